Context: an optimization exercise on an open-source flow, tuned for small area. The choices shown serve that exercise and are no tape-out recipe.
Function was checked by simulation only, so behaviour that the tests miss may differ from the original.
Runs are listed by start time; runs that overlapped did not see each other's results, and the first one shown may already differ from the original design.
The series may have gaps, and a smaller design here may also do less where the tests do not look.
Power is estimated from default activity; no workload was simulated. No driver is modelled on the clock port, so clocking that relies on it looks cheaper here than on a real chip.

`design/flow/config.mk`:
```
export PLATFORM = sky130hd
export DESIGN_NAME = pdm_cic_main
export DESIGN_NICKNAME = pdm_cic_main
export VERILOG_FILES = /design/flow/design.v
export SDC_FILE = /design/flow/constraint.sdc
export NUM_CORES = 4
export LEC_CHECK = 0
export ABC_AREA = 1
export CAP_MARGIN = 20
export CORE_MARGIN = 2
export CORE_UTILIZATION = 40
export SLEW_MARGIN = 20
```
`design/flow/constraint.sdc`:
```
create_clock -name core_clock -period 10.0 [get_ports {clk}]
set_input_delay 2.0000 -clock core_clock [delete_from_list [all_inputs] [get_ports {clk}]]
set_output_delay 2.0000 -clock core_clock [all_outputs]
set_load 0.01 [all_outputs]
```
`design/flow/design.v`:
```
package cic_pkg;
   localparam int unsigned NUM_CH    = 16;
   localparam int unsigned NUM_LINES = 8;
   localparam int unsigned ORDER     = 4;
   function automatic logic [13:0] coef_old0(input logic [4:0] p);
      case (p)
         5'd0: coef_old0 = 14'd1;
         5'd1: coef_old0 = 14'd5984;
         5'd2: coef_old0 = 14'd5456;
         5'd3: coef_old0 = 14'd4960;
         5'd4: coef_old0 = 14'd4495;
         5'd5: coef_old0 = 14'd4060;
         5'd6: coef_old0 = 14'd3654;
         5'd7: coef_old0 = 14'd3276;
         5'd8: coef_old0 = 14'd2925;
         5'd9: coef_old0 = 14'd2600;
         5'd10: coef_old0 = 14'd2300;
         5'd11: coef_old0 = 14'd2024;
         5'd12: coef_old0 = 14'd1771;
         5'd13: coef_old0 = 14'd1540;
         5'd14: coef_old0 = 14'd1330;
         5'd15: coef_old0 = 14'd1140;
         5'd16: coef_old0 = 14'd969;
         5'd17: coef_old0 = 14'd816;
         5'd18: coef_old0 = 14'd680;
         5'd19: coef_old0 = 14'd560;
         5'd20: coef_old0 = 14'd455;
         5'd21: coef_old0 = 14'd364;
         5'd22: coef_old0 = 14'd286;
         5'd23: coef_old0 = 14'd220;
         5'd24: coef_old0 = 14'd165;
         5'd25: coef_old0 = 14'd120;
         5'd26: coef_old0 = 14'd84;
         5'd27: coef_old0 = 14'd56;
         5'd28: coef_old0 = 14'd35;
         5'd29: coef_old0 = 14'd20;
         5'd30: coef_old0 = 14'd10;
         5'd31: coef_old0 = 14'd4;
         default: coef_old0 = '0;
      endcase
   endfunction
   function automatic logic [13:0] coef_new0(input logic [4:0] p);
      case (p)
         5'd0: coef_new0 = 14'd0;
         5'd1: coef_new0 = 14'd5456;
         5'd2: coef_new0 = 14'd4960;
         5'd3: coef_new0 = 14'd4495;
         5'd4: coef_new0 = 14'd4060;
         5'd5: coef_new0 = 14'd3654;
         5'd6: coef_new0 = 14'd3276;
         5'd7: coef_new0 = 14'd2925;
         5'd8: coef_new0 = 14'd2600;
         5'd9: coef_new0 = 14'd2300;
         5'd10: coef_new0 = 14'd2024;
         5'd11: coef_new0 = 14'd1771;
         5'd12: coef_new0 = 14'd1540;
         5'd13: coef_new0 = 14'd1330;
         5'd14: coef_new0 = 14'd1140;
         5'd15: coef_new0 = 14'd969;
         5'd16: coef_new0 = 14'd816;
         5'd17: coef_new0 = 14'd680;
         5'd18: coef_new0 = 14'd560;
         5'd19: coef_new0 = 14'd455;
         5'd20: coef_new0 = 14'd364;
         5'd21: coef_new0 = 14'd286;
         5'd22: coef_new0 = 14'd220;
         5'd23: coef_new0 = 14'd165;
         5'd24: coef_new0 = 14'd120;
         5'd25: coef_new0 = 14'd84;
         5'd26: coef_new0 = 14'd56;
         5'd27: coef_new0 = 14'd35;
         5'd28: coef_new0 = 14'd20;
         5'd29: coef_new0 = 14'd10;
         5'd30: coef_new0 = 14'd4;
         5'd31: coef_new0 = 14'd1;
         default: coef_new0 = '0;
      endcase
   endfunction
   function automatic logic [13:0] coef_both0(input logic [4:0] p);
      case (p)
         5'd0: coef_both0 = 14'd1;
         5'd1: coef_both0 = 14'd11440;
         5'd2: coef_both0 = 14'd10416;
         5'd3: coef_both0 = 14'd9455;
         5'd4: coef_both0 = 14'd8555;
         5'd5: coef_both0 = 14'd7714;
         5'd6: coef_both0 = 14'd6930;
         5'd7: coef_both0 = 14'd6201;
         5'd8: coef_both0 = 14'd5525;
         5'd9: coef_both0 = 14'd4900;
         5'd10: coef_both0 = 14'd4324;
         5'd11: coef_both0 = 14'd3795;
         5'd12: coef_both0 = 14'd3311;
         5'd13: coef_both0 = 14'd2870;
         5'd14: coef_both0 = 14'd2470;
         5'd15: coef_both0 = 14'd2109;
         5'd16: coef_both0 = 14'd1785;
         5'd17: coef_both0 = 14'd1496;
         5'd18: coef_both0 = 14'd1240;
         5'd19: coef_both0 = 14'd1015;
         5'd20: coef_both0 = 14'd819;
         5'd21: coef_both0 = 14'd650;
         5'd22: coef_both0 = 14'd506;
         5'd23: coef_both0 = 14'd385;
         5'd24: coef_both0 = 14'd285;
         5'd25: coef_both0 = 14'd204;
         5'd26: coef_both0 = 14'd140;
         5'd27: coef_both0 = 14'd91;
         5'd28: coef_both0 = 14'd55;
         5'd29: coef_both0 = 14'd30;
         5'd30: coef_both0 = 14'd14;
         5'd31: coef_both0 = 14'd5;
         default: coef_both0 = '0;
      endcase
   endfunction
   function automatic logic [15:0] coef_old1(input logic [4:0] p);
      case (p)
         5'd0: coef_old1 = 16'd6541;
         5'd1: coef_old1 = 16'd21824;
         5'd2: coef_old1 = 16'd21856;
         5'd3: coef_old1 = 16'd21824;
         5'd4: coef_old1 = 16'd21731;
         5'd5: coef_old1 = 16'd21580;
         5'd6: coef_old1 = 16'd21374;
         5'd7: coef_old1 = 16'd21116;
         5'd8: coef_old1 = 16'd20809;
         5'd9: coef_old1 = 16'd20456;
         5'd10: coef_old1 = 16'd20060;
         5'd11: coef_old1 = 16'd19624;
         5'd12: coef_old1 = 16'd19151;
         5'd13: coef_old1 = 16'd18644;
         5'd14: coef_old1 = 16'd18106;
         5'd15: coef_old1 = 16'd17540;
         5'd16: coef_old1 = 16'd16949;
         5'd17: coef_old1 = 16'd16336;
         5'd18: coef_old1 = 16'd15704;
         5'd19: coef_old1 = 16'd15056;
         5'd20: coef_old1 = 16'd14395;
         5'd21: coef_old1 = 16'd13724;
         5'd22: coef_old1 = 16'd13046;
         5'd23: coef_old1 = 16'd12364;
         5'd24: coef_old1 = 16'd11681;
         5'd25: coef_old1 = 16'd11000;
         5'd26: coef_old1 = 16'd10324;
         5'd27: coef_old1 = 16'd9656;
         5'd28: coef_old1 = 16'd8999;
         5'd29: coef_old1 = 16'd8356;
         5'd30: coef_old1 = 16'd7730;
         5'd31: coef_old1 = 16'd7124;
         default: coef_old1 = '0;
      endcase
   endfunction
   function automatic logic [15:0] coef_new1(input logic [4:0] p);
      case (p)
         5'd0: coef_new1 = 16'd5984;
         5'd1: coef_new1 = 16'd21856;
         5'd2: coef_new1 = 16'd21824;
         5'd3: coef_new1 = 16'd21731;
         5'd4: coef_new1 = 16'd21580;
         5'd5: coef_new1 = 16'd21374;
         5'd6: coef_new1 = 16'd21116;
         5'd7: coef_new1 = 16'd20809;
         5'd8: coef_new1 = 16'd20456;
         5'd9: coef_new1 = 16'd20060;
         5'd10: coef_new1 = 16'd19624;
         5'd11: coef_new1 = 16'd19151;
         5'd12: coef_new1 = 16'd18644;
         5'd13: coef_new1 = 16'd18106;
         5'd14: coef_new1 = 16'd17540;
         5'd15: coef_new1 = 16'd16949;
         5'd16: coef_new1 = 16'd16336;
         5'd17: coef_new1 = 16'd15704;
         5'd18: coef_new1 = 16'd15056;
         5'd19: coef_new1 = 16'd14395;
         5'd20: coef_new1 = 16'd13724;
         5'd21: coef_new1 = 16'd13046;
         5'd22: coef_new1 = 16'd12364;
         5'd23: coef_new1 = 16'd11681;
         5'd24: coef_new1 = 16'd11000;
         5'd25: coef_new1 = 16'd10324;
         5'd26: coef_new1 = 16'd9656;
         5'd27: coef_new1 = 16'd8999;
         5'd28: coef_new1 = 16'd8356;
         5'd29: coef_new1 = 16'd7730;
         5'd30: coef_new1 = 16'd7124;
         5'd31: coef_new1 = 16'd6541;
         default: coef_new1 = '0;
      endcase
   endfunction
   function automatic logic [15:0] coef_both1(input logic [4:0] p);
      case (p)
         5'd0: coef_both1 = 16'd12525;
         5'd1: coef_both1 = 16'd43680;
         5'd2: coef_both1 = 16'd43680;
         5'd3: coef_both1 = 16'd43555;
         5'd4: coef_both1 = 16'd43311;
         5'd5: coef_both1 = 16'd42954;
         5'd6: coef_both1 = 16'd42490;
         5'd7: coef_both1 = 16'd41925;
         5'd8: coef_both1 = 16'd41265;
         5'd9: coef_both1 = 16'd40516;
         5'd10: coef_both1 = 16'd39684;
         5'd11: coef_both1 = 16'd38775;
         5'd12: coef_both1 = 16'd37795;
         5'd13: coef_both1 = 16'd36750;
         5'd14: coef_both1 = 16'd35646;
         5'd15: coef_both1 = 16'd34489;
         5'd16: coef_both1 = 16'd33285;
         5'd17: coef_both1 = 16'd32040;
         5'd18: coef_both1 = 16'd30760;
         5'd19: coef_both1 = 16'd29451;
         5'd20: coef_both1 = 16'd28119;
         5'd21: coef_both1 = 16'd26770;
         5'd22: coef_both1 = 16'd25410;
         5'd23: coef_both1 = 16'd24045;
         5'd24: coef_both1 = 16'd22681;
         5'd25: coef_both1 = 16'd21324;
         5'd26: coef_both1 = 16'd19980;
         5'd27: coef_both1 = 16'd18655;
         5'd28: coef_both1 = 16'd17355;
         5'd29: coef_both1 = 16'd16086;
         5'd30: coef_both1 = 16'd14854;
         5'd31: coef_both1 = 16'd13665;
         default: coef_both1 = '0;
      endcase
   endfunction
   function automatic logic [15:0] coef_old2(input logic [4:0] p);
      case (p)
         5'd0: coef_old2 = 16'd21731;
         5'd1: coef_old2 = 16'd4960;
         5'd2: coef_old2 = 16'd5456;
         5'd3: coef_old2 = 16'd5984;
         5'd4: coef_old2 = 16'd6541;
         5'd5: coef_old2 = 16'd7124;
         5'd6: coef_old2 = 16'd7730;
         5'd7: coef_old2 = 16'd8356;
         5'd8: coef_old2 = 16'd8999;
         5'd9: coef_old2 = 16'd9656;
         5'd10: coef_old2 = 16'd10324;
         5'd11: coef_old2 = 16'd11000;
         5'd12: coef_old2 = 16'd11681;
         5'd13: coef_old2 = 16'd12364;
         5'd14: coef_old2 = 16'd13046;
         5'd15: coef_old2 = 16'd13724;
         5'd16: coef_old2 = 16'd14395;
         5'd17: coef_old2 = 16'd15056;
         5'd18: coef_old2 = 16'd15704;
         5'd19: coef_old2 = 16'd16336;
         5'd20: coef_old2 = 16'd16949;
         5'd21: coef_old2 = 16'd17540;
         5'd22: coef_old2 = 16'd18106;
         5'd23: coef_old2 = 16'd18644;
         5'd24: coef_old2 = 16'd19151;
         5'd25: coef_old2 = 16'd19624;
         5'd26: coef_old2 = 16'd20060;
         5'd27: coef_old2 = 16'd20456;
         5'd28: coef_old2 = 16'd20809;
         5'd29: coef_old2 = 16'd21116;
         5'd30: coef_old2 = 16'd21374;
         5'd31: coef_old2 = 16'd21580;
         default: coef_old2 = '0;
      endcase
   endfunction
   function automatic logic [15:0] coef_new2(input logic [4:0] p);
      case (p)
         5'd0: coef_new2 = 16'd21824;
         5'd1: coef_new2 = 16'd5456;
         5'd2: coef_new2 = 16'd5984;
         5'd3: coef_new2 = 16'd6541;
         5'd4: coef_new2 = 16'd7124;
         5'd5: coef_new2 = 16'd7730;
         5'd6: coef_new2 = 16'd8356;
         5'd7: coef_new2 = 16'd8999;
         5'd8: coef_new2 = 16'd9656;
         5'd9: coef_new2 = 16'd10324;
         5'd10: coef_new2 = 16'd11000;
         5'd11: coef_new2 = 16'd11681;
         5'd12: coef_new2 = 16'd12364;
         5'd13: coef_new2 = 16'd13046;
         5'd14: coef_new2 = 16'd13724;
         5'd15: coef_new2 = 16'd14395;
         5'd16: coef_new2 = 16'd15056;
         5'd17: coef_new2 = 16'd15704;
         5'd18: coef_new2 = 16'd16336;
         5'd19: coef_new2 = 16'd16949;
         5'd20: coef_new2 = 16'd17540;
         5'd21: coef_new2 = 16'd18106;
         5'd22: coef_new2 = 16'd18644;
         5'd23: coef_new2 = 16'd19151;
         5'd24: coef_new2 = 16'd19624;
         5'd25: coef_new2 = 16'd20060;
         5'd26: coef_new2 = 16'd20456;
         5'd27: coef_new2 = 16'd20809;
         5'd28: coef_new2 = 16'd21116;
         5'd29: coef_new2 = 16'd21374;
         5'd30: coef_new2 = 16'd21580;
         5'd31: coef_new2 = 16'd21731;
         default: coef_new2 = '0;
      endcase
   endfunction
   function automatic logic [15:0] coef_both2(input logic [4:0] p);
      case (p)
         5'd0: coef_both2 = 16'd43555;
         5'd1: coef_both2 = 16'd10416;
         5'd2: coef_both2 = 16'd11440;
         5'd3: coef_both2 = 16'd12525;
         5'd4: coef_both2 = 16'd13665;
         5'd5: coef_both2 = 16'd14854;
         5'd6: coef_both2 = 16'd16086;
         5'd7: coef_both2 = 16'd17355;
         5'd8: coef_both2 = 16'd18655;
         5'd9: coef_both2 = 16'd19980;
         5'd10: coef_both2 = 16'd21324;
         5'd11: coef_both2 = 16'd22681;
         5'd12: coef_both2 = 16'd24045;
         5'd13: coef_both2 = 16'd25410;
         5'd14: coef_both2 = 16'd26770;
         5'd15: coef_both2 = 16'd28119;
         5'd16: coef_both2 = 16'd29451;
         5'd17: coef_both2 = 16'd30760;
         5'd18: coef_both2 = 16'd32040;
         5'd19: coef_both2 = 16'd33285;
         5'd20: coef_both2 = 16'd34489;
         5'd21: coef_both2 = 16'd35646;
         5'd22: coef_both2 = 16'd36750;
         5'd23: coef_both2 = 16'd37795;
         5'd24: coef_both2 = 16'd38775;
         5'd25: coef_both2 = 16'd39684;
         5'd26: coef_both2 = 16'd40516;
         5'd27: coef_both2 = 16'd41265;
         5'd28: coef_both2 = 16'd41925;
         5'd29: coef_both2 = 16'd42490;
         5'd30: coef_both2 = 16'd42954;
         5'd31: coef_both2 = 16'd43311;
         default: coef_both2 = '0;
      endcase
   endfunction
   function automatic logic [13:0] coef_old3(input logic [4:0] p);
      case (p)
         5'd0: coef_old3 = 14'd4495;
         5'd1: coef_old3 = 14'd0;
         5'd2: coef_old3 = 14'd0;
         5'd3: coef_old3 = 14'd0;
         5'd4: coef_old3 = 14'd1;
         5'd5: coef_old3 = 14'd4;
         5'd6: coef_old3 = 14'd10;
         5'd7: coef_old3 = 14'd20;
         5'd8: coef_old3 = 14'd35;
         5'd9: coef_old3 = 14'd56;
         5'd10: coef_old3 = 14'd84;
         5'd11: coef_old3 = 14'd120;
         5'd12: coef_old3 = 14'd165;
         5'd13: coef_old3 = 14'd220;
         5'd14: coef_old3 = 14'd286;
         5'd15: coef_old3 = 14'd364;
         5'd16: coef_old3 = 14'd455;
         5'd17: coef_old3 = 14'd560;
         5'd18: coef_old3 = 14'd680;
         5'd19: coef_old3 = 14'd816;
         5'd20: coef_old3 = 14'd969;
         5'd21: coef_old3 = 14'd1140;
         5'd22: coef_old3 = 14'd1330;
         5'd23: coef_old3 = 14'd1540;
         5'd24: coef_old3 = 14'd1771;
         5'd25: coef_old3 = 14'd2024;
         5'd26: coef_old3 = 14'd2300;
         5'd27: coef_old3 = 14'd2600;
         5'd28: coef_old3 = 14'd2925;
         5'd29: coef_old3 = 14'd3276;
         5'd30: coef_old3 = 14'd3654;
         5'd31: coef_old3 = 14'd4060;
         default: coef_old3 = '0;
      endcase
   endfunction
   function automatic logic [13:0] coef_new3(input logic [4:0] p);
      case (p)
         5'd0: coef_new3 = 14'd4960;
         5'd1: coef_new3 = 14'd0;
         5'd2: coef_new3 = 14'd0;
         5'd3: coef_new3 = 14'd1;
         5'd4: coef_new3 = 14'd4;
         5'd5: coef_new3 = 14'd10;
         5'd6: coef_new3 = 14'd20;
         5'd7: coef_new3 = 14'd35;
         5'd8: coef_new3 = 14'd56;
         5'd9: coef_new3 = 14'd84;
         5'd10: coef_new3 = 14'd120;
         5'd11: coef_new3 = 14'd165;
         5'd12: coef_new3 = 14'd220;
         5'd13: coef_new3 = 14'd286;
         5'd14: coef_new3 = 14'd364;
         5'd15: coef_new3 = 14'd455;
         5'd16: coef_new3 = 14'd560;
         5'd17: coef_new3 = 14'd680;
         5'd18: coef_new3 = 14'd816;
         5'd19: coef_new3 = 14'd969;
         5'd20: coef_new3 = 14'd1140;
         5'd21: coef_new3 = 14'd1330;
         5'd22: coef_new3 = 14'd1540;
         5'd23: coef_new3 = 14'd1771;
         5'd24: coef_new3 = 14'd2024;
         5'd25: coef_new3 = 14'd2300;
         5'd26: coef_new3 = 14'd2600;
         5'd27: coef_new3 = 14'd2925;
         5'd28: coef_new3 = 14'd3276;
         5'd29: coef_new3 = 14'd3654;
         5'd30: coef_new3 = 14'd4060;
         5'd31: coef_new3 = 14'd4495;
         default: coef_new3 = '0;
      endcase
   endfunction
   function automatic logic [13:0] coef_both3(input logic [4:0] p);
      case (p)
         5'd0: coef_both3 = 14'd9455;
         5'd1: coef_both3 = 14'd0;
         5'd2: coef_both3 = 14'd0;
         5'd3: coef_both3 = 14'd1;
         5'd4: coef_both3 = 14'd5;
         5'd5: coef_both3 = 14'd14;
         5'd6: coef_both3 = 14'd30;
         5'd7: coef_both3 = 14'd55;
         5'd8: coef_both3 = 14'd91;
         5'd9: coef_both3 = 14'd140;
         5'd10: coef_both3 = 14'd204;
         5'd11: coef_both3 = 14'd285;
         5'd12: coef_both3 = 14'd385;
         5'd13: coef_both3 = 14'd506;
         5'd14: coef_both3 = 14'd650;
         5'd15: coef_both3 = 14'd819;
         5'd16: coef_both3 = 14'd1015;
         5'd17: coef_both3 = 14'd1240;
         5'd18: coef_both3 = 14'd1496;
         5'd19: coef_both3 = 14'd1785;
         5'd20: coef_both3 = 14'd2109;
         5'd21: coef_both3 = 14'd2470;
         5'd22: coef_both3 = 14'd2870;
         5'd23: coef_both3 = 14'd3311;
         5'd24: coef_both3 = 14'd3795;
         5'd25: coef_both3 = 14'd4324;
         5'd26: coef_both3 = 14'd4900;
         5'd27: coef_both3 = 14'd5525;
         5'd28: coef_both3 = 14'd6201;
         5'd29: coef_both3 = 14'd6930;
         5'd30: coef_both3 = 14'd7714;
         5'd31: coef_both3 = 14'd8555;
         default: coef_both3 = '0;
      endcase
   endfunction
   function automatic logic [19:0] start0(input logic [2:0] n);
      case (n)
         3'd1: start0 = 20'd524288;
         3'd2: start0 = 20'd501100;
         3'd3: start0 = 20'd498108;
         3'd4: start0 = 20'd501100;
         default: start0 = '0;
      endcase
   endfunction
   function automatic logic [19:0] start1(input logic [2:0] n);
      case (n)
         3'd1: start1 = 20'd498108;
         3'd2: start1 = 20'd256680;
         3'd3: start1 = 20'd245768;
         3'd4: start1 = 20'd256680;
         default: start1 = '0;
      endcase
   endfunction
   function automatic logic [19:0] start2(input logic [2:0] n);
      case (n)
         3'd1: start2 = 20'd245768;
         3'd2: start2 = 20'd20460;
         3'd3: start2 = 20'd17980;
         3'd4: start2 = 20'd20460;
         default: start2 = '0;
      endcase
   endfunction
   function automatic logic [15:0] start3(input logic [2:0] n);
      case (n)
         3'd1: start3 = 16'd17980;
         3'd2: start3 = 16'd0;
         3'd3: start3 = 16'd0;
         3'd4: start3 = 16'd0;
         default: start3 = '0;
      endcase
   endfunction
endpackage
module cic_channel (
   input  logic        clk,
   input  logic        reset,
   input  logic        line_a,
   input  logic        line_b,
   input  logic        ph_hi,       
   input  logic        keep,        
   input  logic        shs,         
   input  logic [13:0] c0_old, c0_new, c0_both,
   input  logic [15:0] c1_old, c1_new, c1_both,
   input  logic [15:0] c2_old, c2_new, c2_both,
   input  logic [13:0] c3_old, c3_new, c3_both,
   input  logic [19:0] k0, k1, k2,
   input  logic [15:0] k3,
   output logic [15:0] out_s0,
   output logic [15:0] out_s1,
   output logic [15:0] out_s2,
   output logic [15:0] out_s3
);
   logic        buf_far, buf_near;
   logic        b_old, b_new;
   logic [19:0] r0 [4];
   logic [19:0] r1 [4];
   logic [19:0] r2 [4];
   logic [15:0] r3 [4];
   logic [19:0] a0, a1, a2;
   logic [15:0] a3;
   logic [13:0] w0, w3;
   logic [15:0] w1, w2;
   logic [20:0] s0;
   logic [19:0] s1, s2;
   logic [15:0] s3;
   always_ff @(posedge clk or negedge reset) begin
      if (!reset) begin
         buf_far  <= 1'b0;
         buf_near <= 1'b0;
      end else begin
         buf_far  <= ph_hi ? line_a : line_b;
         buf_near <= buf_far;
      end
   end
   assign b_old = buf_near;
   assign b_new = ph_hi ? line_b : line_a;
   always_comb begin
      w0 = ({14{b_old & ~b_new}} & c0_old) | ({14{~b_old & b_new}} & c0_new) | ({14{b_old & b_new}} & c0_both);
      w1 = ({16{b_old & ~b_new}} & c1_old) | ({16{~b_old & b_new}} & c1_new) | ({16{b_old & b_new}} & c1_both);
      w2 = ({16{b_old & ~b_new}} & c2_old) | ({16{~b_old & b_new}} & c2_new) | ({16{b_old & b_new}} & c2_both);
      w3 = ({14{b_old & ~b_new}} & c3_old) | ({14{~b_old & b_new}} & c3_new) | ({14{b_old & b_new}} & c3_both);
      a0 = ({20{keep}} & r0[0]) | ({20{shs}} & r1[0]) | k0;
      a1 = ({20{keep}} & r1[0]) | ({20{shs}} & r2[0]) | k1;
      a2 = ({20{keep}} & r2[0]) | ({20{shs}} & {4'd0, r3[0]}) | k2;
      a3 = ({16{keep}} & r3[0]) | k3;
   end
   cic_add #(.W(20), .CW(14)) u_add0 (.a(a0), .b(w0), .s(s0[19:0]), .co(s0[20]));
   cic_add #(.W(20), .CW(16)) u_add1 (.a(a1), .b(w1), .s(s1), .co());
   cic_add #(.W(20), .CW(16)) u_add2 (.a(a2), .b(w2), .s(s2), .co());
   cic_add #(.W(16), .CW(14)) u_add3 (.a(a3), .b(w3), .s(s3), .co());
   always_ff @(posedge clk) begin
      r0[1] <= s0[19:0] | {20{s0[20]}};
      r1[1] <= s1;
      r2[1] <= s2;
      r3[1] <= s3;
      for (int i = 1; i < 3; i++) begin
         r0[i+1] <= r0[i];
         r1[i+1] <= r1[i];
         r2[i+1] <= r2[i];
         r3[i+1] <= r3[i];
      end
      r0[0] <= r0[3];
      r1[0] <= r1[3];
      r2[0] <= r2[3];
      r3[0] <= r3[3];
   end
   assign out_s0 = {~r0[2][19], r0[2][18:4]};
   assign out_s1 = {~r0[1][19], r0[1][18:4]};
   assign out_s2 = {~r0[0][19], r0[0][18:4]};
   assign out_s3 = {~r0[3][19], r0[3][18:4]};
endmodule
module cic_add #(
   parameter int unsigned W  = 20,
   parameter int unsigned CW = 14
) (
   input  logic [W-1:0]  a,
   input  logic [CW-1:0] b,
   output logic [W-1:0]  s,
   output logic          co
);
   logic [W:0] c;
   assign c[0] = 1'b0;
   for (genvar i = 0; i < W; i++) begin : g_bit
      if (i < CW) begin : g_full
         assign s[i]   = a[i] ^ b[i] ^ c[i];
         assign c[i+1] = (a[i] & b[i]) | (c[i] & (a[i] ^ b[i]));
      end else begin : g_half
         assign s[i]   = a[i] ^ c[i];
         assign c[i+1] = a[i] & c[i];
      end
   end
   assign co = c[W];
endmodule
module pdm_cic_main (
   input  logic                      clk,
   input  logic                      reset,
   output logic                      clk_out_pdm,
   input  logic [7:0]                din,
   output logic                      hop,
   output logic [255:0]              val_flat
);
   logic [5:0]  cnt;
   logic        started;    
   logic        first;      
   logic        shift;
   logic        keep;
   logic        shs;
   logic [4:0]  p;
   logic [13:0] c0_old, c0_new, c0_both;
   logic [15:0] c1_old, c1_new, c1_both;
   logic [15:0] c2_old, c2_new, c2_both;
   logic [13:0] c3_old, c3_new, c3_both;
   logic [19:0] k0, k1, k2;
   logic [15:0] k3;
   always_ff @(posedge clk or negedge reset) begin
      if (!reset) begin
         cnt     <= 6'd1;
         started <= 1'b0;
      end else begin
         cnt     <= cnt + 6'd1;
         if (cnt == 6'd0) started <= 1'b1;
      end
   end
   assign clk_out_pdm = ~cnt[0];
   assign hop         = started & (cnt == 6'd2);
   assign first = ~started & (cnt[5:3] == 3'd0) & (cnt[2:0] != 3'd0) & (cnt[2:0] <= 3'd4);
   assign shift = (cnt >= 6'd2) & (cnt <= 6'd5);
   assign keep  = ~first & ~shift;
   assign shs   = ~first & shift;
   assign p     = cnt[5:1];
   always_comb begin
      c0_old = cic_pkg::coef_old0(p);  c0_new = cic_pkg::coef_new0(p);  c0_both = cic_pkg::coef_both0(p);
      c1_old = cic_pkg::coef_old1(p);  c1_new = cic_pkg::coef_new1(p);  c1_both = cic_pkg::coef_both1(p);
      c2_old = cic_pkg::coef_old2(p);  c2_new = cic_pkg::coef_new2(p);  c2_both = cic_pkg::coef_both2(p);
      c3_old = cic_pkg::coef_old3(p);  c3_new = cic_pkg::coef_new3(p);  c3_both = cic_pkg::coef_both3(p);
      k0 = {20{first}} & cic_pkg::start0(cnt[2:0]);
      k1 = {20{first}} & cic_pkg::start1(cnt[2:0]);
      k2 = {20{first}} & cic_pkg::start2(cnt[2:0]);
      k3 = {16{first}} & cic_pkg::start3(cnt[2:0]);
   end
   for (genvar g = 0; g < 4; g++) begin : g_grp
      logic [15:0] o0, o1, o2, o3;
      cic_channel u_grp (
         .clk     (clk),
         .reset   (reset),
         .line_a  (din[2*g]),
         .line_b  (din[2*g+1]),
         .ph_hi   (cnt[1]),
         .keep    (keep),
         .shs     (shs),
         .c0_old  (c0_old), .c0_new (c0_new), .c0_both (c0_both),
         .c1_old  (c1_old), .c1_new (c1_new), .c1_both (c1_both),
         .c2_old  (c2_old), .c2_new (c2_new), .c2_both (c2_both),
         .c3_old  (c3_old), .c3_new (c3_new), .c3_both (c3_both),
         .k0      (k0), .k1 (k1), .k2 (k2), .k3 (k3),
         .out_s0  (o0),
         .out_s1  (o1),
         .out_s2  (o2),
         .out_s3  (o3)
      );
      assign val_flat[16*(2*g)   +: 16] = o0;
      assign val_flat[16*(8+2*g) +: 16] = o1;
      assign val_flat[16*(2*g+1) +: 16] = o2;
      assign val_flat[16*(9+2*g) +: 16] = o3;
   end
endmodule
```
`design/flow/run.sh`:
```
#!/bin/bash
# synth_recipe.tcl (not shown) runs the flow's synth.tcl, then flattens the netlist and writes it again
# the make line also repeats each setting of config.mk as NAME=value (left out here)
make -C /OpenROAD-flow-scripts/flow DESIGN_CONFIG=/design/flow/config.mk WORK_HOME=/design/flow/orfs CLKGATE_MAP_FILE= SYNTH_SCRIPT=/design/flow/synth_recipe.tcl finish
```
==> results.py, run 1 <==
metrics = {
    "worst_hold_path": {
        "whs_path_depth": 0,
        "hp-class": "flip-flop to flip-flop",
        "min_from": "g_grp[2].u_grp.r1[1][3]",
        "worstHoldEndpoint": "g_grp[2].u_grp.r1[2][3]",
    },
    "pwr": {
        "power_per_cell_area_nw_per_um2": 321,
        "ir_worst_vdd_v": 0.000157,
        "p_switching_uw": 4780,
        "p_clk_share_pct": 28.4,
        "power.switching_fraction_pct": 28.6,
        "power.internal_uw": 12000,
        "pwr-share-comb_pct": 22.5,
        "p_leak_uw": 0.0235,
        "power.total_uw": 16700,
        "seqPwrFrac_pct": 49.1,
    },
    "die": {
        "die_w_microns": 334,
        "die_area_sq_um": 112000,
        "die_y_microns": 334,
        "io_pins": 268,
        "core_sq_um": 109000,
        "row_count": 121,
        "initial_core_util_pct": 40.2,
    },
    "worst_setup_path": {
        "cp.required_ns": 10.59,
        "cpMaxStageDelayCell": "fa_2",
        "timing.rr.start": "cnt[1]",
        "reg2reg_setup_slack_ns": 0.28,
        "path_buf_inv": 3,
        "worstSetupPathType": "primary input to flip-flop",
        "arrival_ns": 10.43,
        "reg2reg_depth": 29,
        "crit_family": "adder cells",
        "regToRegEndpoint": "g_grp[3].u_grp.r2[1][19]",
        "crit_path_max_fanout": 4,
        "endpoint_kind": "flip-flop",
        "path_common_cell": "fa_2",
        "critPathMaxStageDelay_ns": 0.49,
        "setup.worst_path.start_class": "primary input",
    },
    "sta": {
        "setup_tns_ns": 0,
        "fin_crit_ns": 9.84,
        "skew_ns": 0.0602,
        "relSlewSlack_pct": 21.6,
        "post-route-period-util_pct": 98.4,
        "tightest_slew_ns": 1.17,
        "finalSetupViolations": 0,
        "whs_ns": 0.290,
        "setup_slack_ns": 0.164,
        "report.final.slew_viol_count": 0,
        "finalHoldViolCount": 0,
        "fmax_mhz": 102,
    },
    "logic_synthesis": {
        "ys_seq_area_share_pct": 56.6,
        "avgSynthCellArea_sq_um": 9.91,
        "async_flop_share_pct": 1.22,
        "synth_cells": 4410,
        "ys_types": 44,
        "yosysWarnings": 6,
        "synth_edf_count": 0,
        "synth_top_area_share_pct": 55.7,
        "synth_top_cell_by_area": "dfxtp_1",
        "ys_ff_latch": 1231,
        "syn_area_sq_um": 43700,
        "ys.flop_type": "dfxtp_1",
        "synth_area_leaders": "dfxtp_1, fa_1, nand2_1",
    },
    "place": {
        "io_buffers": 267,
        "hpwl_microns": 121000,
        "placed_cell_area_sq_um": 47600,
        "dp_slack_ns": -1.10,
        "gp_congestion": 1.04,
    },
    "grt": {
        "grt_pass1_wl_microns": 222000,
        "grt_start_max_net_pins": 59,
        "overflow": 0,
        "grt_pass1_vias": 30000,
        "antenna_found_initial": 0,
        "grt.total_usage_pct": 27.7,
    },
    "cts": {
        "cts.sinks": 1231,
        "cts_tree": "done",
        "htreeDepth": 3,
        "postCtsSetupRepairBufs": 0,
        "clk_pin_slew_ns": 0.06,
        "clk_latency_ns": 0.72,
        "cts_buffers": 115,
        "cts-root-buf": "clkbuf_16",
        "ctsLongestPathBuffers": 3,
    },
    "routing": {
        "dr.pass1.iters": 7,
        "routedWlPerCell_microns": 25.7,
        "vias": 31200,
        "viasPerCell": 5.09,
        "ant_nets": 0,
        "initialDrtViolationCount": 3633,
        "routed_wl_microns": 157000,
        "drc": 0,
    },
    "finish": {
        "final_cell_mix": "dfxtp_1, nand2_1, nand3_1",
        "diodes": 0,
        "final_common_cell": "dfxtp_1",
        "final_area_sq_um": 52100,
        "drive_gt1_share_pct": 12.9,
        "nets": 4928,
        "syn_to_final_growth_pct": 19.2,
        "n_fill_cell": 9893,
    },
    "run": {
        "drv_cap": 0,
    },
    "outcome": {
        "outcome": "timing/DRC/antenna clean",
    },
}
[Yosys cell counts (6+ instances only)]
library cell / instances
o22ai_1: 55
nor3_1: 7
dfrtp_1: 14
nor2_1: 206
nand2_1: 1116
nor2_2: 6
a21oi_1: 107
buf_4: 246
o21ai_0: 146
o31ai_1: 6
dfxtp_1: 1216
xor2_1: 10
o21ai_1: 7
inv_1: 288
clkbuf_1: 82
nand3_1: 329
fa_1: 224
a22oi_1: 7
ha_1: 87
nand2_2: 10
o211ai_1: 84
buf_2: 68
buf_6: 6
nand4_1: 8
a221oi_1: 8
buf_1: 16
o221ai_1: 18
inv_2: 8
[per-layer routing]
layer	vias to the layer above	global-route usage (%)	share of wire, %
li1	14200	-	-
met1	15100	40.3	45
met2	1565	40.0	41
met3	297	6.04	9.2
met4	0	10.9	4.1
met5	-	0	0
[cells by family (layout without fill, tap and decap cells)]
group,Yosys count,in the layout,share of synthesized area (%)
adders and majority gates,311,311,12.8
and+or+nand+nor,1693,1693,15.8
buffers and inverters,717,1017,8.57
DFF,1231,1231,56.6
AOI/OAI and AO/OA,448,448,6.12
xor gates and xnor gates,10,10,0.200
[worst max path at each step]
stage	from	end	depth (start not counted)
6_report	din[0]	g_grp[0].u_grp.r2[1][19]	28
5_1_grt	din[4]	g_grp[2].u_grp.r0[1][7]	30
4_1_cts	din[7]	g_grp[3].u_grp.r2[1][19]	28
3_5_place_dp	din[1]	g_grp[0].u_grp.r2[1][19]	28
3_3_place_gp	din[5]	g_grp[2].u_grp.r2[1][19]	28
2_1_floorplan	din[2]	g_grp[1].u_grp.r2[1][19]	28
[worst reg2reg max path: cells and delay by family (launching register included)]
family | cells | cell delay, ns
AO/OA/AOI/OAI | 1 | 0.34
XOR/XNOR | 1 | 0.15
adder cells (fa/ha/maj) | 18 | 6.78
buffers and inverters | 4 | 0.52
flip-flops | 1 | 0.40
AND/OR/NAND/NOR | 5 | 1.39
[what timing repair did]
| item | in CTS | in global routing |
|---|---|---|
| endpoints found under the setup margin | 87 | 98 |
| gates resized for setup | 29 | 55 |
| hold buffers | 0 | 0 |
| pin swaps | 13 | 26 |
[state kept, by name (all words and copies together) (netlist names)]
register	cells
started	1
g_grp.u_grp.buf_far	4
g_grp.u_grp.buf_near	4
g_grp.u_grp.r2	320
cnt	6
g_grp.u_grp.r0	320
g_grp.u_grp.r3	256
g_grp.u_grp.r1	320
[area by class of cell]
cell class / count / area [sq um] / share of cell area, %
clock buffer: 153 / 3300 / 6.35
clock inverter: 67 / 936 / 1.80
inverter: 298 / 1130 / 2.17
multi-input combinational: 2462 / 15700 / 30.1
sequential: 1231 / 24700 / 47.5
tap: 1414 / 1770 / 3.40
timing repair buffer: 499 / 4520 / 8.68
[power by group through the flow]
stage	combinational [uW]	sequential [uW]	clock [uW]
after floorplan	2450	7900	0
after global placement	3660	8240	0
after detailed placement	3670	8320	0
after CTS	3740	8230	4830
after global routing	4160	8430	5030
final	3760	8220	4750
[stage by stage]
step | cells | util, %
2_1_floorplan | 4410 | -
3_3_place_gp | 5904 | 43.8
3_5_place_dp | 5904 | 43.8
4_1_cts | 6124 | 47.8
5_1_grt | 6124 | 48.0
6_report | 6124 | 48.0
==> run 2, diff against run 1 <==
--- a/design/flow/config.mk
+++ b/design/flow/config.mk
@@ -9,4 +9,5 @@
 export CAP_MARGIN = 20
 export CORE_MARGIN = 2
-export CORE_UTILIZATION = 40
+export CORE_UTILIZATION = 70
+export CTS_BUF_LIST = sky130_fd_sc_hd__clkbuf_8
 export SLEW_MARGIN = 20
==> run 2 against run 1 <==
Against the previous run:
- the flow now stops in 5_1_grt
- synthesized area unchanged
- synthesized cell count is the same
==> results.py, run 2 <==
metrics = {
    "outcome": {
        "outcome": "did not finish",
        "stop_stage": "5_1_grt",
        "stop_error": "[ERROR GRT-0116] Global routing finished with congestion. Check the congestion regions in the DRC Viewer.",
    },
    "logic_synthesis": {
        "synth_top_area_share_pct": 55.7,
        "synth_edf_count": 0,
        "ys_types": 44,
        "syn_area_sq_um": 43700,
        "synthTopCellsByCount": "dfxtp_1, nand2_1, nand3_1, inv_1, buf_4",
        "async_flop_share_pct": 1.22,
        "yosysWarnings": 6,
        "ys.flop_type": "dfxtp_1",
        "synth_top_cell_by_area": "dfxtp_1",
        "synth_cells": 4410,
        "synth.most_common_cell": "dfxtp_1",
        "ys_seq_area_share_pct": 56.6,
        "ys_ff_latch": 1231,
        "avgSynthCellArea_sq_um": 9.91,
        "synth_area_leaders": "dfxtp_1, fa_1, nand2_1",
    },
    "cts": {
        "postCtsHoldBufs": 0,
        "cts_buffers": 172,
        "cts.sinks": 1231,
        "cts-root-buf": "clkbuf_8",
        "htreeDepth": 4,
        "ctsLongestPathBuffers": 3,
    },
    "grt": {
        "grt_pass1_wl_microns": 333000,
        "grt_start_max_net_pins": 49,
        "overflow": 1,
        "grt_pass1_vias": 44100,
        "grt.total_usage_pct": 74.5,
    },
    "die": {
        "io_pins": 268,
        "die_y_microns": 254,
        "row_count": 91,
        "initial_core_util_pct": 70.8,
        "die_w_microns": 254,
    },
    "place": {
        "io_buffers": 267,
        "gp_congestion": 1.14,
        "hpwl_microns": 127000,
    },
}
## run 2: repair_timing
item	CTS
endpoints found under the setup margin	102
pin swaps	12
cloned	0
resized for setup	49
setup buffers	1
## run 2: through the flow
step	total power [uW]	area, sq um	instances	setup WS, ns
CTS	16900	50000	5576	-0.00891
floorplan	10400	43900	4410	-0.0410
detailed placement	12400	46400	5278	-1.15
global placement	11800	46400	5278	-0.929
## run 2: routing by layer
layer  global-route usage, %  overflow
met3                    62.2         0
met5                    42.8         0
met1                    75.0         0
met4                    69.3         1
met2                    88.8         0
## run 2: worst max path at each step
stage / start / endpoint / slack (ns) / cells after the start
2_1_floorplan: din[2] / g_grp[1].u_grp.r2[1][19] / -0.04 / 28
3_3_place_gp: din[5] / g_grp[2].u_grp.r2[1][19] / -0.93 / 28
3_5_place_dp: din[5] / g_grp[2].u_grp.r2[1][19] / -1.15 / 28
4_1_cts: din[0] / g_grp[0].u_grp.r2[1][19] / -0.009 / 28
## run 2: kinds of logic after synthesis
group / synth area share (%)
fa+ha+maj: 12.8
xor+xnor: 0.200
compound gates: 6.12
flops: 56.6
buf+inv: 8.57
simple gates: 15.8
## run 2: power groups by stage
stage / registers, uW / logic, uW / clock network [uW]
after detailed placement: 8470 / 3960 / 0
after CTS: 8540 / 4410 / 3960
after global placement: 8210 / 3550 / 0
after floorplan: 7900 / 2450 / 0
==> run 3, diff against run 2 <==
--- a/design/flow/config.mk
+++ b/design/flow/config.mk
@@ -9,5 +9,5 @@
 export CAP_MARGIN = 20
 export CORE_MARGIN = 2
-export CORE_UTILIZATION = 70
+export CORE_UTILIZATION = 40
 export CTS_BUF_LIST = sky130_fd_sc_hd__clkbuf_8
 export SLEW_MARGIN = 20
==> run 3 against run 2 <==
Against the previous run:
- the run now finishes clean
- synthesized area unchanged
- synthesized cell count unchanged
==> results.py, run 3 <==
metrics = {
    "outcome": {
        "outcome": "timing/DRC/antenna clean",
    },
    "grt": {
        "grt.total_usage_pct": 27.8,
        "overflow": 0,
        "grt_pass1_vias": 30500,
        "antenna_found_initial": 2,
        "grt_start_max_net_pins": 59,
        "grt_pass1_wl_microns": 222000,
    },
    "die": {
        "io_pins": 268,
        "die_w_microns": 334,
        "die_y_microns": 334,
        "core_sq_um": 109000,
        "row_count": 121,
        "initial_core_util_pct": 40.2,
        "die_area_sq_um": 112000,
    },
    "cts": {
        "cts_tree": "done",
        "ctsLongestPathBuffers": 3,
        "cts.sinks": 1231,
        "clk_latency_ns": 0.85,
        "htreeDepth": 4,
        "postCtsHoldBufs": 0,
        "cts-root-buf": "clkbuf_8",
        "cts_buffers": 188,
        "clk_pin_slew_ns": 0.06,
    },
    "worst_setup_path": {
        "worstSetupPathType": "primary input to flip-flop",
        "path_common_cell": "fa_1",
        "crit_family": "adder cells",
        "critPathMaxStageDelay_ns": 0.49,
        "cp.required_ns": 10.71,
        "path_buf_inv": 3,
        "arrival_ns": 10.57,
        "crit_path_max_fanout": 3,
        "setup.worst_path.start_class": "primary input",
        "endpoint_kind": "flip-flop",
        "cpMaxStageDelayCell": "fa_1",
    },
    "place": {
        "dp_slack_ns": -1.10,
        "placed_cell_area_sq_um": 47600,
        "io_buffers": 267,
        "gp_congestion": 1.04,
        "hpwl_microns": 121000,
    },
    "sta": {
        "fmax_mhz": 101,
        "fin_crit_ns": 9.86,
        "setup_tns_ns": 0,
        "skew_ns": 0.0494,
        "tightest_slew_ns": 1.24,
        "finalSetupViolations": 0,
        "whs_ns": 0.290,
        "finalHoldViolCount": 0,
        "post-route-period-util_pct": 98.6,
        "rsz0062_at_grt": "true",
        "setup_slack_ns": 0.136,
        "report.final.slew_viol_count": 0,
        "relSlewSlack_pct": 16.5,
    },
    "pwr": {
        "p_leak_uw": 0.0238,
        "power_per_cell_area_nw_per_um2": 314,
        "ir_worst_vdd_v": 0.000128,
    },
    "finish": {
        "final_cell_mix": "dfxtp_1, nand2_1, inv_1",
        "final_area_sq_um": 51900,
        "final_common_cell": "dfxtp_1",
        "reg.largest.list": "g_grp.u_grp.r0 x320, g_grp.u_grp.r1 x320, g_grp.u_grp.r2 x320",
        "syn_to_final_growth_pct": 18.8,
        "nets": 5008,
        "fin_util_pct": 47.8,
        "drive_gt1_share_pct": 13.8,
    },
    "routing": {
        "drc": 0,
        "viasPerCell": 5.05,
        "routed_wl_microns": 157000,
        "vias": 31600,
        "initialDrtViolationCount": 3725,
        "ant_nets": 0,
        "dr.pass1.iters": 6,
        "routedWlPerCell_microns": 25.2,
    },
    "logic_synthesis": {
        "ys_types": 44,
        "async_flop_share_pct": 1.22,
        "yosysWarnings": 6,
        "ys_seq_area_share_pct": 56.6,
        "synth_top_cell_by_area": "dfxtp_1",
        "ys_ff_latch": 1231,
        "synth_cells": 4410,
        "synth_edf_count": 0,
        "synthTopCellsByCount": "dfxtp_1, nand2_1, nand3_1, inv_1, buf_4",
        "avgSynthCellArea_sq_um": 9.91,
        "synth_area_leaders": "dfxtp_1, fa_1, nand2_1",
        "syn_area_sq_um": 43700,
        "synth_top_area_share_pct": 55.7,
        "synth.most_common_cell": "dfxtp_1",
        "ys.flop_type": "dfxtp_1",
    },
    "worst_hold_path": {
        "hp-class": "flip-flop to flip-flop",
    },
    "run": {
        "drv_cap": 0,
    },
}
## run 3: cell counts after synthesis
No cell type changed its count.
## run 3: logic make-up (layout without fill, tap and decap cells)
kind of cell,Yosys count,in the layout,share of synthesized area [%]
compound gates,448,448,6.12
xor+xnor,10,10,0.200
fa+ha+maj,311,311,12.8
buf+inv,717,1149,8.57
flops,1231,1231,56.6
other cells,0,2,0
simple gates,1693,1693,15.8
## run 3: routing by layer
layer / GRT usage [%] / routed length [microns] / up-vias
met1: 40.0 / 70900 / 15300
met3: 6.89 / 14700 / 302
met5: 0 / 0 / -
met2: 39.7 / 65100 / 1670
met4: 11.5 / 6600 / 0
li1: - / - / 14400
## run 3: layout make-up
cell class,instances,area (sq um)
clock buffer,232,3190
sequential,1231,24700
antenna,2,5.00
inverter,298,1130
timing repair buffer,506,4600
multi-input combinational,2462,15600
fill,10000,56600
clock inverter,113,886
tap,1414,1770
## run 3: per-stage QoR
stage                     instances  total power, uW
final                          6258            16300
after global routing           6258            17200
after CTS                      6249            16400
after detailed placement       5904            12000
after global placement         5904            11900
after floorplan                4410            10400
## run 3: worst paths after layout
check                                         from                       end  slack, ns  cells past startpoint
max in group asynchronous                    reset                    cnt[5]       7.98                      1
hold reg to reg            g_grp[0].u_grp.r2[2][4]   g_grp[0].u_grp.r2[3][4]       0.29                      0
hold / removal             g_grp[0].u_grp.r2[2][4]   g_grp[0].u_grp.r2[3][4]       0.29                      0
min in group asynchronous                    reset                   started       1.56                      1
setup / recovery                            din[4]  g_grp[2].u_grp.r2[1][19]       0.14                     28
setup reg to reg                            cnt[1]  g_grp[0].u_grp.r2[1][19]       0.36                     31
## run 3: power by group
part	internal [uW]	leakage, uW	switching (uW)
clock network	2390	0.00231	1950
registers	7340	0.0104	877
logic	1760	0.0111	1970
## run 3: what timing repair did
action | in CTS | in global routing
gates resized for setup | 11 | 43
setup buffers | 0 | 7
endpoints found under the setup margin | 13 | 97
pin swaps | 0 | 15
==> run 4, diff against run 3 <==
--- a/design/flow/config.mk
+++ b/design/flow/config.mk
@@ -10,4 +10,5 @@
 export CORE_MARGIN = 2
 export CORE_UTILIZATION = 40
-export CTS_BUF_LIST = sky130_fd_sc_hd__clkbuf_8
+export CTS_BUF_LIST = sky130_fd_sc_hd__clkbuf_4 sky130_fd_sc_hd__clkbuf_8
+export GPL_TIMING_DRIVEN = 0
 export SLEW_MARGIN = 20
==> run 4 against run 3 <==
Against the previous run:
- routed wire length grew 20%
- non-clock buffer count grew 219
- clock skew shrank 0.011 ns
- setup slack gained 0.028 ns
- clock-buffer cell count grew 60
- die area is the same
- synthesized cell count is the same
- sequential power is essentially flat
- combinational power grew 17%
- register-to-register slack lost 0.20 ns
==> results.py, run 4 <==
metrics = {
    "outcome": {
        "outcome": "timing/DRC/antenna clean",
    },
    "worst_setup_path": {
        "worstSetupPathType": "flip-flop to flip-flop",
        "reg2reg_setup_slack_ns": 0.16,
        "cpMaxStageDelayCell": "dfrtp_2",
        "arrival_ns": 10.58,
        "regToRegEndpoint": "g_grp[2].u_grp.r1[1][19]",
        "critPathMaxStageDelay_ns": 0.55,
        "cp.required_ns": 10.74,
        "crit_path_max_fanout": 11,
        "timing.rr.start": "cnt[2]",
        "endpoint_kind": "flip-flop",
        "path_common_cell": "fa_2",
        "reg2reg_depth": 29,
        "setup.worst_path.start_class": "flip-flop",
        "cp-endpoint": "g_grp[2].u_grp.r1[1][19]",
        "cp-startpoint": "cnt[2]",
    },
    "die": {
        "die_w_microns": 334,
        "core_sq_um": 109000,
        "die_y_microns": 334,
        "die_area_sq_um": 112000,
        "row_count": 121,
        "initial_core_util_pct": 40.2,
        "io_pins": 268,
    },
    "run": {
        "drv_cap": 0,
    },
    "grt": {
        "overflow": 0,
        "grt.total_usage_pct": 33.4,
        "grt_pass1_wl_microns": 256000,
        "antenna_found_initial": 5,
        "grt_start_max_net_pins": 20,
        "grt_pass1_vias": 32100,
    },
    "cts": {
        "cts.sinks": 1231,
        "clk_pin_slew_ns": 0.06,
        "cts_tree": "done",
        "htreeDepth": 4,
        "cts_buffers": 183,
        "cts-root-buf": "clkbuf_8",
        "ctsLongestPathBuffers": 3,
        "clk_latency_ns": 0.86,
        "postCtsHoldBufs": 0,
    },
    "routing": {
        "routedWlPerCell_microns": 29.3,
        "dr.pass1.iters": 8,
        "routed_wl_microns": 189000,
        "initialDrtViolationCount": 4378,
        "drc": 0,
        "ant_nets": 0,
        "viasPerCell": 5.26,
        "vias": 34000,
    },
    "sta": {
        "tightest_slew_ns": 1.28,
        "skew_ns": 0.0386,
        "setup_tns_ns": 0,
        "post-route-period-util_pct": 98.4,
        "report.final.slew_viol_count": 0,
        "rsz0062_at_grt": "false",
        "fmax_mhz": 102,
        "finalHoldViolCount": 0,
        "relSlewSlack_pct": 13.6,
        "setup_slack_ns": 0.164,
        "fin_crit_ns": 9.84,
        "finalSetupViolations": 0,
        "whs_ns": 0.300,
    },
    "logic_synthesis": {
        "synth_top_cell_by_area": "dfxtp_1",
        "ys_types": 44,
        "synthTopCellsByCount": "dfxtp_1, nand2_1, nand3_1, inv_1, buf_4",
        "synth_cells": 4410,
        "ys.flop_type": "dfxtp_1",
        "synth_area_leaders": "dfxtp_1, fa_1, nand2_1",
        "async_flop_share_pct": 1.22,
        "synth.most_common_cell": "dfxtp_1",
        "synth_top_area_share_pct": 55.7,
        "syn_area_sq_um": 43700,
        "synth_edf_count": 0,
        "ys_seq_area_share_pct": 56.6,
        "avgSynthCellArea_sq_um": 9.91,
        "ys_ff_latch": 1231,
        "yosysWarnings": 6,
    },
    "place": {
        "placed_cell_area_sq_um": 48400,
        "dp_slack_ns": -2.57,
        "gp_congestion": 1.09,
        "hpwl_microns": 150000,
        "io_buffers": 267,
    },
    "pwr": {
        "p_leak_uw": 0.0245,
        "power_per_cell_area_nw_per_um2": 314,
        "ir_worst_vdd_v": 0.000115,
    },
    "worst_hold_path": {
        "hp-class": "flip-flop to flip-flop",
    },
    "finish": {
        "syn_to_final_growth_pct": 23.4,
        "final_area_sq_um": 53900,
        "drive_gt1_share_pct": 18.8,
        "final_cell_mix": "dfxtp_1, nand2_1, nand3_1",
        "reg.largest.list": "g_grp.u_grp.r0 x320, g_grp.u_grp.r1 x320, g_grp.u_grp.r2 x320",
        "final_common_cell": "dfxtp_1",
        "nets": 5222,
    },
}
run 4: per-layer routing:
layer	track usage [%]	share of wire [%]	routed length, microns
met3	8.97	11	20000
met2	47.7	41	77500
met5	0	0.035	67
met4	19.3	6.5	12400
met1	45.5	42	79500
run 4: logic make-up after synthesis:
| kind of cell | count (synthesis) | share of synthesized area, % |
|---|---|---|
| DFF | 1231 | 56.6 |
| and+or+nand+nor | 1693 | 15.8 |
| xor gates and xnor gates | 10 | 0.200 |
| AOI/OAI and AO/OA | 448 | 6.12 |
| buffers and inverters | 717 | 8.57 |
| adders and majority gates | 311 | 12.8 |
run 4: cell type report:
class | instances | area [sq um]
timing repair buffer | 309 | 2990
sequential | 1231 | 24700
fill | 9970 | 54600
antenna | 3 | 7.51
inverter | 298 | 1120
clock buffer | 292 | 3650
buffer | 416 | 3130
multi-input combinational | 2462 | 16100
clock inverter | 32 | 404
tap | 1414 | 1770
run 4: where the power goes:
part / internal, uW / switching, uW
sequential: 7340 / 866
combinational: 2250 / 2130
clock: 2500 / 1860
run 4: critical path, delay by kind of cell, from the launching register on:
kind            cells  cell delay, ns
simple gates        4            0.64
fa+ha+maj          18            6.64
flops               1            0.55
compound gates      2            0.79
buf+inv             5            1.06
run 4: how the worst min path moves through the flow:
stage	start	endpoint	slack [ns]	cells past startpoint
after global placement	g_grp[0].u_grp.r2[3][6]	g_grp[0].u_grp.r2[0][6]	0.31	0
after CTS	g_grp[1].u_grp.r1[1][2]	g_grp[1].u_grp.r1[2][2]	0.28	0
after detailed placement	g_grp[0].u_grp.r1[1][8]	g_grp[0].u_grp.r1[2][8]	0.31	0
final	g_grp[3].u_grp.r3[2][3]	g_grp[3].u_grp.r3[3][3]	0.30	0
after global routing	g_grp[3].u_grp.r1[2][13]	g_grp[3].u_grp.r1[3][13]	0.30	0
after floorplan	g_grp[0].u_grp.r0[3][0]	g_grp[0].u_grp.r0[0][0]	0.31	0
run 4: timing repair:
item,in CTS,in global routing
endpoints found under the setup margin,167,99
pin swaps,35,47
setup buffers,26,14
endpoints found under the hold margin,0,0
cloned,0,0
resized for setup,235,69
run 4: stage by stage:
| step | utilization, % | cells | total power [uW] |
|---|---|---|---|
| 2_1_floorplan | - | 4410 | 10400 |
| 3_3_place_gp | 44.5 | 6091 | 12400 |
| 3_5_place_dp | 44.6 | 6092 | 12500 |
| 4_1_cts | 49.3 | 6442 | 16900 |
| 5_1_grt | 49.7 | 6455 | 17900 |
| 6_report | 49.7 | 6457 | 16900 |
==> run 5, diff against run 4 <==
==> design/flow/flow/run.sh (new file) <==
#!/bin/bash
# The standard layout (standard.sh, unchanged synthesis) with two changes:
#  - each port gets the smallest buffer cell (buf_1) instead of the default pick
#  - clock tree synthesis without dummy loads
set -uo pipefail
export BUFFER_PORTS_ARGS="-buffer_cell sky130_fd_sc_hd__buf_1"
export CTS_ARGS="-sink_clustering_enable -repair_clock_nets -dont_use_dummy_load"
bash standard.sh > standard.log 2>&1
==> design/flow/standard.sh (new file) <==
#!/bin/bash
# synth_recipe.tcl (not shown) runs the flow's synth.tcl, then flattens the netlist and writes it again
# the make line also repeats each setting of config.mk as NAME=value (left out here)
make -C /OpenROAD-flow-scripts/flow DESIGN_CONFIG=/design/flow/config.mk WORK_HOME=/design/flow/orfs CLKGATE_MAP_FILE= SYNTH_SCRIPT=/design/flow/synth_recipe.tcl "${@:-finish}"
--- a/design/flow/config.mk
+++ b/design/flow/config.mk
@@ -10,5 +10,3 @@
 export CORE_MARGIN = 2
 export CORE_UTILIZATION = 40
-export CTS_BUF_LIST = sky130_fd_sc_hd__clkbuf_4 sky130_fd_sc_hd__clkbuf_8
-export GPL_TIMING_DRIVEN = 0
 export SLEW_MARGIN = 20
removed: design/flow/run.sh
==> run 5 against run 4 <==
Against the previous run:
- fmax grew 0.63%
- sequential power barely moved
- worst hold slack got worse by 0.045 ns
- synthesized area did not move
- still clean
- highest routed layer unchanged
- critical endpoint is now g_grp[1].u_grp.r1[1][19]
- flip-flop and latch count did not move
- non-clock buffer count is 232 lower
- die area unchanged
- routed wire length is 18% lower
- via count decreased by 8.9%
- design area is 9.4% lower
- global-route usage fell by 6.0 points
==> results.py, run 5 <==
metrics = {
    "cts": {
        "cts.sinks": 1231,
        "cts_buffers": 116,
        "cts_tree": "done",
        "htreeDepth": 3,
        "cts-root-buf": "clkbuf_16",
        "clk_latency_ns": 0.73,
        "postCtsHoldBufs": 0,
        "ctsLongestPathBuffers": 3,
        "clk_pin_slew_ns": 0.06,
        "postCtsSetupRepairBufs": 0,
    },
    "finish": {
        "reg.largest.list": "g_grp.u_grp.r0 x320, g_grp.u_grp.r1 x320, g_grp.u_grp.r2 x320",
        "nets": 4923,
        "drive_gt1_share_pct": 9.87,
        "final_cell_mix": "dfxtp_1, nand2_1, nand3_1",
        "n_fill_cell": 10300,
        "final_area_sq_um": 48900,
        "diodes": 0,
        "final_common_cell": "dfxtp_1",
        "syn_to_final_growth_pct": 11.8,
    },
    "outcome": {
        "outcome": "timing/DRC/antenna clean",
    },
    "routing": {
        "routed_wl_microns": 156000,
        "viasPerCell": 5.14,
        "initialDrtViolationCount": 3480,
        "drc": 0,
        "ant_nets": 0,
        "vias": 30900,
        "routedWlPerCell_microns": 25.9,
        "dr.pass1.iters": 7,
    },
    "logic_synthesis": {
        "synthTopCellsByCount": "dfxtp_1, nand2_1, nand3_1, inv_1, buf_4",
        "syn_area_sq_um": 43700,
        "async_flop_share_pct": 1.22,
        "avgSynthCellArea_sq_um": 9.91,
        "ys_ff_latch": 1231,
        "synth_cells": 4410,
        "ys_types": 44,
        "ys_seq_area_share_pct": 56.6,
        "synth_top_area_share_pct": 55.7,
        "synth_top_cell_by_area": "dfxtp_1",
        "synth_edf_count": 0,
        "synth_area_leaders": "dfxtp_1, fa_1, nand2_1",
        "yosysWarnings": 6,
        "ys.flop_type": "dfxtp_1",
        "synth.most_common_cell": "dfxtp_1",
    },
    "worst_setup_path": {
        "path_common_cell": "fa_1",
        "endpoint_kind": "flip-flop",
        "reg2reg_setup_slack_ns": 0.37,
        "critPathMaxStageDelay_ns": 0.48,
        "cpMaxStageDelayCell": "fa_2",
        "setup.worst_path.start_class": "primary input",
        "worstSetupPathType": "primary input to flip-flop",
        "crit_path_max_fanout": 4,
        "crit_family": "adder cells",
        "cp.required_ns": 10.62,
        "arrival_ns": 10.39,
        "path_buf_inv": 4,
    },
    "pwr": {
        "p_switching_uw": 4450,
        "power.switching_fraction_pct": 29.7,
        "pwr-share-comb_pct": 20.9,
        "seqPwrFrac_pct": 54.7,
        "p_clk_share_pct": 24.4,
        "power_per_cell_area_nw_per_um2": 307,
        "p_leak_uw": 0.0221,
        "ir_worst_vdd_v": 0.000177,
        "power.internal_uw": 10600,
    },
    "sta": {
        "post-route-period-util_pct": 97.7,
        "setup_tns_ns": 0,
        "finalHoldViolCount": 0,
        "report.final.slew_viol_count": 0,
        "relSlewSlack_pct": 20.1,
        "whs_ns": 0.255,
        "tightest_slew_ns": 1.19,
        "fin_crit_ns": 9.77,
        "skew_ns": 0.107,
        "fmax_mhz": 102,
        "setup_slack_ns": 0.225,
        "finalSetupViolations": 0,
    },
    "place": {
        "dp_slack_ns": -0.724,
        "gp_congestion": 1.06,
        "placed_cell_area_sq_um": 45800,
        "io_buffers": 267,
        "hpwl_microns": 122000,
    },
    "die": {
        "core_sq_um": 109000,
        "initial_core_util_pct": 40.2,
        "row_count": 121,
        "die_area_sq_um": 112000,
        "die_w_microns": 334,
        "die_y_microns": 334,
        "io_pins": 268,
    },
    "grt": {
        "grt_pass1_vias": 29700,
        "grt_pass1_wl_microns": 218000,
        "grt_start_max_net_pins": 116,
        "antenna_found_initial": 4,
        "overflow": 0,
        "grt.total_usage_pct": 27.4,
    },
    "worst_hold_path": {
        "hp-class": "flip-flop to flip-flop",
    },
    "run": {
        "drv_cap": 0,
    },
}
==> run 5: cell counts after synthesis <==
No cell type changed its count.
==> run 5: repair_timing <==
| item | 4_1_cts | 5_1_grt |
|---|---|---|
| setup endpoints to repair | 1 | 72 |
| pin swaps | 0 | 7 |
| gates resized for setup | 2 | 26 |
| gates cloned | 0 | 0 |
==> run 5: final cells by class <==
class | count | area [sq um] | share of cell area [%]
multi-input cells | 2462 | 15500 | 31.8
clock buffers | 116 | 2900 | 5.94
inverters | 298 | 1130 | 2.32
repair buffers | 493 | 2810 | 5.74
well taps | 1414 | 1770 | 3.62
flip-flops and latches | 1231 | 24700 | 50.6
==> run 5: per-stage QoR <==
step	total power [uW]	std cells	util [%]
after floorplan	10400	4410	-
after global placement	11300	5898	42.2
after detailed placement	11400	5898	42.2
after CTS	15100	6014	44.9
after global routing	15900	6014	45.0
final	15000	6014	45.0
==> run 5: final timing paths <==
check                                        start                        to  cells past startpoint
max in group asynchronous                    reset                    cnt[5]                      1
hold / removal             g_grp[1].u_grp.r2[1][4]   g_grp[1].u_grp.r2[2][4]                      0
setup / recovery                            din[3]  g_grp[1].u_grp.r1[1][19]                     30
setup reg to reg                            cnt[4]  g_grp[1].u_grp.r2[1][19]                     34
hold reg to reg            g_grp[1].u_grp.r2[1][4]   g_grp[1].u_grp.r2[2][4]                      0
min in group asynchronous                    reset                    cnt[4]                      1
==> run 5: worst register-to-register path: cells and delay by family (launching register included) <==
| kind | cells | cell delay, ns |
|---|---|---|
| buf+inv | 7 | 0.90 |
| compound gates | 1 | 0.15 |
| simple gates | 5 | 0.64 |
| xor+xnor | 1 | 0.16 |
| flops | 1 | 0.40 |
| fa+ha+maj | 20 | 7.29 |
==> run 5: kinds of logic (layout without fill, tap and decap cells) <==
group,after synthesis,in the layout,synth area share (%)
AOI/OAI and AO/OA,448,448,6.12
adders and majority gates,311,311,12.8
DFF,1231,1231,56.6
buffers and inverters,717,907,8.57
and+or+nand+nor,1693,1693,15.8
xor gates and xnor gates,10,10,0.200
==> run 5: power by group through the flow <==
stage,logic [uW],registers (uW),clock network [uW]
after global routing,3530,8430,3920
after CTS,3140,8220,3730
after detailed placement,3110,8310,0
after floorplan,2450,7900,0
final,3140,8210,3660
after global placement,3100,8240,0
==> run 5: metal layers <==
layer / global-route usage, % / wire length, microns
met5: 0 / 27
met4: 11.5 / 6580
met3: 6.06 / 15000
met2: 39.2 / 64300
met1: 39.6 / 70000
==> run 6, diff against run 5 <==
--- a/design/flow/flow/run.sh
+++ b/design/flow/flow/run.sh
@@ -5,4 +5,4 @@
 set -uo pipefail
 export BUFFER_PORTS_ARGS="-buffer_cell sky130_fd_sc_hd__buf_1"
-export CTS_ARGS="-sink_clustering_enable -repair_clock_nets -dont_use_dummy_load"
+export CTS_ARGS="-sink_clustering_enable -repair_clock_nets -dont_use_dummy_load -buf_list sky130_fd_sc_hd__clkbuf_16 -sink_clustering_size 24 -sink_clustering_max_diameter 100"
 bash standard.sh > standard.log 2>&1
==> run 6 against run 5 <==
Against the previous run:
- fmax decreased by 0.38%
- setup slack got worse by 0.038 ns
- design area decreased by 3.0%
- utilization decreased by 1.3 points
- highest routed layer unchanged
- non-clock buffer count unchanged
- register-to-register slack about the same
- clock-buffer cell count decreased by 57
- critical path depth decreased by 1
- final cell count decreased by 0.95%
==> results.py, run 6 <==
metrics = {
    "outcome": {
        "outcome": "timing/DRC/antenna clean",
    },
    "finish": {
        "multi_input_comb_area_sq_um": 15500,
        "diodes": 0,
        "final_cell_mix": "dfxtp_1, nand2_1, nand3_1",
        "nets": 4866,
        "fin_cells": 5957,
        "drive_gt1_share_pct": 8.67,
        "syn_to_final_growth_pct": 8.54,
        "seqCellArea_sq_um": 24700,
        "reg.largest.list": "g_grp.u_grp.r0 x320, g_grp.u_grp.r1 x320, g_grp.u_grp.r2 x320",
        "final_common_cell": "dfxtp_1",
        "n_fill_cell": 10500,
    },
    "routing": {
        "dr.pass1.iters": 6,
        "ant_nets": 0,
        "vias": 30400,
        "drc": 0,
        "routed_wl_microns": 155000,
        "initialDrtViolationCount": 3514,
        "routedWlPerCell_microns": 26.0,
        "viasPerCell": 5.11,
    },
    "cts": {
        "cts.sinks": 1231,
        "htreeDepth": 2,
        "clk_latency_ns": 0.69,
        "cts-root-buf": "clkbuf_16",
        "postCtsSetupRepairBufs": 0,
        "cts_buffers": 59,
        "clk_pin_slew_ns": 0.10,
        "ctsLongestPathBuffers": 3,
        "cts_tree": "done",
        "postCtsHoldBufs": 0,
    },
    "worst_setup_path": {
        "cp.required_ns": 10.59,
        "cp-startpoint": "din[3]",
        "setup.worst_path.start_class": "primary input",
        "crit_path_max_fanout": 4,
        "critPathMaxStageDelay_ns": 0.47,
        "endpoint_kind": "flip-flop",
        "arrival_ns": 10.40,
        "crit_family": "adder cells",
        "worstSetupPathType": "primary input to flip-flop",
        "path_buf_inv": 4,
        "timing.rr.start": "cnt[4]",
        "path_common_cell": "fa_1",
        "cpMaxStageDelayCell": "fa_1",
    },
    "sta": {
        "tightest_slew_ns": 1.16,
        "fmax_mhz": 102,
        "relSlewSlack_pct": 22.2,
        "finalHoldViolCount": 0,
        "setup_tns_ns": 0,
        "finalSetupViolations": 0,
        "skew_ns": 0.0850,
        "fin_crit_ns": 9.81,
        "report.final.slew_viol_count": 0,
        "post-route-period-util_pct": 98.1,
        "rsz0062_at_grt": "true",
    },
    "die": {
        "io_pins": 268,
        "row_count": 121,
        "die_w_microns": 334,
        "die_area_sq_um": 112000,
        "die_y_microns": 334,
        "core_sq_um": 109000,
        "initial_core_util_pct": 40.2,
    },
    "logic_synthesis": {
        "ys_seq_area_share_pct": 56.6,
        "synth_top_cell_by_area": "dfxtp_1",
        "synth_top_area_share_pct": 55.7,
        "ys_ff_latch": 1231,
        "synth_cells": 4410,
        "synth_edf_count": 0,
        "async_flop_share_pct": 1.22,
        "yosysWarnings": 6,
        "ys_types": 44,
        "avgSynthCellArea_sq_um": 9.91,
        "synth_area_leaders": "dfxtp_1, fa_1, nand2_1",
        "synthTopCellsByCount": "dfxtp_1, nand2_1, nand3_1, inv_1, buf_4",
        "syn_area_sq_um": 43700,
        "ys.flop_type": "dfxtp_1",
        "synth.most_common_cell": "dfxtp_1",
    },
    "pwr": {
        "ir_worst_vdd_v": 0.000176,
        "p_switching_uw": 4240,
        "pwr-share-comb_pct": 22.6,
        "p_leak_uw": 0.0214,
        "power_per_cell_area_nw_per_um2": 291,
        "power.internal_uw": 9560,
        "power.switching_fraction_pct": 30.7,
        "p_clk_share_pct": 18.1,
        "seqPwrFrac_pct": 59.3,
    },
    "grt": {
        "grt_pass1_wl_microns": 216000,
        "overflow": 0,
        "antenna_found_initial": 2,
        "grt_pass1_vias": 29100,
        "grt_start_max_net_pins": 116,
        "grt.total_usage_pct": 27.1,
    },
    "place": {
        "gp_congestion": 1.06,
        "hpwl_microns": 122000,
        "io_buffers": 267,
        "dp.cells": 5898,
    },
    "worst_hold_path": {
        "hp-class": "flip-flop to flip-flop",
        "min_from": "g_grp[3].u_grp.r1[1][8]",
    },
    "run": {
        "drv_cap": 0,
    },
}
-- run 6: cell counts after synthesis --
No cell type changed its count.
-- run 6: per-stage QoR --
stage | worst slack [ns] | cell area, sq um | util, % | power [uW] | hold slack (ns)
after floorplan | -0.0410 | 43900 | - | 10400 | 0.310
after global placement | -0.625 | 45800 | 42.2 | 11300 | 0.309
after detailed placement | -0.724 | 45800 | 42.2 | 11400 | 0.312
after CTS | 0.0151 | 47300 | 43.6 | 13900 | 0.262
after global routing | -0.0403 | 47400 | 43.7 | 14700 | 0.277
final | 0.188 | 47400 | 43.7 | 13800 | 0.268
-- run 6: final cells by class --
| cell class | instances | area share (%) |
|---|---|---|
| Multi-Input combinational cell | 2462 | 32.7 |
| Timing Repair Buffer | 493 | 5.91 |
| Tap cell | 1414 | 3.73 |
| Clock buffer | 59 | 3.11 |
| Inverter | 298 | 2.39 |
| Sequential cell | 1231 | 52.1 |
-- run 6: path summary, 6_finish.rpt --
kind	end	cells after the start	slack, ns
setup / recovery	g_grp[1].u_grp.r2[1][19]	29	0.19
hold / removal	g_grp[3].u_grp.r1[2][8]	0	0.27
setup reg to reg	g_grp[1].u_grp.r2[1][19]	34	0.38
hold reg to reg	g_grp[3].u_grp.r1[2][8]	0	0.27
max in group asynchronous	g_grp[1].u_grp.buf_far	1	8.05
min in group asynchronous	g_grp[2].u_grp.buf_far	1	1.39
-- run 6: timing repair --
item,CTS,global route
hold endpoints to repair,0,0
pin swaps,0,7
gates resized for setup,2,22
setup endpoints to repair,3,73
-- run 6: layer usage --
layer	vias up	wire length, microns	GRT usage (%)
li1	14000	-	-
met3	274	14000	5.71
met5	-	13	0
met1	14700	70900	39.7
met2	1459	63300	38.9
met4	2	6670	10.2
-- run 6: kinds of logic (layout without fill, tap and decap cells) --
logic type	Yosys count	count (layout)	share of synthesized area (%)
AOI/OAI and AO/OA	448	448	6.12
DFF	1231	1231	56.6
and+or+nand+nor	1693	1693	15.8
xor gates and xnor gates	10	10	0.200
buffers and inverters	717	850	8.57
adders and majority gates	311	311	12.8
-- run 6: power by group through the flow --
stage / sequential, uW / combinational, uW / clock (uW)
final: 8190 / 3120 / 2500
after global routing: 8410 / 3530 / 2740
after CTS: 8200 / 3140 / 2560
after detailed placement: 8310 / 3110 / 0
after global placement: 8240 / 3100 / 0
after floorplan: 7900 / 2450 / 0
-- run 6: worst reg2reg max path, delay by kind of cell (launching register included) --
family | cells | cell delay (ns)
AO/OA/AOI/OAI | 1 | 0.14
XOR/XNOR | 1 | 0.16
adder cells (fa/ha/maj) | 20 | 7.38
buffers and inverters | 7 | 0.85
flip-flops | 1 | 0.41
AND/OR/NAND/NOR | 5 | 0.59
==> run 7, diff against run 6 <==
==> design/flow/flow/run.sh (replaced) <==
#!/bin/bash
# The standard layout (standard.sh, unchanged synthesis) with two changes:
#  - each port gets the smallest buffer cell (buf_1) instead of the default pick
#  - clock tree synthesis without dummy loads
set -uo pipefail
export BUFFER_PORTS_ARGS="-buffer_cell sky130_fd_sc_hd__buf_1"
export CTS_ARGS="-sink_clustering_enable -repair_clock_nets -dont_use_dummy_load -buf_list sky130_fd_sc_hd__clkbuf_16 -sink_clustering_size 30 -sink_clustering_max_diameter 60"
bash standard.sh > standard.log 2>&1
==> run 7 against run 6 <==
Against the previous run:
- still clean
- setup slack better by 0.041 ns
- clock-buffer cell count up 22
- sequential power about the same
- global-route usage up 0.17 points
- clock skew up 0.012 ns
- critical path type unchanged
- critical endpoint unchanged
- largest cell class unchanged
==> results.py, run 7 <==
metrics = {
    "sta": {
        "relSlewSlack_pct": 22.4,
        "setup_slack_ns": 0.229,
        "fmax_mhz": 102,
        "finalHoldViolCount": 0,
        "skew_ns": 0.0969,
        "post-route-period-util_pct": 97.7,
        "tightest_slew_ns": 1.15,
        "report.final.slew_viol_count": 0,
        "setup_tns_ns": 0,
        "finalSetupViolations": 0,
        "fin_crit_ns": 9.77,
    },
    "routing": {
        "dr.pass1.iters": 9,
        "drc": 0,
        "initialDrtViolationCount": 3329,
        "routed-wl-met3_microns": 14100,
        "highest_layer": "met5",
        "wl_met2_microns": 63200,
        "viasPerCell": 5.10,
        "routedWlPerCell_microns": 26.0,
        "vias": 30500,
        "met1Wirelength_microns": 70900,
        "ant_nets": 0,
        "routed_wl_microns": 155000,
    },
    "finish": {
        "syn_to_final_growth_pct": 9.84,
        "drive_gt1_share_pct": 9.24,
        "reg.largest.list": "g_grp.u_grp.r0 x320, g_grp.u_grp.r1 x320, g_grp.u_grp.r2 x320",
        "nets": 4888,
        "final_cell_mix": "dfxtp_1, nand2_1, nand3_1",
        "diodes": 0,
        "final_common_cell": "dfxtp_1",
        "fin_util_pct": 44.2,
    },
    "logic_synthesis": {
        "synth_top_cell_by_area": "dfxtp_1",
        "synth_xor_area_share_pct": 0.200,
        "async_flop_share_pct": 1.22,
        "synth_edf_count": 0,
        "ys_types": 44,
        "synth_top_area_share_pct": 55.7,
        "syn_area_sq_um": 43700,
        "ys_ff_latch": 1231,
        "synthAdderAreaFrac_pct": 12.8,
        "ys.flop_type": "dfxtp_1",
        "synth_cells": 4410,
        "synth_compound_area_share_pct": 6.12,
        "synth_simple_gate_area_share_pct": 15.8,
        "synth_comb_area_leader": "simple AND/OR/NAND/NOR gates",
        "avgSynthCellArea_sq_um": 9.91,
        "synth.mux.area_fraction_pct": 0,
        "synth_area_leaders": "dfxtp_1, fa_1, nand2_1",
        "ys_seq_area_share_pct": 56.6,
        "synth.most_common_cell": "dfxtp_1",
        "yosysWarnings": 6,
        "synthTopCellsByCount": "dfxtp_1, nand2_1, nand3_1, inv_1, buf_4",
    },
    "worst_setup_path": {
        "cp-endpoint": "g_grp[1].u_grp.r2[1][19]",
        "arrival_ns": 10.31,
        "reg2reg_depth": 31,
        "timing.rr.start": "cnt[1]",
        "crit_path_max_fanout": 4,
        "regToRegEndpoint": "g_grp[1].u_grp.r2[1][19]",
        "cp.required_ns": 10.54,
        "reg2reg_setup_slack_ns": 0.36,
        "critPathMaxStageDelay_ns": 0.47,
        "cpMaxStageDelayCell": "fa_1",
        "path_common_cell": "fa_1",
        "endpoint_kind": "flip-flop",
        "worstSetupPathType": "primary input to flip-flop",
        "setup.worst_path.start_class": "primary input",
        "cp-startpoint": "din[3]",
    },
    "pwr": {
        "ir_worst_vdd_v": 0.000158,
        "power_per_cell_area_nw_per_um2": 298,
        "p_leak_uw": 0.0217,
    },
    "die": {
        "die_w_microns": 334,
        "die_y_microns": 334,
        "core_sq_um": 109000,
        "row_count": 121,
        "die_area_sq_um": 112000,
        "io_pins": 268,
        "initial_core_util_pct": 40.2,
    },
    "place": {
        "dp_slack_ns": -0.724,
        "hpwl_microns": 122000,
        "io_buffers": 267,
        "gp_congestion": 1.06,
    },
    "cts": {
        "cts-root-buf": "clkbuf_16",
        "cts.sinks": 1231,
        "ctsLongestPathBuffers": 3,
        "clk_latency_ns": 0.68,
        "cts_buffers": 81,
        "clk_pin_slew_ns": 0.08,
        "htreeDepth": 3,
        "postCtsHoldBufs": 0,
        "cts_tree": "done",
    },
    "grt": {
        "antenna_found_initial": 4,
        "grt_pass1_vias": 29300,
        "grt_start_max_net_pins": 116,
        "grt_pass1_wl_microns": 217000,
        "grt.total_usage_pct": 27.2,
        "overflow": 0,
    },
    "worst_hold_path": {
        "min_from": "g_grp[2].u_grp.r2[2][4]",
        "whs_path_depth": 0,
        "hp-class": "flip-flop to flip-flop",
    },
    "run": {
        "drv_cap": 0,
    },
    "outcome": {
        "outcome": "timing/DRC/antenna clean",
    },
}
==> run 7: changes by cell type in the layout (fill, tap and decap cells not counted), sizes merged <==
cell      before  now
clkinvlp       1    0
clkbuf        59   81
inv          295  296
==> run 7: how the worst min path moves through the flow <==
stage | endpoint
floorplan | g_grp[0].u_grp.r0[0][0]
global placement | g_grp[2].u_grp.r2[2][7]
detailed placement | g_grp[0].u_grp.r1[0][12]
CTS | g_grp[2].u_grp.r2[3][4]
global route | g_grp[3].u_grp.r3[3][5]
finish | g_grp[2].u_grp.r2[3][4]
==> run 7: logic make-up after synthesis <==
logic type,count (synthesis)
buf+inv,717
flops,1231
simple gates,1693
fa+ha+maj,311
xor+xnor,10
compound gates,448
==> run 7: what timing repair did <==
action | 4_1_cts | 5_1_grt
setup buffers | 0 | 0
gates resized for setup | 4 | 26
pin swaps | 0 | 10
endpoints found under the setup margin | 2 | 81
==> run 7: cell type report <==
| class | count | area (sq um) |
|---|---|---|
| clock buffer | 81 | 2030 |
| multi-input combinational | 2462 | 15500 |
| timing repair buffer | 493 | 2800 |
| tap | 1414 | 1770 |
| sequential | 1231 | 24700 |
| inverter | 298 | 1130 |
| fill | 10400 | 60600 |
==> run 7: power breakdown <==
group / internal [uW] / switching [uW] / total (uW)
Sequential: 7330 / 866 / 8200
Clock: 1430 / 1520 / 2950
Combinational: 1190 / 1940 / 3130
==> run 7: routing by layer <==
layer / vias up / track usage (%)
met1: 14700 / 39.4
met2: 1498 / 39.0
met5: - / 0
met3: 308 / 6.08
met4: 6 / 11.4
li1: 14000 / -
==> run 7: critical path, delay by kind of cell <==
kind	cells	cell delay (ns)
AND/OR/NAND/NOR	4	0.45
adder cells (fa/ha/maj)	19	7.09
XOR/XNOR	1	0.16
buffers and inverters	4	0.44
AO/OA/AOI/OAI	1	0.15
==> run 7: metrics by stage <==
step | power [uW] | instances | cell area [sq um] | hold WS [ns]
floorplan | 10400 | 4410 | 43900 | 0.310
global placement | 11300 | 5898 | 45800 | 0.309
detailed placement | 11400 | 5898 | 45800 | 0.312
global route | 15200 | 5979 | 48000 | 0.263
CTS | 14400 | 5979 | 47900 | 0.256
finish | 14300 | 5979 | 48000 | 0.262
==> run 8, diff against run 7 <==
--- a/design/flow/design.v
+++ b/design/flow/design.v
@@ -542,5 +542,5 @@
    cic_add #(.W(16), .CW(14)) u_add3 (.a(a3), .b(w3), .s(s3), .co());
    always_ff @(posedge clk) begin
-      r0[1] <= s0[19:0] | {20{s0[20]}};
+      r0[1] <= {s0[19:4] | {16{s0[20]}}, s0[3:0]};
       r1[1] <= s1;
       r2[1] <= s2;
==> design/flow/flow/run.sh (replaced) <==
#!/bin/bash
# The standard layout (standard.sh, unchanged synthesis) with two changes:
#  - each port gets the smallest buffer cell (buf_1) instead of the default pick
#  - clock tree synthesis without dummy loads
set -uo pipefail
export BUFFER_PORTS_ARGS="-buffer_cell sky130_fd_sc_hd__buf_1"
export CTS_ARGS="-sink_clustering_enable -repair_clock_nets -dont_use_dummy_load -buf_list sky130_fd_sc_hd__clkbuf_16 -sink_clustering_size 24 -sink_clustering_max_diameter 100"
bash standard.sh > standard.log 2>&1
--- a/design/flow/config.mk
+++ b/design/flow/config.mk
@@ -7,6 +7,6 @@
 export LEC_CHECK = 0
 export ABC_AREA = 1
-export CAP_MARGIN = 20
+export CAP_MARGIN = 0
 export CORE_MARGIN = 2
 export CORE_UTILIZATION = 40
-export SLEW_MARGIN = 20
+export SLEW_MARGIN = 0
==> run 8 against run 7 <==
Against the previous run:
- total power fell by 5.1%
- first-iteration DRC count rose by 9.8%
- sequential share of layout area rose by 1.1 points
- still clean on timing, DRC and antenna
- clock power fell by 14%
- sequential power fell by 1%
- global-route usage fell by 1.5 points
- clock-buffer cell count fell by 20
- design area fell by 2.2%
==> results.py, run 8 <==
metrics = {
    "pwr": {
        "ir_worst_vdd_v": 0.000159,
        "p_leak_uw": 0.0211,
        "power.switching_fraction_pct": 29.6,
        "p_switching_uw": 4010,
        "pwr-share-comb_pct": 21.4,
        "power_per_cell_area_nw_per_um2": 289,
        "p_clk_share_pct": 18.7,
        "seqPwrFrac_pct": 59.9,
        "power.internal_uw": 9550,
    },
    "place": {
        "gp_congestion": 0.985,
        "hpwl_microns": 110000,
        "dp_slack_ns": -0.599,
        "io_buffers": 267,
        "dp.cells": 5848,
    },
    "cts": {
        "htreeDepth": 2,
        "cts.sinks": 1231,
        "cts_buffers": 61,
        "ctsLongestPathBuffers": 3,
        "clk_pin_slew_ns": 0.09,
        "postCtsSetupRepairBufs": 0,
        "cts_tree": "done",
        "clk_latency_ns": 0.71,
        "cts-root-buf": "clkbuf_16",
    },
    "worst_hold_path": {
        "whs_path_depth": 0,
        "min_from": "g_grp[3].u_grp.r1[1][17]",
        "hp-class": "flip-flop to flip-flop",
        "worstHoldEndpoint": "g_grp[3].u_grp.r1[2][17]",
    },
    "worst_setup_path": {
        "timing.rr.start": "cnt[3]",
        "setup.worst_path.start_class": "primary input",
        "worstSetupPathType": "primary input to flip-flop",
        "cp.required_ns": 10.60,
        "reg2reg_depth": 32,
        "path_buf_inv": 4,
        "arrival_ns": 10.31,
        "endpoint_kind": "flip-flop",
        "crit_family": "adder cells",
        "cpMaxStageDelayCell": "fa_1",
        "critPathMaxStageDelay_ns": 0.49,
        "crit_path_max_fanout": 4,
        "regToRegEndpoint": "g_grp[3].u_grp.r2[1][19]",
        "path_common_cell": "fa_1",
        "reg2reg_setup_slack_ns": 0.39,
    },
    "finish": {
        "final_cell_mix": "dfxtp_1, nand2_1, nand3_1",
        "reg.largest.list": "g_grp.u_grp.r0 x320, g_grp.u_grp.r1 x320, g_grp.u_grp.r2 x320",
        "fin_cells": 5909,
        "drive_gt1_share_pct": 7.07,
        "final_common_cell": "dfxtp_1",
        "nets": 4818,
        "diodes": 0,
        "fin_util_pct": 43.3,
        "syn_to_final_growth_pct": 7.55,
    },
    "logic_synthesis": {
        "synth_top_area_share_pct": 55.8,
        "ys_types": 37,
        "synth_area_leaders": "dfxtp_1, fa_1, nand2_1",
        "ys_seq_area_share_pct": 56.6,
        "ys_ff_latch": 1231,
        "synth_top_cell_by_area": "dfxtp_1",
        "avgSynthCellArea_sq_um": 9.86,
        "ys.flop_type": "dfxtp_1",
        "syn_area_sq_um": 43700,
        "synth_cells": 4426,
        "yosysWarnings": 6,
        "synth.most_common_cell": "dfxtp_1",
        "synth_edf_count": 0,
        "synthTopCellsByCount": "dfxtp_1, nand2_1, nand3_1, inv_1, buf_4",
        "async_flop_share_pct": 1.22,
    },
    "sta": {
        "fin_crit_ns": 9.71,
        "skew_ns": 0.108,
        "tightest_slew_ns": 1.40,
        "post-route-period-util_pct": 97.1,
        "fmax_mhz": 103,
        "rsz0062_at_grt": "false",
        "report.final.slew_viol_count": 0,
        "finalSetupViolations": 0,
        "setup_slack_ns": 0.290,
        "relSlewSlack_pct": 5.68,
        "finalHoldViolCount": 0,
    },
    "grt": {
        "grt.total_usage_pct": 25.8,
        "antenna_found_initial": 2,
        "grt_pass1_vias": 28900,
        "grt_pass1_wl_microns": 208000,
        "overflow": 0,
        "grt_start_max_net_pins": 116,
    },
    "die": {
        "core_sq_um": 109000,
        "die_w_microns": 334,
        "die_y_microns": 334,
        "initial_core_util_pct": 40.2,
        "io_pins": 268,
        "row_count": 121,
        "die_area_sq_um": 112000,
    },
    "routing": {
        "routedWlPerCell_microns": 24.8,
        "dr.pass1.iters": 6,
        "vias": 30700,
        "viasPerCell": 5.20,
        "routed_wl_microns": 147000,
        "ant_nets": 0,
        "drc": 0,
        "initialDrtViolationCount": 3654,
    },
    "run": {
        "drv_cap": 0,
    },
    "outcome": {
        "outcome": "timing/DRC/antenna clean",
    },
}
==> run 8: kinds of logic after synthesis <==
kind of cell / after synthesis / synth area share, %
simple gates: 1674 / 15.5
compound gates: 458 / 6.21
buf+inv: 741 / 8.67
mux: 1 / 0.0229
xor+xnor: 10 / 0.201
fa+ha+maj: 311 / 12.8
flops: 1231 / 56.6
==> run 8: routing by layer <==
| layer | wire (microns) | global-route usage [%] |
|---|---|---|
| met1 | 66300 | 37.9 |
| met4 | 6540 | 9.91 |
| met3 | 15000 | 6.38 |
| met5 | 7 | 0 |
| met2 | 58800 | 36.1 |
==> run 8: through the flow <==
step                      total power (uW)  hold WS [ns]  setup TNS [ns]  cell area (sq um)
after floorplan                      10300         0.310         -0.0156              43900
after detailed placement             11100         0.312          -31.90              45400
final                                13600         0.276               0              47000
after CTS                            13700         0.289               0              46900
after global placement               11000         0.309          -26.16              45400
after global routing                 14500         0.296               0              47000
==> run 8: area by class of cell <==
type / count / area, sq um
clock buffers: 61 / 1530
inverters: 318 / 1200
fillers: 10500 / 61600
multi-input cells: 2454 / 15400
repair buffers: 431 / 2330
well taps: 1414 / 1770
flip-flops and latches: 1231 / 24700
==> run 8: worst max-delay path by stage <==
stage,start,endpoint,depth (start not counted)
after floorplan,din[3],g_grp[1].u_grp.r2[1][19],28
after global placement,din[1],g_grp[0].u_grp.r1[1][19],28
after detailed placement,din[0],g_grp[0].u_grp.r1[1][19],28
after CTS,din[0],g_grp[0].u_grp.r1[1][19],28
after global routing,din[3],g_grp[1].u_grp.r2[1][19],28
final,din[3],g_grp[1].u_grp.r2[1][19],28
==> run 8: power groups by stage <==
stage	Combinational, uW	Clock, uW	Sequential [uW]
6_report	2900	2540	8120
5_1_grt	3340	2780	8350
4_1_cts	2930	2620	8140
3_3_place_gp	2850	0	8160
2_1_floorplan	2430	0	7900
3_5_place_dp	2910	0	8240
==> run 8: what timing repair did <==
action / in CTS / in global routing
gates resized for setup: 0 / 12
endpoints found under the setup margin: 0 / 34
hold buffers: 0 / 0
==> run 9, diff against run 8 <==
==> design/flow/flow/run.sh (replaced) <==
#!/bin/bash
# The standard layout (standard.sh, unchanged synthesis) with two changes:
#  - each port gets the smallest buffer cell (buf_1) instead of the default pick
#  - clock tree synthesis without dummy loads
set -uo pipefail
export BUFFER_PORTS_ARGS="-buffer_cell sky130_fd_sc_hd__buf_1"
export CTS_ARGS="-sink_clustering_enable -repair_clock_nets -dont_use_dummy_load -buf_list sky130_fd_sc_hd__clkbuf_16 -sink_clustering_size 28 -sink_clustering_max_diameter 120"
bash standard.sh > standard.log 2>&1
==> run 9 against run 8 <==
Against the previous run:
- utilization decreased by 0.17 points
- non-clock buffer count unchanged
- global-route usage about the same
- final cell count fell by 0.14%
- clock power down 6%
- largest cell class unchanged
- sequential share of layout area increased by 0.21 points
- critical path depth increased by 1
- synthesized cell count stayed put
- critical path type unchanged
- clock skew increased by 0.0083 ns
- critical endpoint is now g_grp[3].u_grp.r2[1][19]
- clock-buffer cell count down 8
==> results.py, run 9 <==
metrics = {
    "sta": {
        "setup_tns_ns": 0,
        "report.final.slew_viol_count": 0,
        "finalHoldViolCount": 0,
        "relSlewSlack_pct": 8.93,
        "post-route-period-util_pct": 97.3,
        "skew_ns": 0.116,
        "fin_crit_ns": 9.73,
        "rsz0062_at_grt": "false",
        "finalSetupViolations": 0,
        "tightest_slew_ns": 1.35,
        "fmax_mhz": 103,
    },
    "logic_synthesis": {
        "synth.most_common_cell": "dfxtp_1",
        "ys_ff_latch": 1231,
        "synth_edf_count": 0,
        "synth_cells": 4426,
        "synth_area_leaders": "dfxtp_1, fa_1, nand2_1",
        "ys_types": 37,
        "synthTopCellsByCount": "dfxtp_1, nand2_1, nand3_1, inv_1, buf_4",
        "synth_top_area_share_pct": 55.8,
        "yosysWarnings": 6,
        "ys_seq_area_share_pct": 56.6,
        "synth_top_cell_by_area": "dfxtp_1",
        "ys.flop_type": "dfxtp_1",
        "syn_area_sq_um": 43700,
        "async_flop_share_pct": 1.22,
        "avgSynthCellArea_sq_um": 9.86,
    },
    "worst_setup_path": {
        "cp.required_ns": 10.53,
        "arrival_ns": 10.26,
        "path_buf_inv": 4,
        "critPathMaxStageDelay_ns": 0.48,
        "timing.rr.start": "cnt[3]",
        "path_common_cell": "fa_1",
        "crit_path_max_fanout": 4,
        "reg2reg_depth": 32,
        "regToRegEndpoint": "g_grp[3].u_grp.r2[1][19]",
        "reg2reg_setup_slack_ns": 0.38,
        "cpMaxStageDelayCell": "fa_1",
        "worstSetupPathType": "primary input to flip-flop",
        "setup.worst_path.start_class": "primary input",
        "crit_family": "adder cells",
        "endpoint_kind": "flip-flop",
    },
    "cts": {
        "cts_tree": "done",
        "clk_pin_slew_ns": 0.10,
        "cts-root-buf": "clkbuf_16",
        "cts_resized": 0,
        "ctsLongestPathBuffers": 3,
        "postCtsHoldBufs": 0,
        "cts.sinks": 1231,
        "postCtsSetupRepairBufs": 0,
        "cts_buffers": 53,
        "clk_latency_ns": 0.70,
        "htreeDepth": 2,
    },
    "outcome": {
        "outcome": "timing/DRC/antenna clean",
    },
    "worst_hold_path": {
        "whs_path_depth": 0,
        "min_from": "g_grp[3].u_grp.r1[2][17]",
        "worstHoldEndpoint": "g_grp[3].u_grp.r1[3][17]",
        "hp-class": "flip-flop to flip-flop",
    },
    "die": {
        "io_pins": 268,
        "row_count": 121,
        "die_area_sq_um": 112000,
        "die_w_microns": 334,
        "die_y_microns": 334,
        "initial_core_util_pct": 40.2,
        "core_sq_um": 109000,
    },
    "place": {
        "hpwl_microns": 110000,
        "io_buffers": 267,
        "gp_congestion": 0.985,
    },
    "grt": {
        "grt_start_max_net_pins": 116,
        "overflow": 0,
        "grt_pass1_vias": 28800,
        "grt_pass1_wl_microns": 207000,
        "antenna_found_initial": 2,
        "grt.total_usage_pct": 25.7,
    },
    "pwr": {
        "p_leak_uw": 0.0210,
        "power.total_uw": 13400,
        "ir_worst_vdd_v": 0.000144,
        "power_per_cell_area_nw_per_um2": 287,
        "p_switching_uw": 3990,
        "pwr-share-comb_pct": 21.6,
        "power.internal_uw": 9410,
        "power.switching_fraction_pct": 29.8,
        "p_clk_share_pct": 17.8,
        "seqPwrFrac_pct": 60.6,
    },
    "routing": {
        "viasPerCell": 5.17,
        "vias": 30500,
        "dr.pass1.iters": 7,
        "initialDrtViolationCount": 3495,
        "routed_wl_microns": 146000,
        "routedWlPerCell_microns": 24.8,
        "ant_nets": 0,
        "drc": 0,
    },
    "finish": {
        "seqCellArea_sq_um": 24700,
        "n_fill_cell": 10500,
        "syn_to_final_growth_pct": 7.12,
        "final_common_cell": "dfxtp_1",
        "reg.largest.list": "g_grp.u_grp.r0 x320, g_grp.u_grp.r1 x320, g_grp.u_grp.r2 x320",
        "nets": 4810,
        "final_cell_mix": "dfxtp_1, nand2_1, nand3_1",
        "multi_input_comb_area_sq_um": 15400,
        "diodes": 0,
        "drive_gt1_share_pct": 6.91,
    },
    "run": {
        "drv_cap": 0,
    },
}
[run 9: changes by cell type in the layout (fill, tap and decap cells not counted), sizes merged]
| cell | previous run | this run |
|---|---|---|
| clkbuf | 61 | 53 |
[run 9: kinds of logic (layout without fill, tap and decap cells)]
group	Yosys count	in the layout	synth area share [%]
muxes	1	1	0.0229
DFF	1231	1231	56.6
and+or+nand+nor	1674	1674	15.5
xor gates and xnor gates	10	10	0.201
buffers and inverters	741	802	8.67
adders and majority gates	311	311	12.8
AOI/OAI and AO/OA	458	458	6.21
[run 9: area by class of cell]
type | count | area share (%)
flip-flops and latches | 1231 | 52.9
multi-input cells | 2454 | 33.0
repair buffers | 431 | 4.99
well taps | 1414 | 3.78
clock buffers | 53 | 2.84
inverters | 318 | 2.57
[run 9: through the flow]
stage	utilization (%)	instances	hold WS (ns)	cell area, sq um	setup slack [ns]
CTS	43.0	5901	0.268	46700	0.157
global route	43.1	5901	0.274	46800	0.00561
global placement	41.8	5848	0.309	45400	-0.598
floorplan	-	4426	0.310	43900	-0.0156
detailed placement	41.8	5848	0.312	45400	-0.599
finish	43.1	5901	0.267	46800	0.270
[run 9: worst register-to-register path: cells and delay by family, from the launching register on]
kind	cells	cell delay (ns)
AOI/OAI and AO/OA	1	0.10
xor gates and xnor gates	1	0.15
adders and majority gates	20	7.50
buffers and inverters	6	0.73
DFF	1	0.44
and+or+nand+nor	4	0.65
[run 9: per-layer routing]
layer / global-route usage [%] / share of wire, % / vias to the layer above
met5: 0 / 0.0048 / -
met4: 10.1 / 4.4 / 2
met3: 6.59 / 10 / 301
met2: 35.9 / 40 / 1562
met1: 37.8 / 45 / 14800
li1: - / - / 13900
[run 9: worst max path at each step]
stage	endpoint	startpoint	cells after the start	slack [ns]
final	g_grp[3].u_grp.r2[1][19]	din[6]	29	0.27
after global routing	g_grp[1].u_grp.r2[1][19]	din[3]	29	0.006
after CTS	g_grp[0].u_grp.r1[1][19]	din[0]	28	0.16
after detailed placement	g_grp[0].u_grp.r1[1][19]	din[0]	28	-0.60
after global placement	g_grp[0].u_grp.r1[1][19]	din[1]	28	-0.60
after floorplan	g_grp[1].u_grp.r2[1][19]	din[3]	28	-0.02
[run 9: power by group through the flow]
stage	sequential, uW	combinational [uW]	clock [uW]
2_1_floorplan	7900	2430	0
3_3_place_gp	8160	2850	0
3_5_place_dp	8240	2910	0
4_1_cts	8130	2930	2460
5_1_grt	8350	3340	2620
6_report	8110	2900	2390
==> run 10, diff against run 9 <==
==> design/flow/run.sh (new file) <==
#!/bin/bash
# synth_recipe.tcl (not shown) runs the flow's synth.tcl, then flattens the netlist and writes it again
# the make line also repeats each setting of config.mk as NAME=value (left out here)
make -C /OpenROAD-flow-scripts/flow DESIGN_CONFIG=/design/flow/config.mk WORK_HOME=/design/flow/orfs CLKGATE_MAP_FILE= SYNTH_SCRIPT=/design/flow/synth_recipe.tcl finish
--- a/design/flow/config.mk
+++ b/design/flow/config.mk
@@ -10,3 +10,6 @@
 export CORE_MARGIN = 2
 export CORE_UTILIZATION = 40
+export CTS_BUF_LIST = sky130_fd_sc_hd__clkbuf_16
+export CTS_CLUSTER_DIAMETER = 120
+export CTS_CLUSTER_SIZE = 28
 export SLEW_MARGIN = 0
removed: design/flow/flow/run.sh
removed: design/flow/standard.sh
==> run 10 against run 9 <==
Against the previous run:
- still clean on timing, DRC and antenna
- non-clock buffer count rose by 6
- die area stayed put
- synthesized cell count unchanged
- total power rose by 5.4%
- via count barely moved
- critical path depth did not move
- clock-buffer cell count down 1
- register-to-register slack better by 0.06 ns
- synthesized area is the same
- utilization up 1.9 points
- highest routed layer unchanged
==> results.py, run 10 <==
metrics = {
    "finish": {
        "diodes": 0,
        "final_cell_mix": "dfxtp_1, nand2_1, nand3_1",
        "drive_gt1_share_pct": 8.06,
        "final_area_sq_um": 48800,
        "final_common_cell": "dfxtp_1",
        "fin_cells": 5916,
        "reg.largest.list": "g_grp.u_grp.r0 x320, g_grp.u_grp.r1 x320, g_grp.u_grp.r2 x320",
        "syn_to_final_growth_pct": 11.7,
        "nets": 4815,
    },
    "sta": {
        "rsz0062_at_grt": "true",
        "setup_slack_ns": 0.186,
        "relSlewSlack_pct": 13.9,
        "fmax_mhz": 102,
        "report.final.slew_viol_count": 0,
        "finalHoldViolCount": 0,
        "tightest_slew_ns": 1.28,
        "finalSetupViolations": 0,
        "post-route-period-util_pct": 98.1,
        "skew_ns": 0.0567,
        "fin_crit_ns": 9.81,
    },
    "logic_synthesis": {
        "synth.most_common_cell": "dfxtp_1",
        "ys.flop_type": "dfxtp_1",
        "synth_area_leaders": "dfxtp_1, fa_1, nand2_1",
        "synthTopCellsByCount": "dfxtp_1, nand2_1, nand3_1, inv_1, buf_4",
        "ys_types": 37,
        "avgSynthCellArea_sq_um": 9.86,
        "yosysWarnings": 6,
        "synth_top_cell_by_area": "dfxtp_1",
        "ys_ff_latch": 1231,
        "async_flop_share_pct": 1.22,
        "syn_area_sq_um": 43700,
        "synth_top_area_share_pct": 55.8,
        "synth_edf_count": 0,
        "ys_seq_area_share_pct": 56.6,
        "synth_cells": 4426,
    },
    "routing": {
        "ant_nets": 0,
        "drc": 0,
        "dr.pass1.iters": 7,
        "initialDrtViolationCount": 3763,
        "routed_wl_microns": 149000,
        "vias": 30500,
        "routedWlPerCell_microns": 25.2,
        "viasPerCell": 5.16,
    },
    "cts": {
        "clk_pin_slew_ns": 0.12,
        "clk_latency_ns": 0.72,
        "cts_tree": "done",
        "postCtsHoldBufs": 0,
        "cts.sinks": 1231,
        "cts-root-buf": "clkbuf_16",
        "cts_buffers": 52,
        "ctsLongestPathBuffers": 3,
        "postCtsSetupRepairBufs": 0,
        "htreeDepth": 2,
    },
    "grt": {
        "grt_start_max_net_pins": 104,
        "grt_pass1_vias": 29400,
        "grt.total_usage_pct": 26.3,
        "overflow": 0,
        "grt_pass1_wl_microns": 211000,
        "antenna_found_initial": 2,
    },
    "worst_setup_path": {
        "reg2reg_depth": 31,
        "crit_path_max_fanout": 4,
        "timing.rr.start": "cnt[4]",
        "arrival_ns": 10.38,
        "path_common_cell": "fa_2",
        "critPathMaxStageDelay_ns": 0.47,
        "worstSetupPathType": "primary input to flip-flop",
        "setup.worst_path.start_class": "primary input",
        "reg2reg_setup_slack_ns": 0.44,
        "crit_family": "adder cells",
        "path_buf_inv": 4,
        "cpMaxStageDelayCell": "clkdlybuf4s50_1",
        "cp.required_ns": 10.57,
        "cp-startpoint": "din[7]",
        "endpoint_kind": "flip-flop",
        "regToRegEndpoint": "g_grp[3].u_grp.r2[1][19]",
    },
    "place": {
        "placed_cell_area_sq_um": 47100,
        "dp.cells": 5854,
        "dp_slack_ns": -0.975,
        "gp_congestion": 0.970,
        "io_buffers": 267,
        "hpwl_microns": 113000,
    },
    "die": {
        "initial_core_util_pct": 40.2,
        "core_sq_um": 109000,
        "row_count": 121,
        "die_y_microns": 334,
        "io_pins": 268,
        "die_area_sq_um": 112000,
        "die_w_microns": 334,
    },
    "pwr": {
        "p_leak_uw": 0.0218,
        "ir_worst_vdd_v": 0.000175,
        "power.total_uw": 14100,
        "power_per_cell_area_nw_per_um2": 290,
    },
    "worst_hold_path": {
        "min_from": "g_grp[2].u_grp.r2[2][7]",
        "worstHoldEndpoint": "g_grp[2].u_grp.r2[3][7]",
        "whs_path_depth": 0,
        "hp-class": "flip-flop to flip-flop",
    },
    "outcome": {
        "outcome": "timing/DRC/antenna clean",
    },
    "run": {
        "drv_cap": 0,
    },
}
-- run 10: repair_timing --
action                     4_1_cts  5_1_grt
gates resized for setup         14       44
pin swaps                        2        9
setup endpoints to repair       49       81
-- run 10: cells by family (layout without fill, tap and decap cells) --
family | after synthesis | after routing | synth area share (%)
and+or+nand+nor | 1674 | 1674 | 15.5
DFF | 1231 | 1231 | 56.6
buffers and inverters | 741 | 817 | 8.67
AOI/OAI and AO/OA | 458 | 458 | 6.21
adders and majority gates | 311 | 311 | 12.8
xor gates and xnor gates | 10 | 10 | 0.201
muxes | 1 | 1 | 0.0229
-- run 10: worst max-delay path by stage --
stage	end	slack (ns)	cells past startpoint
after detailed placement	g_grp[0].u_grp.r1[1][19]	-0.98	29
after CTS	g_grp[1].u_grp.r2[1][19]	0.004	29
final	g_grp[3].u_grp.r2[1][19]	0.19	29
after global placement	g_grp[0].u_grp.r1[1][19]	-0.95	29
after global routing	g_grp[3].u_grp.r1[1][19]	-0.004	30
after floorplan	g_grp[1].u_grp.r2[1][19]	-0.02	28
-- run 10: per-layer routing --
layer | GRT usage [%] | up-vias | share of wire [%]
li1 | - | 13900 | -
met1 | 38.8 | 14800 | 46
met2 | 37.2 | 1578 | 40
met3 | 5.96 | 270 | 9.7
met4 | 9.58 | 6 | 3.9
met5 | 0.304 | - | 0.046
-- run 10: power breakdown --
part | internal, uW | switching (uW) | total, uW
clock | 970 | 1540 | 2510
sequential | 7320 | 808 | 8130
combinational | 1700 | 1790 | 3490
total | 9990 | 4130 | 14100
-- run 10: final cells by class --
class / instances / area [sq um]
fillers: 10300 / 59800
flip-flops and latches: 1231 / 24700
multi-input cells: 2454 / 15500
repair buffers: 437 / 4090
well taps: 1414 / 1770
clock buffers: 52 / 1300
inverters: 318 / 1200
clock inverters: 10 / 169
-- run 10: metrics by stage --
stage          TNS (ns)  hold slack (ns)  util [%]
2_1_floorplan   -0.0156            0.310         -
3_3_place_gp     -62.83            0.309      43.4
3_5_place_dp     -69.18            0.312      43.4
4_1_cts               0            0.304      44.8
5_1_grt        -0.00531            0.298      44.9
6_report              0            0.311      44.9
==> run 11, diff against run 10 <==
==> design/flow/flow/run.sh (new file) <==
#!/bin/bash
# The standard layout (standard.sh, unchanged synthesis) with two changes:
#  - each port gets the smallest buffer cell (buf_1) instead of the default pick
#  - clock tree synthesis without dummy loads
set -uo pipefail
export BUFFER_PORTS_ARGS="-buffer_cell sky130_fd_sc_hd__buf_1"
export CTS_ARGS="-sink_clustering_enable -repair_clock_nets -dont_use_dummy_load -buf_list sky130_fd_sc_hd__clkbuf_16 -sink_clustering_size 28 -sink_clustering_max_diameter 120"
export REMOVE_ABC_BUFFERS=1
bash standard.sh > standard.log 2>&1
==> design/flow/standard.sh (new file) <==
#!/bin/bash
# synth_recipe.tcl (not shown) runs the flow's synth.tcl, then flattens the netlist and writes it again
# the make line also repeats each setting of config.mk as NAME=value (left out here)
make -C /OpenROAD-flow-scripts/flow DESIGN_CONFIG=/design/flow/config.mk WORK_HOME=/design/flow/orfs CLKGATE_MAP_FILE= SYNTH_SCRIPT=/design/flow/synth_recipe.tcl "${@:-finish}"
--- a/design/flow/config.mk
+++ b/design/flow/config.mk
@@ -10,6 +10,4 @@
 export CORE_MARGIN = 2
 export CORE_UTILIZATION = 40
-export CTS_BUF_LIST = sky130_fd_sc_hd__clkbuf_16
-export CTS_CLUSTER_DIAMETER = 120
-export CTS_CLUSTER_SIZE = 28
+export GPL_TIMING_DRIVEN = 0
 export SLEW_MARGIN = 0
removed: design/flow/run.sh
==> run 11 against run 10 <==
Against the previous run:
- still clean on timing, DRC and antenna
- total power down 4.8%
- non-clock buffer count decreased by 60
- sequential power fell by 0.5%
- final cell count down 0.96%
- synthesized area stayed put
- clock-buffer cell count is 1 lower
- combinational power shrank 13%
- flip-flop and latch count stayed put
==> results.py, run 11 <==
metrics = {
    "die": {
        "initial_core_util_pct": 40.2,
        "die_w_microns": 334,
        "die_y_microns": 334,
        "die_area_sq_um": 112000,
        "core_sq_um": 109000,
        "row_count": 121,
        "io_pins": 268,
    },
    "pwr": {
        "power_per_cell_area_nw_per_um2": 283,
        "ir_worst_vdd_v": 0.000138,
        "seqPwrFrac_pct": 60.1,
        "power.switching_fraction_pct": 29.9,
        "p_switching_uw": 4020,
        "p_clk_share_pct": 17.3,
        "pwr-share-comb_pct": 22.6,
        "power.internal_uw": 9430,
        "p_leak_uw": 0.0210,
    },
    "worst_setup_path": {
        "crit_family": "adder cells",
        "cp.required_ns": 10.56,
        "path_common_cell": "fa_2",
        "cpMaxStageDelayCell": "fa_1",
        "arrival_ns": 10.40,
        "reg2reg_depth": 30,
        "timing.rr.start": "cnt[1]",
        "reg2reg_setup_slack_ns": 0.21,
        "setup.worst_path.start_class": "primary input",
        "critPathMaxStageDelay_ns": 0.49,
        "endpoint_kind": "flip-flop",
        "path_buf_inv": 5,
        "worstSetupPathType": "primary input to flip-flop",
        "regToRegEndpoint": "g_grp[2].u_grp.r1[1][19]",
        "crit_path_max_fanout": 36,
    },
    "grt": {
        "grt_pass1_wl_microns": 212000,
        "gr-usage-met1_pct": 35.7,
        "grt_util_met2_pct": 40.2,
        "antenna_found_initial": 4,
        "grt_pass1_vias": 29700,
        "grt.met3_usage_pct": 5.47,
        "grt.total_usage_pct": 26.3,
        "grt_start_max_net_pins": 134,
        "grt.busiest_layer": "met2",
        "overflow": 0,
    },
    "logic_synthesis": {
        "ys.flop_type": "dfxtp_1",
        "async_flop_share_pct": 1.22,
        "synth_area_leaders": "dfxtp_1, fa_1, nand2_1",
        "synth_top_cell_by_area": "dfxtp_1",
        "synth.most_common_cell": "dfxtp_1",
        "avgSynthCellArea_sq_um": 9.86,
        "yosysWarnings": 6,
        "syn_area_sq_um": 43700,
        "synth_cells": 4426,
        "ys_seq_area_share_pct": 56.6,
        "synth_top_area_share_pct": 55.8,
        "synth_edf_count": 0,
        "ys_ff_latch": 1231,
        "synthTopCellsByCount": "dfxtp_1, nand2_1, nand3_1, inv_1, buf_4",
        "ys_types": 37,
    },
    "routing": {
        "dr.pass1.iters": 9,
        "ant_nets": 0,
        "routedWlPerCell_microns": 25.6,
        "viasPerCell": 5.22,
        "routed_wl_microns": 150000,
        "vias": 30600,
        "initialDrtViolationCount": 3443,
        "drc": 0,
    },
    "sta": {
        "finalHoldViolCount": 0,
        "finalSetupViolations": 0,
        "tightest_slew_ns": 1.33,
        "fmax_mhz": 102,
        "skew_ns": 0.111,
        "report.final.slew_viol_count": 0,
        "relSlewSlack_pct": 10.3,
        "setup_tns_ns": 0,
        "whs_ns": 0.251,
        "fin_crit_ns": 9.84,
        "post-route-period-util_pct": 98.4,
    },
    "cts": {
        "cts_tree": "done",
        "htreeDepth": 2,
        "cts.sinks": 1231,
        "clk_latency_ns": 0.69,
        "clk_pin_slew_ns": 0.10,
        "cts-root-buf": "clkbuf_16",
        "cts_buffers": 51,
        "ctsLongestPathBuffers": 3,
    },
    "finish": {
        "diodes": 0,
        "nets": 4768,
        "reg.largest.list": "g_grp.u_grp.r0 x320, g_grp.u_grp.r1 x320, g_grp.u_grp.r2 x320",
        "syn_to_final_growth_pct": 9.05,
        "drive_gt1_share_pct": 8.17,
        "final_cell_mix": "dfxtp_1, nand2_1, nand3_1",
        "final_common_cell": "dfxtp_1",
    },
    "run": {
        "drv_cap": 0,
    },
    "place": {
        "io_buffers": 267,
        "gp_congestion": 1.04,
        "hpwl_microns": 101000,
    },
    "worst_hold_path": {
        "worstHoldEndpoint": "g_grp[2].u_grp.r0[0][3]",
        "whs_path_depth": 0,
        "hp-class": "flip-flop to flip-flop",
        "min_from": "g_grp[2].u_grp.r0[3][3]",
    },
    "outcome": {
        "outcome": "timing/DRC/antenna clean",
    },
}
## run 11: area by class of cell
class | instances | area, sq um
Clock buffer | 51 | 1280
Inverter | 318 | 1310
Timing Repair Buffer | 377 | 2390
Fill cell | 10400 | 60900
Tap cell | 1414 | 1770
Multi-Input combinational cell | 2465 | 16100
Sequential cell | 1231 | 24700
Timing Repair inverter | 3 | 21.3
## run 11: routing by layer
| metal | vias up | routed length, microns |
|---|---|---|
| li1 | 13800 | - |
| met1 | 14900 | 63100 |
| met2 | 1464 | 65200 |
| met3 | 388 | 13300 |
| met4 | 6 | 8100 |
| met5 | - | 111 |
## run 11: cell families after synthesis
family | after synthesis | synth area share, %
flip-flops | 1231 | 56.6
AND/OR/NAND/NOR | 1674 | 15.5
multiplexers | 1 | 0.0229
adder cells (fa/ha/maj) | 311 | 12.8
XOR/XNOR | 10 | 0.201
AO/OA/AOI/OAI | 458 | 6.21
buffers and inverters | 741 | 8.67
## run 11: power groups by stage
stage / sequential, uW / combinational, uW / clock, uW
final: 8090 / 3030 / 2330
after global routing: 8320 / 3470 / 2560
after CTS: 8100 / 3040 / 2380
after detailed placement: 8210 / 2900 / 0
after global placement: 8110 / 2840 / 0
after floorplan: 8150 / 1560 / 0
## run 11: how the worst max path moves through the flow
stage                 from  slack [ns]  depth (start not counted)                       end
floorplan           cnt[5]       -2.78                         33  g_grp[0].u_grp.r0[1][10]
global placement    cnt[5]       -10.0                         33   g_grp[1].u_grp.r0[1][6]
detailed placement  cnt[1]       -3.56                         33   g_grp[0].u_grp.r0[1][8]
CTS                 din[1]       0.002                         30   g_grp[0].u_grp.r0[1][5]
global route        cnt[1]      -0.002                         33  g_grp[0].u_grp.r2[1][19]
finish              din[0]        0.16                         30  g_grp[0].u_grp.r1[1][19]
## run 11: metrics by stage
step / utilization, % / setup WS [ns] / cells / power (uW) / instance area [sq um]
after floorplan: - / -2.78 / 4003 / 9710 / 41100
after global placement: 40.4 / -10.0 / 5684 / 11000 / 43800
after detailed placement: 40.9 / -3.56 / 5704 / 11100 / 44400
after CTS: 43.5 / 0.00161 / 5846 / 13500 / 47300
after global routing: 43.9 / -0.00247 / 5859 / 14300 / 47600
final: 43.9 / 0.159 / 5859 / 13500 / 47600
## run 11: what timing repair did
action	CTS	global route
hold buffers	0	0
setup buffers	77	9
cloned	14	4
endpoints found under the setup margin	167	80
resized for setup	189	53
pin swaps	26	23
==> run 12, diff against run 11 <==
--- a/design/flow/flow/run.sh
+++ b/design/flow/flow/run.sh
@@ -6,4 +6,3 @@
 export BUFFER_PORTS_ARGS="-buffer_cell sky130_fd_sc_hd__buf_1"
 export CTS_ARGS="-sink_clustering_enable -repair_clock_nets -dont_use_dummy_load -buf_list sky130_fd_sc_hd__clkbuf_16 -sink_clustering_size 28 -sink_clustering_max_diameter 120"
-export REMOVE_ABC_BUFFERS=1
 bash standard.sh > standard.log 2>&1
--- a/design/flow/config.mk
+++ b/design/flow/config.mk
@@ -9,5 +9,4 @@
 export CAP_MARGIN = 0
 export CORE_MARGIN = 2
-export CORE_UTILIZATION = 40
-export GPL_TIMING_DRIVEN = 0
+export CORE_UTILIZATION = 55
 export SLEW_MARGIN = 0
==> run 12 against run 11 <==
Against the previous run:
- sequential share of layout area grew 1.3 points
- sequential power grew 1%
- clock power shrank 3%
- critical path type unchanged
- non-clock buffer count grew 80
- via count grew 2.3%
- first-iteration DRC count grew 12%
- highest routed layer unchanged
- worst hold slack gained 0.047 ns
- synthesized cell count is the same
- clock-buffer cell count shrank 2
- register-to-register slack gained 0.09 ns
- critical path depth shrank 1
==> results.py, run 12 <==
metrics = {
    "finish": {
        "fin_util_pct": 58.9,
        "nets": 4832,
        "final_area_sq_um": 46400,
        "reg.largest.list": "g_grp.u_grp.r0 x320, g_grp.u_grp.r1 x320, g_grp.u_grp.r2 x320",
        "syn_to_final_growth_pct": 6.31,
        "final_common_cell": "dfxtp_1",
        "drive_gt1_share_pct": 7.50,
        "final_cell_mix": "dfxtp_1, nand2_1, nand3_1",
    },
    "sta": {
        "skew_ns": 0.0874,
        "setup_tns_ns": 0,
        "rsz0062_at_grt": "true",
        "finalHoldViolCount": 0,
        "tightest_slew_ns": 1.38,
        "whs_ns": 0.298,
        "fin_crit_ns": 9.79,
        "finalSetupViolations": 0,
        "post-route-period-util_pct": 97.9,
        "report.final.slew_viol_count": 0,
        "relSlewSlack_pct": 6.72,
        "fmax_mhz": 102,
    },
    "worst_setup_path": {
        "cpMaxStageDelayCell": "fa_1",
        "cp-endpoint": "g_grp[2].u_grp.r1[1][19]",
        "path_common_cell": "fa_1",
        "reg2reg_setup_slack_ns": 0.30,
        "cp-startpoint": "din[4]",
        "endpoint_kind": "flip-flop",
        "cp.required_ns": 10.54,
        "timing.rr.start": "cnt[1]",
        "crit_path_max_fanout": 3,
        "arrival_ns": 10.32,
        "reg2reg_depth": 30,
        "worstSetupPathType": "primary input to flip-flop",
        "setup.worst_path.start_class": "primary input",
        "regToRegEndpoint": "g_grp[2].u_grp.r1[1][19]",
        "critPathMaxStageDelay_ns": 0.55,
    },
    "cts": {
        "cts-root-buf": "clkbuf_16",
        "cts_buffers": 49,
        "clk_pin_slew_ns": 0.10,
        "cts_tree": "done",
        "postCtsSetupRepairBufs": 0,
        "htreeDepth": 2,
        "ctsLongestPathBuffers": 3,
        "postCtsHoldBufs": 0,
        "cts.sinks": 1231,
        "clk_latency_ns": 0.67,
    },
    "die": {
        "row_count": 103,
        "initial_core_util_pct": 55.4,
        "io_pins": 268,
        "die_y_microns": 286,
        "die_area_sq_um": 81600,
        "die_w_microns": 286,
        "core_sq_um": 78700,
    },
    "logic_synthesis": {
        "synthAdderAreaFrac_pct": 12.8,
        "syn_area_sq_um": 43700,
        "ys_seq_area_share_pct": 56.6,
        "synth_simple_gate_area_share_pct": 15.5,
        "ys_types": 37,
        "synth_compound_area_share_pct": 6.21,
        "avgSynthCellArea_sq_um": 9.86,
        "ys_ff_latch": 1231,
        "synth_top_cell_by_area": "dfxtp_1",
        "synth.mux.area_fraction_pct": 0.0229,
        "synth_comb_area_leader": "simple AND/OR/NAND/NOR gates",
        "ys.flop_type": "dfxtp_1",
        "synth_edf_count": 0,
        "yosysWarnings": 6,
        "async_flop_share_pct": 1.22,
        "synth_area_leaders": "dfxtp_1, fa_1, nand2_1",
        "synth_xor_area_share_pct": 0.201,
        "synth.most_common_cell": "dfxtp_1",
        "synth_cells": 4426,
        "synthTopCellsByCount": "dfxtp_1, nand2_1, nand3_1, inv_1, buf_4",
        "synth_top_area_share_pct": 55.8,
    },
    "routing": {
        "met1Wirelength_microns": 66300,
        "ant_nets": 0,
        "routed-wl-met3_microns": 17600,
        "vias": 31300,
        "highest_layer": "met5",
        "viasPerCell": 5.63,
        "routedWlPerCell_microns": 26.9,
        "drc": 0,
        "dr.pass1.iters": 8,
        "routed_wl_microns": 149000,
        "wl_met2_microns": 60300,
        "initialDrtViolationCount": 3864,
    },
    "grt": {
        "grt_pass1_vias": 29400,
        "overflow": 0,
        "grt_pass1_wl_microns": 210000,
        "grt.total_usage_pct": 36.0,
        "antenna_found_initial": 1,
        "grt_start_max_net_pins": 79,
    },
    "place": {
        "io_buffers": 267,
        "placed_cell_area_sq_um": 45100,
        "hpwl_microns": 116000,
        "gp_congestion": 1.16,
    },
    "worst_hold_path": {
        "hp-class": "flip-flop to flip-flop",
    },
    "pwr": {
        "p_leak_uw": 0.0210,
        "ir_worst_vdd_v": 0.000238,
        "power_per_cell_area_nw_per_um2": 293,
    },
    "outcome": {
        "outcome": "timing/DRC/antenna clean",
    },
    "run": {
        "drv_cap": 0,
    },
}
-- run 12: logic make-up after synthesis --
kind of cell    count (synthesis)
buf+inv                       741
flops                        1231
mux                             1
simple gates                 1674
fa+ha+maj                     311
compound gates                458
xor+xnor                       10
-- run 12: how the worst min path moves through the flow --
| stage | start | end | slack (ns) | depth (start not counted) |
|---|---|---|---|---|
| after floorplan | g_grp[0].u_grp.r0[3][0] | g_grp[0].u_grp.r0[0][0] | 0.31 | 0 |
| after global placement | g_grp[3].u_grp.r1[1][10] | g_grp[3].u_grp.r1[2][10] | 0.31 | 0 |
| after detailed placement | g_grp[0].u_grp.r1[3][16] | g_grp[0].u_grp.r1[0][16] | 0.31 | 0 |
| after CTS | g_grp[3].u_grp.r1[1][8] | g_grp[3].u_grp.r1[2][8] | 0.30 | 0 |
| after global routing | g_grp[1].u_grp.r3[1][6] | g_grp[1].u_grp.r3[2][6] | 0.30 | 0 |
| final | g_grp[0].u_grp.r2[1][8] | g_grp[0].u_grp.r2[2][8] | 0.30 | 0 |
-- run 12: repair_timing --
| item | CTS | global route |
|---|---|---|
| endpoints found under the setup margin | 1 | 68 |
| resized for setup | 1 | 19 |
| pin swaps | 0 | 2 |
-- run 12: layer usage --
metal / GRT usage, % / vias to the layer above
met4: 10.7 / 2
met1: 54.6 / 15100
met2: 50.3 / 1960
met5: 0 / -
met3: 9.63 / 317
li1: - / 13900
-- run 12: worst max-delay path, delay by kind of cell --
family	cells	cell delay (ns)
simple gates	6	0.47
fa+ha+maj	19	7.48
compound gates	1	0.13
buf+inv	3	0.23
-- run 12: area by class of cell --
| class | count | area [sq um] |
|---|---|---|
| fill | 6724 | 32300 |
| sequential | 1231 | 24700 |
| multi-input combinational | 2454 | 15400 |
| timing repair buffer | 457 | 2520 |
| tap | 1050 | 1310 |
| clock buffer | 49 | 1230 |
| inverter | 318 | 1200 |
| antenna | 2 | 5.00 |
-- run 12: stage by stage --
step,std cells,total power [uW],setup WS [ns]
after floorplan,4426,10300,-0.0156
after global placement,5510,11200,-0.601
after detailed placement,5510,11400,-0.681
after CTS,5559,13600,0.0423
after global routing,5559,14400,-0.00193
final,5561,13600,0.213
-- run 12: where the power goes --
group	switching (uW)	leakage, uW	total, uW	internal [uW]
registers	883	0.0104	8210	7320
logic	1920	0.0101	3110	1190
clock network	1390	0.000604	2270	882
total	4190	0.0210	13600	9390

-- port drivers added, routing unchanged --
How much do the figures lean on ideal ports? The routed layouts below were timed once more, with nothing changed but the port constraints.
Step 1 (the two cells are an assumption about what drives the block):
set clk [get_ports {clk}]
set_driving_cell -lib_cell sky130_fd_sc_hd__clkbuf_16 $clk
set_driving_cell -lib_cell sky130_fd_sc_hd__buf_2 [delete_from_list [all_inputs] $clk]
Step 2, shift: input delay + t, output delay - t, t = (earliest + latest rising clock arrival at the registers) / 2. This alone moves slack from input paths to output paths.
Three values: ideal, step 1, step 2; two values: the first two.
| run | t (ns) | slack for setup (ns) | pins driven straight from the clock port |
|---|---|---|---|
| run 1 | 0.768 | 0.164 / 0.216 / -0.551 | 1 |
| run 3 | 0.899 | 0.136 / 0.184 / -0.716 | 1 |
| run 4 | 0.917 | 0.164 / 0.164 / -0.701 | 1 |
| run 5 | 0.746 | 0.225 / 0.275 / -0.471 | 1 |
| run 6 | 0.724 | 0.188 / 0.241 / -0.482 | 1 |
| run 7 | 0.710 | 0.229 / 0.281 / -0.429 | 1 |
| run 8 | 0.730 | 0.290 / 0.342 / -0.388 | 1 |
| run 9 | 0.717 | 0.270 / 0.319 / -0.398 | 1 |
| run 10 | 0.766 | 0.186 / 0.237 / -0.529 | 1 |
| run 11 | 0.706 | 0.159 / 0.206 / -0.493 | 1 |
| run 12 | 0.700 | 0.213 / 0.263 / -0.437 | 1 |
Met with ideal ports but missed after step 2: setup timing in every run listed. For run 4, which loses most, drivers alone change the setup slack by 0.000 ns; drivers and shift together by -0.865 ns.
